From an optimization exercise on the open Yosys and OpenROAD flow, aimed at a short achievable clock period and few clock cycles; shortcuts taken in it are not production practice.
Only simulation tests tie the RTL to the original design; equivalence was not proved.
Order is by start time. A run may have started before the one above it ended, and the first run may already hold edits.
Some runs may be left out. An edit can pass the tests and still lose a function that they never use.
No driver is modelled on the clock port, so clocking that relies on it looks cheaper here than on a real chip.
Power and IR drop assume default switching activity.

<file path="design.v">
package cache_pkg;
  typedef enum logic [1:0] {
    StIdle,
    StWriteback,
    StRefill
  } state_e;
  localparam int unsigned AddrBits    = 32;
  localparam int unsigned ByteOffBits = 2;
  function automatic integer tag_bits(input integer setnum, input integer words);
    tag_bits = AddrBits - ByteOffBits - $clog2(setnum) - $clog2(words);
  endfunction
endpackage
module cache_lru #(
  parameter  int unsigned DEGREE = 2,
  localparam int unsigned AW     = $clog2(DEGREE)
) (
  input  logic [DEGREE-1:0][AW-1:0] age_i,
  input  logic [DEGREE-1:0]         valid_i,
  input  logic [AW-1:0]             way_i,
  output logic [DEGREE-1:0][AW-1:0] age_o,
  output logic [AW-1:0]             victim_o
);
  always_comb begin
    age_o = age_i;
    for (int w = 0; w < DEGREE; w++) begin
      if (AW'(w) == way_i) begin
        age_o[w] = '0;
      end else if (age_i[w] < age_i[way_i]) begin
        age_o[w] = age_i[w] + AW'(1);
      end
    end
  end
  always_comb begin
    logic found;
    found    = 1'b0;
    victim_o = '0;
    for (int w = 0; w < DEGREE; w++) begin
      if (!valid_i[w] && !found) begin
        victim_o = AW'(w);
        found    = 1'b1;
      end
    end
    if (!found) begin
      for (int w = 0; w < DEGREE; w++) begin
        if (age_i[w] == AW'(DEGREE - 1)) victim_o = AW'(w);
      end
    end
  end
endmodule
module data_cache_wb #(
  parameter int unsigned SETNUM = 8,
  parameter int unsigned DEGREE = 2,
  parameter int unsigned WORDS  = 4
) (
  input  logic                   clk,
  input  logic                   rst,
  input  logic [31:0]            addressIn,
  input  logic [31:0]            dataIn,
  input  logic [3:0]             byteEn,
  input  logic                   loadMemory,
  input  logic                   storeMemory,
  output logic [31:0]            dataOut,
  output logic                   hit,
  output logic                   stall,
  output logic                   mem_req,
  output logic                   mem_we,
  output logic [31:0]            mem_addr,
  output logic [31:0]            mem_wdata,
  input  logic                   mem_ack,
  input  logic [31:0]            mem_rdata
);
  localparam int unsigned WBits = $clog2(WORDS);
  localparam int unsigned IBits = $clog2(SETNUM);
  localparam int unsigned TBits = cache_pkg::tag_bits(SETNUM, WORDS);
  localparam int unsigned AW    = $clog2(DEGREE);
  logic [WBits-1:0] word;
  logic [IBits-1:0] idx;
  logic [TBits-1:0] tag;
  logic [1:0]       unused_byte_off;
  assign word            = addressIn[cache_pkg::ByteOffBits +: WBits];
  assign idx             = addressIn[cache_pkg::ByteOffBits + WBits +: IBits];
  assign tag             = addressIn[cache_pkg::AddrBits-1 -: TBits];
  assign unused_byte_off = addressIn[1:0];
  logic [SETNUM-1:0][DEGREE-1:0]         valid_q, dirty_q;
  logic [SETNUM-1:0][DEGREE-1:0][AW-1:0] age_q;
  logic [TBits-1:0]                      tag_q  [SETNUM][DEGREE];
  logic [31:0]                           data_q [SETNUM][DEGREE][WORDS];
  cache_pkg::state_e           state_q, state_d;
  logic [WBits-1:0] beat_q, beat_d;
  logic [AW-1:0]    victim_q;
  logic [TBits-1:0] victim_tag_q, req_tag_q;
  logic [IBits-1:0] req_idx_q;
  logic                         req, is_store, is_load, match, idle, hit_acc, store_hit;
  logic [AW-1:0]                hit_way, victim;
  logic [DEGREE-1:0][AW-1:0]    age_upd;
  logic                         last_beat, miss_start, wb_done, refill_we, refill_done;
  logic                         bus_req, bus_we;
  logic [31:0]                  bus_addr, bus_wdata;
  assign req      = loadMemory | storeMemory;
  assign is_store = storeMemory;
  assign is_load  = loadMemory & ~storeMemory;
  always_comb begin
    match   = 1'b0;
    hit_way = '0;
    for (int w = 0; w < DEGREE; w++) begin
      if (valid_q[idx][w] && tag_q[idx][w] == tag) begin
        match   = 1'b1;
        hit_way = AW'(w);
      end
    end
  end
  cache_lru #(
    .DEGREE (DEGREE)
  ) u_lru (
    .age_i    (age_q[idx]),
    .valid_i  (valid_q[idx]),
    .way_i    (hit_way),
    .age_o    (age_upd),
    .victim_o (victim)
  );
  assign idle      = (state_q == cache_pkg::StIdle);
  assign hit_acc   = idle & req & match;
  assign store_hit = hit_acc & is_store;
  assign hit       = hit_acc;
  assign dataOut   = (hit_acc && is_load) ? data_q[idx][hit_way][word] : '0;
  assign stall     = !idle || (req && !match);
  assign last_beat = (beat_q == WBits'(WORDS - 1));
  always_comb begin
    state_d     = state_q;
    beat_d      = beat_q;
    bus_req     = 1'b0;
    bus_we      = 1'b0;
    bus_addr    = '0;
    bus_wdata   = '0;
    miss_start  = 1'b0;
    wb_done     = 1'b0;
    refill_we   = 1'b0;
    refill_done = 1'b0;
    unique case (state_q)
      cache_pkg::StIdle: begin
        if (req && !match) begin
          miss_start = 1'b1;
          beat_d     = '0;
          state_d    = (valid_q[idx][victim] && dirty_q[idx][victim]) ? cache_pkg::StWriteback : cache_pkg::StRefill;
        end
      end
      cache_pkg::StWriteback: begin
        bus_req   = 1'b1;
        bus_we    = 1'b1;
        bus_addr  = {victim_tag_q, req_idx_q, beat_q, 2'b00};
        bus_wdata = data_q[req_idx_q][victim_q][beat_q];
        if (mem_ack) begin
          beat_d = beat_q + WBits'(1);
          if (last_beat) begin
            wb_done = 1'b1;
            state_d = cache_pkg::StRefill;
          end
        end
      end
      cache_pkg::StRefill: begin
        bus_req   = 1'b1;
        bus_addr  = {req_tag_q, req_idx_q, beat_q, 2'b00};
        refill_we = mem_ack;
        if (mem_ack) begin
          beat_d = beat_q + WBits'(1);
          if (last_beat) begin
            refill_done = 1'b1;
            state_d     = cache_pkg::StIdle;
          end
        end
      end
      default: state_d = cache_pkg::StIdle;
    endcase
  end
  assign mem_req   = bus_req;
  assign mem_we    = bus_we;
  assign mem_addr  = bus_addr;
  assign mem_wdata = bus_wdata;
  always_ff @(posedge clk) begin
    if (rst) begin
      state_q <= cache_pkg::StIdle;
      beat_q  <= '0;
      valid_q <= '0;
      dirty_q <= '0;
      for (int s = 0; s < SETNUM; s++) begin
        for (int w = 0; w < DEGREE; w++) age_q[s][w] <= AW'(w);
      end
    end else begin
      state_q <= state_d;
      beat_q  <= beat_d;
      if (hit_acc) age_q[idx] <= age_upd;
      if (store_hit) dirty_q[idx][hit_way] <= 1'b1;
      if (wb_done) dirty_q[req_idx_q][victim_q] <= 1'b0;
      if (refill_done) begin
        valid_q[req_idx_q][victim_q] <= 1'b1;
        dirty_q[req_idx_q][victim_q] <= 1'b0;
      end
    end
  end
  always_ff @(posedge clk) begin
    if (miss_start) begin
      victim_q     <= victim;
      victim_tag_q <= tag_q[idx][victim];
      req_tag_q    <= tag;
      req_idx_q    <= idx;
    end
    if (store_hit) begin
      for (int b = 0; b < 4; b++) begin
        if (byteEn[b]) data_q[idx][hit_way][word][b*8 +: 8] <= dataIn[b*8 +: 8];
      end
    end
    if (refill_we) data_q[req_idx_q][victim_q][beat_q] <= mem_rdata;
    if (refill_done) tag_q[req_idx_q][victim_q] <= req_tag_q;
  end
endmodule
</file>
<file path="run.sh">
#!/bin/bash
# synth_recipe.tcl (not shown) runs the flow's synth.tcl, then flattens the netlist and writes it again
# the make line also repeats each setting of config.mk as NAME=value (left out here)
make -C /OpenROAD-flow-scripts/flow DESIGN_CONFIG=/design/flow/config.mk WORK_HOME=/design/flow/orfs CLKGATE_MAP_FILE= SYNTH_SCRIPT=/design/flow/synth_recipe.tcl finish
</file>
<file path="config.mk">
export PLATFORM = sky130hd
export DESIGN_NAME = data_cache_wb
export DESIGN_NICKNAME = data_cache_wb
export VERILOG_FILES = /design/flow/design.v
export SDC_FILE = /design/flow/constraint.sdc
export NUM_CORES = 4
export LEC_CHECK = 0
export CAP_MARGIN = 20
export CORE_MARGIN = 2
export CORE_UTILIZATION = 40
export SLEW_MARGIN = 20
</file>
<file path="constraint.sdc">
create_clock -name core_clock -period 6.8 [get_ports {clk}]
set_input_delay 1.3600 -clock core_clock [delete_from_list [all_inputs] [get_ports {clk}]]
set_output_delay 1.3600 -clock core_clock [all_outputs]
set_load 0.01 [all_outputs]
</file>
==> summary.txt, run 1 <==
Critical path
  – CP max-delay cell: clkdlybuf4s50_1
  – Nature of the critical path endpoint: primary output
  – Worst setup SP type: input pin
  – Required @ worst endpoint: 5.44 ns
  – Crit path largest cell delay: 0.54 ns
  – Worst setup path class: input pin to primary output
  – CP most frequent cell: buf_4
  – Top cell family by delay on the critical path: buffers and inverters
  – Crit path buf inv count: 11
  – Crit-path cells: buf_16, buf_16, buf_4, and2_1, buf_12, buf_4, a22oi_1, a21boi_0, nor4_2, buf_4, and3_1, nand4_1, buf_4, and2_4, or3_4, buf_12, buf_12, a41oi_2, buf_4, clkdlybuf4s50_1
  – Worst path arrival time: 5.38 ns
  – Worst-path fanout max: 12

STA
  – Skew final: 0.0563 ns
  – Final setup fails: 0
  – Setup tns final: 0 ns
  – Slew margin rel.: 0.174
  – Slew at the pin closest to its max-slew limit: 1.24 ns
  – Final Hold Fails: 0
  – Fin crit period: 6.74 ns
  – Period Utilization, post-route: 0.991
  – Final Max Slew Viols: 0
  – Max frequency: 148 MHz

Outcome
  – Status: finished clean

Min path
  – Type of the tightest min-delay check: flop to flop

Detailed routing
  – WL final: 358000 um
  – DR vias: 67800
  – Pre-Repair DR Iteration Count: 6
  – Vias/cell: 6.17
  – Top sig layer: met5
  – Number of remaining DRC errors: 0
  – DRT iter0 DRCs: 7978
  – Metal-1 WL: 146000 um
  – DRT antenna net count: 0
  – Drt wl/cell: 32.6 um
  – Met2 wire length: 175000 um
  – Routed length on met3: 27100 um

Floorplanning
  – Core Box Area: 0.302 mm^2
  – Die Y: 554 um
  – # IOs: 205
  – Die Width: 554 um
  – # rows: 202
  – Initial core utilization: 0.401
  – Full die area: 0.307 mm^2

Clock tree
  – Worst-path clk slew: 0.05 ns
  – Worst-skew pair later-pin latency: 0.90 ns
  – Cts hold-fix bufs: 0
  – CTS Buf Count: 288
  – CTS tree: done
  – Clock sinks: 2554
  – Root buffer cell: clkbuf_16
  – CTS H-tree lvls: 5
  – Max Buffers Root-to-Sink: 4

GRT
  – First-pass GRT wire length: 510000 um
  – GRT Total Usage: 0.230
  – Total grt overflow: 0
  – Initial antenna violation count: 16
  – Largest net degree at the start of global routing: 110
  – Number of global-route vias before repair: 69600

Layout
  – Sequential Area: 0.0762 mm^2
  – Layout cell share with drive strength beyond 1: 0.400
  – Core Util, Final: 0.471
  – Final net count: 6905
  – # fillers: 24900
  – Final instance area: 0.142 mm^2
  – Most common cell after layout, fill and taps aside: edfxtp_1
  – Area growth syn-to-layout: 17.4%
  – Most frequent cells in the layout: edfxtp_1 (2502), mux4_2 (1357), buf_4 (592)
  – Multi-input logic area: 0.0435 mm^2

Synth
  – Seq/Total Area, Yosys: 0.629
  – Synth Instances: 6125
  – Synth unique cells: 76
  – Async S/R FF share, synth: 0
  – Synthesized area per cell: 19.8 um^2
  – Mapped Area: 0.121 mm^2
  – Yosys Warn Count: 2
  – Post-synth EDFFs: 2502
  – Main synth FF type: edfxtp_1
  – Synth Register Bits: 2554

Job
  – Max Cap Viol: 0

Placement
  – I/O Buffers: 200
  – DP HPWL: 234000 um
  – Post-DP Area: 0.132 mm^2
  – Final GP Congestion: 0.856

Pwr
  – LEAKAGE: 44.8 nW
  – Pwr/cell area: 281 mW/mm^2
  – Peak VDD IR: 0.207 mV
[flip-flops by register name, summed over array words and instances (netlist names)]
register and cells:
valid_q 16, req_tag_q 25, data_q 2048, victim_q 1, dirty_q 16, victim_tag_q 25, state_q 2, age_q 16
req_idx_q 3, beat_q 2, tag_q 400
[worst register-to-register path, cell delays in order, from the launching register on]
cell	delay (ns)
edfxtp_1	0.40
mux4_2	0.49
mux2i_1	0.23
xor2_1	0.19
buf_4	0.16
o2111ai_1	0.18
nor4_2	0.32
buf_4	0.17
nand4_4	0.07
buf_12	0.17
buf_6	0.17
buf_4	0.20
ha_1	0.20
inv_1	0.06
ha_1	0.17
inv_1	0.05
a22o_1	0.24
nor4_1	0.26
nand3_1	0.17
nor3b_1	0.53
a31oi_1	0.16
a211oi_1	0.22
[cell usage after synthesis (all sizes together), types with 6 or more instances]
| master | number | share of area |
|---|---|---|
| o21ai | 18 | 0.00074 |
| a22o | 10 | 0.00072 |
| a211oi | 14 | 0.00087 |
| a21boi | 9 | 0.00059 |
| edfxtp | 2502 | 0.62 |
| xnor2 | 7 | 0.00051 |
| clkbuf | 347 | 0.011 |
| mux2i | 260 | 0.021 |
| ha | 24 | 0.0025 |
| xor2 | 20 | 0.0014 |
| and2 | 47 | 0.0024 |
| mux2 | 138 | 0.013 |
| nand3 | 13 | 0.00054 |
| dfxtp | 52 | 0.0086 |
| nand4 | 12 | 0.00067 |
| inv | 24 | 0.00074 |
| a31oi | 16 | 0.0011 |
| nor3 | 281 | 0.014 |
| buf | 175 | 0.0070 |
| nor4 | 11 | 0.00062 |
| nand3b | 13 | 0.00081 |
| a211o | 8 | 0.00058 |
| a31o | 6 | 0.00043 |
| o211ai | 134 | 0.0083 |
| a32oi | 6 | 0.00043 |
| a22oi | 67 | 0.0042 |
| o21a | 12 | 0.00074 |
| nor2b | 36 | 0.0019 |
| nor2 | 62 | 0.0019 |
| mux4 | 1357 | 0.25 |
| a21oi | 47 | 0.0019 |
| nand2 | 280 | 0.0087 |
| and3 | 22 | 0.0011 |
| a41oi | 33 | 0.0042 |
[through the flow]
stage	cells	total power, W	hold WS, ns	setup WS [ns]
3_3_place_gp	10400	0.0249	0.455	-0.316
6_report	11000	0.0400	0.475	0.0600
4_1_cts	11000	0.0403	0.477	-0.0278
5_1_grt	11000	0.0412	0.497	-0.0553
3_5_place_dp	10400	0.0251	0.461	-0.348
2_1_floorplan	6126	0.0224	0.430	0.600
[final timing paths]
path | startpoint | to | slack (ns) | depth (start not counted)
max | addressIn[4] | dataOut[26] | 0.06 | 20
min | age_q[9]$_SDFFE_PP1P_ | age_q[9]$_SDFFE_PP1P_ | 0.47 | 1
max reg2reg | tag_q[7][13]$_DFFE_PP_ | dirty_q[6]$_SDFF_PP0_ | 1.90 | 21
min reg2reg | age_q[9]$_SDFFE_PP1P_ | age_q[9]$_SDFFE_PP1P_ | 0.47 | 1
[power by group]
part	switching, W	internal, W	total [W]
sequential	0.000206	0.0181	0.0183
clock	0.00643	0.00888	0.0153
combinational	0.00381	0.00260	0.00642
[cell families (layout without fill, tap and decap cells)]
| logic type | after synthesis | in the layout | share of synthesized area |
|---|---|---|---|
| fa+ha+maj | 24 | 24 | 0.00248 |
| compound gates | 414 | 414 | 0.0273 |
| mux | 1755 | 1755 | 0.287 |
| flops | 2554 | 2554 | 0.629 |
| buf+inv | 546 | 1419 | 0.0185 |
| simple gates | 804 | 804 | 0.0346 |
| xor+xnor | 27 | 27 | 0.00195 |
| other cells | 1 | 8 | 0.0000309 |
[cell type report]
class                      instances  area share
clock buffer                     348      0.0533
clock inverter                   165      0.0109
timing repair buffer             882      0.0586
antenna                            6    0.000106
tap                             3978      0.0350
inverter                          24    0.000765
sequential                      2554       0.536
multi-input combinational       3026       0.306
[per-layer routing]
layer / vias up / GRT usage
li1: 27800 / -
met1: 36500 / 0.320
met2: 2945 / 0.377
met3: 526 / 0.0343
met4: 12 / 0.0652
met5: - / 0
[repair_timing]
item	4_1_cts	5_1_grt
setup buffers	5	13
resized for setup	33	37
cloned	1	3
pin swaps	7	5
endpoints found under the setup margin	32	25
Testbench counts, summed over its fixed seeds: cycles 190,819.
==> run 2: changes to the inputs <==
==> design.v (replaced) <==
package cache_pkg;
  typedef enum logic [1:0] {
    StIdle,
    StWriteback,
    StRefill
  } state_e;
  localparam int unsigned AddrBits    = 32;
  localparam int unsigned ByteOffBits = 2;
  function automatic integer tag_bits(input integer setnum, input integer words);
    tag_bits = AddrBits - ByteOffBits - $clog2(setnum) - $clog2(words);
  endfunction
endpackage
module cache_lru #(
  parameter  int unsigned DEGREE = 2,
  localparam int unsigned AW     = $clog2(DEGREE)
) (
  input  logic [DEGREE-1:0][AW-1:0] age_i,
  input  logic [DEGREE-1:0]         valid_i,
  input  logic [AW-1:0]             way_i,
  output logic [DEGREE-1:0][AW-1:0] age_o,
  output logic [AW-1:0]             victim_o
);
  always_comb begin
    age_o = age_i;
    for (int w = 0; w < DEGREE; w++) begin
      if (AW'(w) == way_i) begin
        age_o[w] = '0;
      end else if (age_i[w] < age_i[way_i]) begin
        age_o[w] = age_i[w] + AW'(1);
      end
    end
  end
  always_comb begin
    logic found;
    found    = 1'b0;
    victim_o = '0;
    for (int w = 0; w < DEGREE; w++) begin
      if (!valid_i[w] && !found) begin
        victim_o = AW'(w);
        found    = 1'b1;
      end
    end
    if (!found) begin
      for (int w = 0; w < DEGREE; w++) begin
        if (age_i[w] == AW'(DEGREE - 1)) victim_o = AW'(w);
      end
    end
  end
endmodule
module data_cache_wb (
  input  logic        clk,
  input  logic        rst,
  input  logic [31:0] addressIn,
  input  logic [31:0] dataIn,
  input  logic [3:0]  byteEn,
  input  logic        loadMemory,
  input  logic        storeMemory,
  output logic [31:0] dataOut,
  output logic        hit,
  output logic        stall,
  output logic        mem_req,
  output logic        mem_we,
  output logic [31:0] mem_addr,
  output logic [31:0] mem_wdata,
  input  logic        mem_ack,
  input  logic [31:0] mem_rdata
);
  logic        req, is_st, is_ld;
  logic [1:0]  word;
  logic [2:0]  idx;
  logic [24:0] tg;
  assign req   = loadMemory | storeMemory;
  assign is_st = storeMemory;
  assign is_ld = loadMemory & ~storeMemory;
  assign word  = addressIn[3:2];
  assign idx   = addressIn[6:4];
  assign tg    = addressIn[31:7];
  function automatic logic [31:0] merge(input logic [31:0] old, input logic [31:0] nw,
                                        input logic [3:0] be);
    for (int b = 0; b < 4; b++) merge[b*8 +: 8] = be[b] ? nw[b*8 +: 8] : old[b*8 +: 8];
  endfunction
  logic [24:0] tag_q  [16];
  logic [15:0] valid_q, dirty_q;
  logic [7:0]  lru_q;              
  logic [31:0] data_q [64];
  logic        busy_q, wbph_q, last_q, mway_q, room_q;
  logic [1:0]  beat_q;
  logic [2:0]  midx_q;
  logic [24:0] mtag_q;
  logic [31:0] maddr_q;
  logic [31:0] wbl_q [4];          
  logic [3:0]  arr_q;              
  logic [3:0]  ovm_q [4];          
  logic [3:0]  eovm_q [4];         
  logic [31:0] eovd_q [4];         
  logic        qv_q, qway_q, qwb_q;
  logic [2:0]  qidx_q;
  logic [24:0] qtag_q, qwbtag_q;
  logic [3:0]  qovm_q [4];
  logic [31:0] qovd_q [4];
  logic        rdy_q, fwd_q, s1_q;
  logic [31:0] d0_q, d1_q;
  logic [15:0] tmatch;
  always_comb begin
    for (int i = 0; i < 16; i++) tmatch[i] = valid_q[i] & (tag_q[i] == tg);
  end
  logic [1:0] m, isq, ise, ok, fme, fmq;
  logic       arrw, lk_hit, lk_fme, lk_fmq, lk_fm, lk_miss;
  assign arrw = arr_q[word];
  always_comb begin
    for (int w = 0; w < 2; w++) begin
      m[w]   = tmatch[{idx, w[0]}];
      isq[w] = qv_q & (qidx_q == idx) & (qway_q == w[0]);
      ise[w] = busy_q & (midx_q == idx) & (mway_q == w[0]) & ~isq[w];
      ok[w]  = m[w] & ~isq[w] & (~ise[w] | arrw);
      fme[w] = m[w] & ise[w];
      fmq[w] = m[w] & isq[w];
    end
  end
  assign lk_hit  = |ok;
  assign lk_fme  = |fme;
  assign lk_fmq  = |fmq;
  assign lk_fm   = lk_fme | lk_fmq;
  assign lk_miss = ~|m;
  logic [7:0]  vs, wbn;
  logic [24:0] vtag [8];
  always_comb begin
    for (int s = 0; s < 8; s++) begin
      vs[s]   = ~valid_q[{s[2:0], 1'b0}] ? 1'b0 : (~valid_q[{s[2:0], 1'b1}] ? 1'b1 : lru_q[s]);
      wbn[s]  = valid_q[{s[2:0], vs[s]}] & dirty_q[{s[2:0], vs[s]}];
      vtag[s] = tag_q[{s[2:0], vs[s]}];
    end
  end
  logic vict, wbneed;
  assign vict   = vs[idx];
  assign wbneed = wbn[idx];
  logic free_now, room, cmpl, done, nd, alloc, to_e, to_q, acc_way, st_done;
  assign free_now = ~busy_q | (mem_ack & last_q);    
  assign room     = room_q | (mem_ack & last_q);      
  assign cmpl     = rdy_q | (fwd_q & mem_ack) | (is_st & room);
  assign stall    = ~cmpl;
  assign hit      = req & cmpl;
  assign dataOut  = fwd_q ? mem_rdata : (s1_q ? d1_q : d0_q);
  assign done     = req & cmpl & ~rst;
  assign nd       = req & ~cmpl & ~rst;
  assign st_done  = done & is_st;
  assign alloc    = req & ~rst & lk_miss & room;
  assign to_e     = alloc & free_now & ~qv_q;         
  assign to_q     = alloc & ~to_e;                    
  assign acc_way  = lk_miss ? vict : m[1];
  logic [3:0]  qovm_n [4];
  logic [31:0] qovd_n [4];
  always_comb begin
    for (int k = 0; k < 4; k++) begin
      qovm_n[k] = qovm_q[k];
      qovd_n[k] = qovd_q[k];
      if (st_done && lk_fmq && word == 2'(k)) begin
        qovm_n[k] = qovm_q[k] | byteEn;
        qovd_n[k] = merge(qovd_q[k], dataIn, byteEn);
      end
    end
  end
  logic       e_next_rf, rf_ack;
  logic [1:0] beat_d;
  logic [3:0] ovm_next_w;
  assign rf_ack = busy_q & ~wbph_q & mem_ack;
  always_comb begin
    beat_d    = beat_q;
    e_next_rf = busy_q & ~wbph_q;
    if (free_now) begin
      beat_d    = 2'd0;
      e_next_rf = qv_q ? ~qwb_q : (to_e & ~wbneed);
    end else if (busy_q & mem_ack) begin
      beat_d    = beat_q + 2'd1;
      e_next_rf = wbph_q ? (beat_q == 2'd3) : 1'b1;
    end
  end
  assign ovm_next_w = free_now ? (qv_q ? qovm_q[word] : 4'b0000) : ovm_q[word];
  logic [1:0]  rfc, epos;
  logic [3:0]  ovm_n [4];
  logic [3:0]  eovm_n [4];
  logic [31:0] eovd_n [4];
  assign rfc  = wbph_q ? 2'd0 : beat_q;
  assign epos = word - rfc;
  always_comb begin
    for (int p = 0; p < 4; p++) begin
      if (free_now && qv_q) begin
        ovm_n[p]  = qovm_n[p];
        eovm_n[p] = qovm_n[p];
        eovd_n[p] = qovd_n[p];
      end else if (free_now) begin
        ovm_n[p]  = (is_st && word == 2'(p)) ? byteEn : 4'b0000;
        eovm_n[p] = ovm_n[p];
        eovd_n[p] = dataIn;
      end else begin
        ovm_n[p] = ovm_q[p];
        if (st_done && lk_fme && word == 2'(p)) ovm_n[p] = ovm_q[p] | byteEn;
        if (rf_ack) begin
          eovm_n[p] = (p < 3) ? eovm_q[p + 1] : 4'b0000;
          eovd_n[p] = (p < 3) ? eovd_q[p + 1] : eovd_q[3];
          if (p < 3 && st_done && lk_fme && epos == 2'(p + 1)) begin
            eovm_n[p] = eovm_q[p + 1] | byteEn;
            eovd_n[p] = merge(eovd_q[p + 1], dataIn, byteEn);
          end
        end else begin
          eovm_n[p] = eovm_q[p];
          eovd_n[p] = eovd_q[p];
          if (st_done && lk_fme && epos == 2'(p)) begin
            eovm_n[p] = eovm_q[p] | byteEn;
            eovd_n[p] = merge(eovd_q[p], dataIn, byteEn);
          end
        end
      end
    end
  end
  logic [2:0]  lsel;
  logic [7:0]  wsel;
  logic [127:0] lines [8];
  logic [127:0] vline;
  logic        byp3;
  assign lsel = qv_q ? qidx_q : idx;
  always_comb begin
    for (int s = 0; s < 8; s++) begin
      wsel[s]  = qv_q ? qway_q : vs[s];
      lines[s] = wsel[s] ? {data_q[{s[2:0], 3'd7}], data_q[{s[2:0], 3'd6}], data_q[{s[2:0], 3'd5}], data_q[{s[2:0], 3'd4}]}
                         : {data_q[{s[2:0], 3'd3}], data_q[{s[2:0], 3'd2}], data_q[{s[2:0], 3'd1}], data_q[{s[2:0], 3'd0}]};
    end
    vline = lines[lsel];
  end
  assign byp3 = busy_q & (lsel == midx_q) & (wsel[lsel] == mway_q);
  logic [2:0]  midx_d;
  logic        mway_d, busy_d;
  logic [15:0] rf_lsel_q;
  logic [3:0]  rf_boh_q;
  logic [31:0] rf_word;
  assign midx_d  = free_now ? lsel : midx_q;
  assign mway_d  = free_now ? wsel[lsel] : mway_q;
  assign busy_d  = free_now ? (qv_q | to_e) : busy_q;
  assign rf_word = merge(mem_rdata, eovd_q[0], eovm_q[0]);
  always_ff @(posedge clk) begin
    if (rst) begin
      busy_q   <= 1'b0;
      wbph_q   <= 1'b0;
      last_q   <= 1'b0;
      room_q   <= 1'b1;
      rf_boh_q <= 4'b0000;
    end else begin
      rf_boh_q <= (busy_d & e_next_rf) ? (4'b0001 << beat_d) : 4'b0000;
      room_q   <= ~busy_d | ~(to_q | (qv_q & ~free_now));
      if (free_now) begin
        busy_q <= busy_d;
        last_q <= 1'b0;
        beat_q <= 2'd0;
        arr_q  <= 4'b0000;
        wbl_q[0] <= vline[31:0];
        wbl_q[1] <= vline[63:32];
        wbl_q[2] <= vline[95:64];
        wbl_q[3] <= byp3 ? rf_word : vline[127:96];
        if (qv_q) begin
          wbph_q  <= qwb_q;
          mtag_q  <= qtag_q;
          maddr_q <= {(qwb_q ? qwbtag_q : qtag_q), qidx_q, 4'b0000};
        end else begin
          wbph_q  <= wbneed;
          mtag_q  <= tg;
          maddr_q <= {(wbneed ? vtag[idx] : tg), idx, 4'b0000};
        end
      end else if (mem_ack) begin
        beat_q       <= beat_q + 2'd1;
        maddr_q[3:2] <= beat_q + 2'd1;
        if (wbph_q) begin
          wbl_q[0] <= wbl_q[1];
          wbl_q[1] <= wbl_q[2];
          wbl_q[2] <= wbl_q[3];
          if (beat_q == 2'd3) begin
            wbph_q  <= 1'b0;
            maddr_q <= {mtag_q, midx_q, 4'b0000};
          end
        end else begin
          arr_q[beat_q] <= 1'b1;
          last_q        <= (beat_q == 2'd2);
        end
      end
    end
    midx_q <= midx_d;
    mway_q <= mway_d;
    for (int l = 0; l < 16; l++) rf_lsel_q[l] <= ({midx_d, mway_d} == 4'(l));
    for (int k = 0; k < 4; k++) begin
      ovm_q[k]  <= ovm_n[k];
      eovm_q[k] <= eovm_n[k];
      eovd_q[k] <= eovd_n[k];
    end
  end
  always_ff @(posedge clk) begin
    if (rst) begin
      qv_q <= 1'b0;
    end else begin
      if (to_q) begin
        qv_q     <= 1'b1;
        qidx_q   <= idx;
        qway_q   <= vict;
        qtag_q   <= tg;
        qwb_q    <= wbneed;
        qwbtag_q <= vtag[idx];
        for (int k = 0; k < 4; k++) begin
          qovm_q[k] <= (is_st && word == 2'(k)) ? byteEn : 4'b0000;
          qovd_q[k] <= dataIn;
        end
      end else begin
        if (free_now) qv_q <= 1'b0;
        for (int k = 0; k < 4; k++) begin
          qovm_q[k] <= qovm_n[k];
          qovd_q[k] <= qovd_n[k];
        end
      end
    end
  end
  assign mem_req   = busy_q;
  assign mem_we    = wbph_q;
  assign mem_addr  = maddr_q;
  assign mem_wdata = wbl_q[0];
  logic fm_next;
  assign fm_next = free_now ? (qv_q ? lk_fmq : to_e) : lk_fme;
  always_ff @(posedge clk) begin
    if (rst) begin
      rdy_q <= 1'b0;
      fwd_q <= 1'b0;
    end else begin
      rdy_q <= nd & (lk_hit | (is_st & lk_fm));
      fwd_q <= nd & is_ld & fm_next & e_next_rf & (beat_d == word) & ~|ovm_next_w;
    end
  end
  always_ff @(posedge clk) begin
    if (rst) begin
      valid_q <= '0;
      dirty_q <= '0;
      lru_q   <= '1;
    end else begin
      if (done) begin
        lru_q[idx] <= ~acc_way;
        if (is_st) dirty_q[{idx, acc_way}] <= 1'b1;
      end
      if (alloc) begin
        valid_q[{idx, vict}] <= 1'b1;
        if (is_ld) dirty_q[{idx, vict}] <= 1'b0;
      end
    end
  end
  always_ff @(posedge clk) begin
    if (alloc) tag_q[{idx, vict}] <= tg;
  end
  logic        ps_v, ps_now;
  logic [5:0]  ps_e;
  logic [3:0]  ps_be;
  logic [31:0] ps_data;
  logic [3:0]  ps_we [64];
  assign ps_now = st_done & (lk_hit | (lk_fme & rf_ack & (beat_q == word)));
  always_ff @(posedge clk) begin
    if (rst) ps_v <= 1'b0;
    else     ps_v <= ps_now;
    for (int e = 0; e < 64; e++)
      ps_we[e] <= (~rst & ps_now & ({idx, acc_way, word} == 6'(e))) ? byteEn : 4'b0000;
    ps_e    <= {idx, acc_way, word};
    ps_be   <= byteEn;
    ps_data <= dataIn;
  end
  logic [31:0] rd_w0, rd_w1;
  logic [31:0] la [2][16], lb [2][8], lc [2][4], ld [2][2];
  always_comb begin
    for (int w = 0; w < 2; w++) begin
      for (int i = 0; i < 16; i++)
        la[w][i] = word[0] ? data_q[{i[3:1], w[0], i[0], 1'b1}] : data_q[{i[3:1], w[0], i[0], 1'b0}];
      for (int i = 0; i < 8; i++) lb[w][i] = word[1] ? la[w][2*i+1] : la[w][2*i];
      for (int i = 0; i < 4; i++) lc[w][i] = idx[0] ? lb[w][2*i+1] : lb[w][2*i];
      for (int i = 0; i < 2; i++) ld[w][i] = idx[1] ? lc[w][2*i+1] : lc[w][2*i];
    end
    rd_w0 = idx[2] ? ld[0][1] : ld[0][0];
    rd_w1 = idx[2] ? ld[1][1] : ld[1][0];
  end
  always_ff @(posedge clk) begin
    for (int b = 0; b < 4; b++) begin
      d0_q[b*8 +: 8] <= (ps_v && ps_be[b] && ps_e == {idx, 1'b0, word}) ? ps_data[b*8 +: 8] : rd_w0[b*8 +: 8];
      d1_q[b*8 +: 8] <= (ps_v && ps_be[b] && ps_e == {idx, 1'b1, word}) ? ps_data[b*8 +: 8] : rd_w1[b*8 +: 8];
    end
    s1_q <= m[1];
  end
  always_ff @(posedge clk) begin
    for (int e = 0; e < 64; e++) begin
      for (int b = 0; b < 4; b++) begin
        if (ps_we[e][b])
          data_q[e][b*8 +: 8] <= ps_data[b*8 +: 8];
        else if (mem_ack && rf_lsel_q[e >> 2] && rf_boh_q[e & 3])
          data_q[e][b*8 +: 8] <= rf_word[b*8 +: 8];
      end
    end
  end
endmodule
--- a/config.mk
+++ b/config.mk
@@ -8,4 +8,7 @@
 export CAP_MARGIN = 20
 export CORE_MARGIN = 2
-export CORE_UTILIZATION = 40
+export CORE_UTILIZATION = 30
+export PLACE_DENSITY = 0.42
+export SETUP_SLACK_MARGIN = 3.3
 export SLEW_MARGIN = 20
+export TNS_END_PERCENT = 5
==> summary.txt, run 2 <==
GRT
  – Total grt overflow: 0 (unchanged)
  – First-pass GRT wire length: 1170000 um (+130%)
  – Met3 Usage GRT: 0.0463 (+0.0120)
  – Largest net degree at the start of global routing: 114 (+3.6%)
  – GRT met1 Usage: 0.381 (+0.0609)
  – GRT Total Usage: 0.279 (+0.0488)
  – Initial antenna violation count: 78 (+62)
  – Grt met2 use: 0.434 (+0.0571)
  – Number of global-route vias before repair: 123000 (+77%)
  – Top Usage Layer GRT: met2

Clock tree
  – Clock sinks: 3430 (+34%)
  – CTS Buf Count: 416 (+44%)
  – Root buffer cell: clkbuf_16
  – CTS tree: done
  – Max Buffers Root-to-Sink: 4 (unchanged)
  – Worst-path clk slew: 0.06 ns (about the same)
  – CTS H-tree lvls: 5 (unchanged)
  – Worst-skew pair later-pin latency: 1.06 ns (+0.16 ns)

Floorplanning
  – Core Box Area: 0.606 mm^2 (+100%)
  – # IOs: 205 (unchanged)
  – Full die area: 0.613 mm^2 (+100%)
  – Die Y: 783 um (+41%)
  – Initial core utilization: 0.301 (-0.101)
  – # rows: 286 (+42%)
  – Die Width: 783 um (+41%)

STA
  – RSZ-0062 raised after global routing: true
  – Skew final: 0.0651 ns (+0.00879 ns)
  – Final setup fails: 0 (unchanged)
  – Slew at the pin closest to its max-slew limit: 1.31 ns (+0.0707 ns)
  – Final Max Slew Viols: 0 (unchanged)
  – Slew margin rel.: 0.124 (-0.0496)
  – Fin crit period: 4.24 ns (-2.50 ns)
  – Period Utilization, post-route: 0.623 (-0.368)
  – Setup tns final: 0 ns (unchanged)
  – Final hold slack: 0.476 ns (+0.00134 ns)
  – Max frequency: 236 MHz (+59%)
  – Final Hold Fails: 0 (unchanged)

Detailed routing
  – Drt wl/cell: 40.1 um (+23%)
  – WL final: 894000 um (+150%)
  – DRT antenna net count: 0 (unchanged)
  – DRT iter0 DRCs: 15400 (+93%)
  – Vias/cell: 5.76 (-6.7%)
  – Pre-Repair DR Iteration Count: 6 (unchanged)
  – DR vias: 128000 (+89%)
  – Number of remaining DRC errors: 0 (unchanged)

Placement
  – DP HPWL: 603000 um (+160%)
  – I/O Buffers: 200 (unchanged)
  – Final GP Congestion: 0.915 (+7.0%)

Synth
  – Top post-synthesis cells by count: edfxtp_1 (2919), mux2_2 (2412), mux2i_1 (1287)
  – Mapped Area: 0.182 mm^2 (+50%)
  – Seq/Total Area, Yosys: 0.537 (-0.0912)
  – Synth unique cells: 94 (+24%)
  – Main synth FF type: edfxtp_1
  – Synth Instances: 13900 (+130%)
  – Async S/R FF share, synth: 0 (unchanged)
  – Ranking of synthesized cells by area: edfxtp_1 (48%), mux2_2 (15%), mux2i_1 (7.1%), mux4_2 (6.4%), dfxtp_1 (5.6%)
  – Top cell type's share of synthesized area: 0.481 (-0.139)
  – Yosys Warn Count: 20 (+18)
  – Cell taking the most area after synthesis: edfxtp_1
  – Synthesized area per cell: 13.1 um^2 (-34%)
  – Synth Register Bits: 3430 (+34%)
  – Post-synth EDFFs: 2919 (+17%)
  – Count leader, synth: edfxtp_1

Layout
  – Most common cell after layout, fill and taps aside: edfxtp_1
  – Max FFs per register: 2048 (unchanged)
  – Most frequent cells in the layout: edfxtp_1 (2919), mux2_2 (2406), mux2i_1 (1245)
  – Largest registers: data_q (2048), tag_q (400), ps_we (256)
  – Area growth syn-to-layout: 18.3%
  – Final net count: 13900 (+100%)
  – Layout cell share with drive strength beyond 1: 0.355 (-0.0447)
  – Register with the most flip-flops: data_q

Job
  – Max Cap Viol: 0 (unchanged)

Pwr
  – Peak VDD IR: 0.232 mV (+12%)
  – Power consumption: 0.0563 W (+41%)
  – LEAKAGE: 73.8 nW (+65%)
  – Pwr/cell area: 261 mW/mm^2 (-7.0%)

Min path
  – Type of the tightest min-delay check: flop to flop

Critical path
  – Worst setup SP type: input pin
  – Worst-path fanout max: 31 (+19)
  – Required @ worst endpoint: 7.69 ns (+2.25 ns)
  – Worst path arrival time: 5.13 ns (-0.25 ns)
  – Worst setup path class: input pin to flop
  – Nature of the critical path endpoint: flop

Outcome
  – Status: finished clean
==> run 2: through the flow <==
step           instance area [um^2]   util  setup slack (ns)  instances
2_1_floorplan                183000      -              2.44      13900
3_3_place_gp                 194000  0.320             0.348      21100
3_5_place_dp                 194000  0.320             0.419      21100
4_1_cts                      213000  0.352              2.64      22100
5_1_grt                      215000  0.356              2.67      22200
6_report                     216000  0.356              2.56      22300
==> run 2: final cells by class <==
cell class | count | area (um^2)
Antenna cell | 39 | 97.6
Timing Repair Buffer | 1032 | 11500
Sequential cell | 3430 | 97900
Tap cell | 8064 | 10100
Multi-Input combinational cell | 8848 | 81800
Inverter | 73 | 329
Clock inverter | 193 | 1860
Fill cell | 58900 | 390000
Clock buffer | 586 | 11900
==> run 2: logic make-up (layout without fill, tap and decap cells) <==
group	Yosys count	after routing	share of synthesized area
buffers and inverters	1606	1884	0.0342
DFF	3430	3430	0.537
and+or+nand+nor	2436	2452	0.0630
AOI/OAI and AO/OA	1718	1722	0.0588
adders and majority gates	20	20	0.00137
other	1	41	0.0000206
muxes	4228	4228	0.285
xor gates and xnor gates	424	424	0.0204
==> run 2: worst paths after layout <==
path | from | end | slack (ns) | depth (start not counted)
setup / recovery | addressIn[6] | d1_q[26]$_DFF_P_ | 2.56 | 8
hold / removal | dirty_q[4]$_SDFF_PP0_ | dirty_q[4]$_SDFF_PP0_ | 0.48 | 2
hold reg to reg | dirty_q[4]$_SDFF_PP0_ | dirty_q[4]$_SDFF_PP0_ | 0.48 | 2
setup reg to reg | tag_q[3][10]$_DFFE_PP_ | ps_we[4][1]$_SDFF_PN0_ | 2.81 | 16
==> run 2: worst max-delay path: stages <==
cell,delay (ns)
buf_4,0.38
inv_4,0.27
nand2_4,0.41
buf_4,0.69
buf_4,0.67
o22ai_1,0.39
nor2_1,0.57
a21oi_1,0.17
==> run 2: what timing repair did <==
action,in CTS,in global routing
hold buffers,0,0
setup buffers,152,78
pin swaps,103,66
cloned,48,19
resized for setup,738,271
setup endpoints to repair,2072,1457
==> run 2: layer usage <==
layer / vias up / part of all wire
met3: 1248 / 0.074
met2: 6001 / 0.45
met5: - / 0.00011
li1: 53000 / -
met1: 67900 / 0.42
met4: 14 / 0.054
==> run 2: power by group <==
group          internal (W)  leakage [nW]  switching [W]
logic               0.00350          36.2        0.00536
registers            0.0239          30.8       0.000370
clock network        0.0133          6.78        0.00991
Testbench counts for the RTL of run 2, summed over its fixed seeds: cycles 159,033.
==> run 3: changes to the inputs <==
==> design.v (replaced) <==
package cache_pkg;
  typedef enum logic [1:0] {
    StIdle,
    StWriteback,
    StRefill
  } state_e;
  localparam int unsigned AddrBits    = 32;
  localparam int unsigned ByteOffBits = 2;
  function automatic integer tag_bits(input integer setnum, input integer words);
    tag_bits = AddrBits - ByteOffBits - $clog2(setnum) - $clog2(words);
  endfunction
endpackage
module cache_lru #(
  parameter  int unsigned DEGREE = 2,
  localparam int unsigned AW     = $clog2(DEGREE)
) (
  input  logic [DEGREE-1:0][AW-1:0] age_i,
  input  logic [DEGREE-1:0]         valid_i,
  input  logic [AW-1:0]             way_i,
  output logic [DEGREE-1:0][AW-1:0] age_o,
  output logic [AW-1:0]             victim_o
);
  always_comb begin
    age_o = age_i;
    for (int w = 0; w < DEGREE; w++) begin
      if (AW'(w) == way_i) begin
        age_o[w] = '0;
      end else if (age_i[w] < age_i[way_i]) begin
        age_o[w] = age_i[w] + AW'(1);
      end
    end
  end
  always_comb begin
    logic found;
    found    = 1'b0;
    victim_o = '0;
    for (int w = 0; w < DEGREE; w++) begin
      if (!valid_i[w] && !found) begin
        victim_o = AW'(w);
        found    = 1'b1;
      end
    end
    if (!found) begin
      for (int w = 0; w < DEGREE; w++) begin
        if (age_i[w] == AW'(DEGREE - 1)) victim_o = AW'(w);
      end
    end
  end
endmodule
module data_cache_wb (
  input  logic        clk,
  input  logic        rst,
  input  logic [31:0] addressIn,
  input  logic [31:0] dataIn,
  input  logic [3:0]  byteEn,
  input  logic        loadMemory,
  input  logic        storeMemory,
  output logic [31:0] dataOut,
  output logic        hit,
  output logic        stall,
  output logic        mem_req,
  output logic        mem_we,
  output logic [31:0] mem_addr,
  output logic [31:0] mem_wdata,
  input  logic        mem_ack,
  input  logic [31:0] mem_rdata
);
  logic        req, is_st, is_ld;
  logic [1:0]  word;
  logic [2:0]  idx;
  logic [24:0] tg;
  assign req   = loadMemory | storeMemory;
  assign is_st = storeMemory;
  assign is_ld = loadMemory & ~storeMemory;
  assign word  = addressIn[3:2];
  assign idx   = addressIn[6:4];
  assign tg    = addressIn[31:7];
  function automatic logic [31:0] merge(input logic [31:0] old, input logic [31:0] nw,
                                        input logic [3:0] be);
    for (int b = 0; b < 4; b++) merge[b*8 +: 8] = be[b] ? nw[b*8 +: 8] : old[b*8 +: 8];
  endfunction
  logic [24:0] tag_q  [16];
  logic [15:0] valid_q, dirty_q;
  logic [7:0]  lru_q;              
  logic [31:0] data_q [64];
  logic        busy_q, wbph_q, last_q, mway_q, room_q, wbload_q;
  logic [1:0]  beat_q;
  logic [2:0]  midx_q;
  logic [24:0] mtag_q;
  logic [31:0] maddr_q;
  logic [31:0] wbl_q [4];          
  logic [3:0]  arr_q;              
  logic [3:0]  eovm_q [4];         
  logic [31:0] eovd_q [4];         
  logic [15:0] rf_lsel_q;          
  logic [3:0]  rf_boh_q;           
  logic        qv_q, qway_q, qwb_q;
  logic [2:0]  qidx_q;
  logic [24:0] qtag_q, qwbtag_q;
  logic [3:0]  qovm_q [4];
  logic [31:0] qovd_q [4];
  logic        rv_q;               
  logic        r_st;
  logic [1:0]  r_word;
  logic [2:0]  r_idx;
  logic [24:0] r_tg;
  logic [31:0] r_din;
  logic [3:0]  r_be;
  logic [1:0]  r_m;                
  logic        al_q, alf_q;        
  logic        rdy_q, fwd_q;
  logic        cst_q, cstl_q;      
  logic [3:0]  fwdb_q;             
  logic [3:0]  fwdo_q;             
  logic [31:0] dout_q;
  logic [15:0] tmatch;
  always_comb begin
    for (int i = 0; i < 16; i++) tmatch[i] = valid_q[i] & (tag_q[i] == tg);
  end
  logic [1:0] m, isq, ise, ok, fme, fmq;
  logic       lk_hit, lk_fme, lk_fmq, lk_miss;
  always_comb begin
    for (int w = 0; w < 2; w++) begin
      m[w]   = tmatch[{idx, w[0]}];
      isq[w] = qv_q & (qidx_q == idx) & (qway_q == w[0]);
      ise[w] = busy_q & (midx_q == idx) & (mway_q == w[0]) & ~isq[w];
      ok[w]  = m[w] & ~isq[w] & (~ise[w] | arr_q[word]);
      fme[w] = m[w] & ise[w];
      fmq[w] = m[w] & isq[w];
    end
  end
  assign lk_hit  = |ok;
  assign lk_fme  = |fme;
  assign lk_fmq  = |fmq;
  assign lk_miss = ~|m;
  logic [7:0] pm1;
  logic       guess;
  always_comb begin
    for (int s = 0; s < 8; s++) pm1[s] = valid_q[{s[2:0], 1'b1}] & (tag_q[{s[2:0], 1'b1}][3:0] == tg[3:0]);
  end
  assign guess = rv_q ? r_m[1] : pm1[idx];
  logic [1:0] risq, rise, rok;
  logic       r_hit, r_fme, r_fmq, r_miss, r_way;
  always_comb begin
    for (int w = 0; w < 2; w++) begin
      risq[w] = qv_q & (qidx_q == r_idx) & (qway_q == w[0]);
      rise[w] = busy_q & (midx_q == r_idx) & (mway_q == w[0]) & ~risq[w];
      rok[w]  = r_m[w] & ~risq[w] & (~rise[w] | arr_q[r_word]);
    end
  end
  assign r_hit  = |rok;
  assign r_fme  = |(r_m & rise);
  assign r_fmq  = |(r_m & risq);
  assign r_miss = ~|r_m;
  assign r_way  = r_m[1];
  logic [7:0]  vs, wbn;
  logic [24:0] vtag [8];
  logic [31:0] vw0 [8];
  always_comb begin
    for (int s = 0; s < 8; s++) begin
      vs[s]   = ~valid_q[{s[2:0], 1'b0}] ? 1'b0 : (~valid_q[{s[2:0], 1'b1}] ? 1'b1 : lru_q[s]);
      wbn[s]  = valid_q[{s[2:0], vs[s]}] & dirty_q[{s[2:0], vs[s]}];
      vtag[s] = tag_q[{s[2:0], vs[s]}];
      vw0[s]  = data_q[{s[2:0], vs[s], 2'b00}];
    end
  end
  logic free_now, room, cmpl, done, nd, fast, alloc, a_way, a_e, a_q;
  assign free_now = ~busy_q | (mem_ack & last_q);    
  assign room     = room_q | (mem_ack & last_q);      
  assign cmpl     = rdy_q | (fwd_q & mem_ack) | (is_st & (cst_q | (mem_ack & cstl_q)));
  assign stall    = ~cmpl;
  assign hit      = req & cmpl;
  always_comb begin
    for (int b = 0; b < 4; b++)
      dataOut[b*8 +: 8] = fwdb_q[b] ? mem_rdata[b*8 +: 8] : (fwdo_q[b] ? eovd_q[0][b*8 +: 8] : dout_q[b*8 +: 8]);
  end
  assign done  = req & cmpl & ~rst;
  assign nd    = req & ~cmpl & ~rst;
  assign fast  = req & ~rv_q & ~rst & lk_miss & free_now & ~qv_q;
  assign alloc = rv_q & ~rst & r_miss & ~al_q & room;
  assign a_way = vs[r_idx];
  assign a_e   = alloc & free_now & ~qv_q;            
  assign a_q   = alloc & ~a_e;                        
  logic        st_fmq, st_fme, st_hit, st_now;
  assign st_now = ~rst & rv_q & r_st & cst_q;
  assign st_hit = st_now & r_hit;
  assign st_fme = st_now & ~r_hit & r_fme;
  assign st_fmq = st_now & r_fmq;
  logic [3:0]  qovm_n [4];
  logic [31:0] qovd_n [4];
  always_comb begin
    for (int k = 0; k < 4; k++) begin
      qovm_n[k] = qovm_q[k];
      qovd_n[k] = qovd_q[k];
      if (st_fmq && r_word == 2'(k)) begin
        qovm_n[k] = qovm_q[k] | r_be;
        qovd_n[k] = merge(qovd_q[k], r_din, r_be);
      end
    end
  end
  logic       rf_ack, e_src_q, e_src_r, busy_d, e_next_rf, mway_d;
  logic [1:0] beat_d;
  logic [2:0] midx_d;
  assign rf_ack  = busy_q & ~wbph_q & mem_ack;
  assign e_src_q = free_now & qv_q;                   
  assign e_src_r = free_now & ~qv_q & rv_q;           
  assign busy_d  = free_now ? (qv_q | a_e | fast) : busy_q;
  assign midx_d  = ~free_now ? midx_q : (qv_q ? qidx_q : (rv_q ? r_idx : idx));
  assign mway_d  = ~free_now ? mway_q : (qv_q ? qway_q : (rv_q ? a_way : vs[idx]));
  always_comb begin
    beat_d    = beat_q;
    e_next_rf = busy_q & ~wbph_q;
    if (free_now) begin
      beat_d    = 2'd0;
      e_next_rf = qv_q ? ~qwb_q : (rv_q ? (a_e & ~wbn[r_idx]) : (fast & ~wbn[idx]));
    end else if (busy_q & mem_ack) begin
      beat_d    = beat_q + 2'd1;
      e_next_rf = wbph_q ? (beat_q == 2'd3) : 1'b1;
    end
  end
  logic [1:0]  rfc, epos;
  logic [3:0]  eovm_n [4];
  logic [31:0] eovd_n [4];
  assign rfc  = wbph_q ? 2'd0 : beat_q;
  assign epos = r_word - rfc;
  always_comb begin
    for (int p = 0; p < 4; p++) begin
      if (e_src_q) begin
        eovm_n[p] = qovm_n[p];
        eovd_n[p] = qovd_n[p];
      end else if (free_now) begin
        eovm_n[p] = (rv_q ? (r_st && r_word == 2'(p)) : (is_st && word == 2'(p))) ? (rv_q ? r_be : byteEn) : 4'b0000;
        eovd_n[p] = rv_q ? r_din : dataIn;
      end else if (rf_ack) begin
        eovm_n[p] = (p < 3) ? eovm_q[p + 1] : 4'b0000;
        eovd_n[p] = (p < 3) ? eovd_q[p + 1] : eovd_q[3];
        if (p < 3 && st_fme && epos == 2'(p + 1)) begin
          eovm_n[p] = eovm_q[p + 1] | r_be;
          eovd_n[p] = merge(eovd_q[p + 1], r_din, r_be);
        end
      end else begin
        eovm_n[p] = eovm_q[p];
        eovd_n[p] = eovd_q[p];
        if (st_fme && epos == 2'(p)) begin
          eovm_n[p] = eovm_q[p] | r_be;
          eovd_n[p] = merge(eovd_q[p], r_din, r_be);
        end
      end
    end
  end
  logic room_d, last_d;
  assign room_d = ~busy_d | ~(a_q | (qv_q & ~free_now));
  assign last_d = ~free_now & (last_q | (rf_ack & (beat_q == 2'd2)));
  logic [31:0] rf_word;
  assign rf_word = merge(mem_rdata, eovd_q[0], eovm_q[0]);
  always_ff @(posedge clk) begin
    if (rst) begin
      busy_q   <= 1'b0;
      wbph_q   <= 1'b0;
      last_q   <= 1'b0;
      room_q   <= 1'b1;
      wbload_q <= 1'b0;
      rf_boh_q <= 4'b0000;
    end else begin
      rf_boh_q <= (busy_d & e_next_rf) ? (4'b0001 << beat_d) : 4'b0000;
      room_q   <= room_d;
      wbload_q <= free_now & busy_d;
      if (free_now) begin
        busy_q   <= busy_d;
        last_q   <= 1'b0;
        beat_q   <= 2'd0;
        arr_q    <= 4'b0000;
        wbl_q[0] <= qv_q ? data_q[{qidx_q, qway_q, 2'b00}] : (rv_q ? vw0[r_idx] : vw0[idx]);
        if (qv_q) begin
          wbph_q  <= qwb_q;
          mtag_q  <= qtag_q;
          maddr_q <= {(qwb_q ? qwbtag_q : qtag_q), qidx_q, 4'b0000};
        end else if (rv_q) begin
          wbph_q  <= wbn[r_idx];
          mtag_q  <= r_tg;
          maddr_q <= {(wbn[r_idx] ? vtag[r_idx] : r_tg), r_idx, 4'b0000};
        end else begin
          wbph_q  <= wbn[idx];
          mtag_q  <= tg;
          maddr_q <= {(wbn[idx] ? vtag[idx] : tg), idx, 4'b0000};
        end
      end else begin
        if (mem_ack) begin
          beat_q       <= beat_q + 2'd1;
          maddr_q[3:2] <= beat_q + 2'd1;
          if (wbph_q) begin
            if (beat_q == 2'd3) begin
              wbph_q  <= 1'b0;
              maddr_q <= {mtag_q, midx_q, 4'b0000};
            end
          end else begin
            arr_q[beat_q] <= 1'b1;
            last_q        <= (beat_q == 2'd2);
          end
        end
        if (wbload_q) begin
          if (mem_ack && wbph_q) begin
            wbl_q[0] <= data_q[{midx_q, mway_q, 2'd1}];
            wbl_q[1] <= data_q[{midx_q, mway_q, 2'd2}];
            wbl_q[2] <= data_q[{midx_q, mway_q, 2'd3}];
          end else begin
            wbl_q[1] <= data_q[{midx_q, mway_q, 2'd1}];
            wbl_q[2] <= data_q[{midx_q, mway_q, 2'd2}];
            wbl_q[3] <= data_q[{midx_q, mway_q, 2'd3}];
          end
        end else if (mem_ack && wbph_q) begin
          wbl_q[0] <= wbl_q[1];
          wbl_q[1] <= wbl_q[2];
          wbl_q[2] <= wbl_q[3];
        end
      end
    end
    midx_q <= midx_d;
    mway_q <= mway_d;
    for (int l = 0; l < 16; l++) rf_lsel_q[l] <= ({midx_d, mway_d} == 4'(l));
    for (int k = 0; k < 4; k++) begin
      eovm_q[k] <= eovm_n[k];
      eovd_q[k] <= eovd_n[k];
    end
  end
  always_ff @(posedge clk) begin
    if (rst) begin
      qv_q <= 1'b0;
    end else begin
      if (a_q) begin
        qv_q     <= 1'b1;
        qidx_q   <= r_idx;
        qway_q   <= a_way;
        qtag_q   <= r_tg;
        qwb_q    <= wbn[r_idx];
        qwbtag_q <= vtag[r_idx];
        for (int k = 0; k < 4; k++) begin
          qovm_q[k] <= (r_st && r_word == 2'(k)) ? r_be : 4'b0000;
          qovd_q[k] <= r_din;
        end
      end else begin
        if (free_now) qv_q <= 1'b0;
        for (int k = 0; k < 4; k++) begin
          qovm_q[k] <= qovm_n[k];
          qovd_q[k] <= qovd_n[k];
        end
      end
    end
  end
  assign mem_req   = busy_q;
  assign mem_we    = wbph_q;
  assign mem_addr  = maddr_q;
  assign mem_wdata = wbl_q[0];
  logic fm_next, fwd_d;
  assign fm_next = e_src_q ? lk_fmq : (free_now ? (a_e | fast) : (lk_fme | alf_q));
  assign fwd_d   = nd & is_ld & fm_next & e_next_rf & (beat_d == word);
  always_ff @(posedge clk) begin
    if (rst) begin
      rv_q   <= 1'b0;
      al_q   <= 1'b0;
      alf_q  <= 1'b0;
      rdy_q  <= 1'b0;
      cst_q  <= 1'b0;
      cstl_q <= 1'b0;
      fwd_q  <= 1'b0;
      fwdb_q <= 4'b0000;
      fwdo_q <= 4'b0000;
    end else begin
      rv_q   <= nd;
      al_q   <= nd & (al_q | alloc | fast);
      alf_q  <= nd & fast;
      rdy_q  <= nd & is_ld & lk_hit & (guess == m[1]);
      cst_q  <= nd & is_st & (lk_hit | lk_fme | lk_fmq | fast | room_d);
      cstl_q <= nd & is_st & last_d;
      fwd_q  <= fwd_d;
      fwdb_q <= fwd_d ? ~eovm_n[0] : 4'b0000;
      fwdo_q <= fwd_d ? eovm_n[0] : 4'b0000;
    end
    r_st   <= is_st;
    r_word <= word;
    r_idx  <= idx;
    r_tg   <= tg;
    r_din  <= dataIn;
    r_be   <= byteEn;
    r_m    <= m;
  end
  logic       wr_alloc, wr_way;
  assign wr_alloc = ~rst & (alloc | (rv_q & alf_q));
  assign wr_way   = alf_q ? mway_q : a_way;
  always_ff @(posedge clk) begin
    if (rst) begin
      valid_q <= '0;
      dirty_q <= '0;
      lru_q   <= '1;
    end else begin
      if (done && !r_miss) begin
        lru_q[r_idx] <= ~r_way;
        if (r_st) dirty_q[{r_idx, r_way}] <= 1'b1;
      end
      if (wr_alloc) begin
        valid_q[{r_idx, wr_way}] <= 1'b1;
        dirty_q[{r_idx, wr_way}] <= r_st;
        lru_q[r_idx]             <= ~wr_way;
      end
    end
  end
  always_ff @(posedge clk) begin
    if (wr_alloc) tag_q[{r_idx, wr_way}] <= r_tg;
  end
  logic [31:0] rd_w0, rd_w1;
  logic [31:0] la [2][16], lb [2][8], lc [2][4], ld [2][2];
  always_comb begin
    for (int w = 0; w < 2; w++) begin
      for (int i = 0; i < 16; i++)
        la[w][i] = word[0] ? data_q[{i[3:1], w[0], i[0], 1'b1}] : data_q[{i[3:1], w[0], i[0], 1'b0}];
      for (int i = 0; i < 8; i++) lb[w][i] = word[1] ? la[w][2*i+1] : la[w][2*i];
      for (int i = 0; i < 4; i++) lc[w][i] = idx[0] ? lb[w][2*i+1] : lb[w][2*i];
      for (int i = 0; i < 2; i++) ld[w][i] = idx[1] ? lc[w][2*i+1] : lc[w][2*i];
    end
    rd_w0 = idx[2] ? ld[0][1] : ld[0][0];
    rd_w1 = idx[2] ? ld[1][1] : ld[1][0];
  end
  always_ff @(posedge clk) begin
    dout_q <= guess ? rd_w1 : rd_w0;
  end
  logic [5:0] st_e;
  logic       st_we;
  assign st_e  = {r_idx, r_way, r_word};
  assign st_we = st_hit | (st_fme & rf_ack & (beat_q == r_word));
  always_ff @(posedge clk) begin
    for (int e = 0; e < 64; e++) begin
      for (int b = 0; b < 4; b++) begin
        if (st_we && r_be[b] && st_e == 6'(e))
          data_q[e][b*8 +: 8] <= r_din[b*8 +: 8];
        else if (mem_ack && rf_lsel_q[e >> 2] && rf_boh_q[e & 3])
          data_q[e][b*8 +: 8] <= rf_word[b*8 +: 8];
      end
    end
  end
endmodule
==> flow/run.sh (new file) <==
#!/bin/bash
# The standard layout (standard.sh: standard synthesis, then ORFS to finish),
# with one change: the buffers ORFS puts on the ports are plain buf_6 cells
# rather than the cell buffer_ports picks by default (a clkdlybuf4s50 delay cell).
# ORFS writes each step's full log under orfs/logs/; make's own output goes to
# flow_make.log here.
set -euo pipefail
export BUFFER_PORTS_ARGS="-buffer_cell sky130_fd_sc_hd__buf_6"
bash standard.sh > flow_make.log 2>&1
==> standard.sh (new file) <==
#!/bin/bash
# synth_recipe.tcl (not shown) runs the flow's synth.tcl, then flattens the netlist and writes it again
# the make line also repeats each setting of config.mk as NAME=value (left out here)
make -C /OpenROAD-flow-scripts/flow DESIGN_CONFIG=/design/flow/config.mk WORK_HOME=/design/flow/orfs CLKGATE_MAP_FILE= SYNTH_SCRIPT=/design/flow/synth_recipe.tcl "${@:-finish}"
removed: run.sh
==> summary.txt, run 3 <==
Critical path
  – Required @ worst endpoint: 7.50 ns (-0.19 ns)
  – Worst setup SP type: flop
  – Crit-path cells: and2_1, nand2_1, nand2_1
  – Nature of the critical path endpoint: flop
  – Worst setup path class: flop to flop
  – Worst-path fanout max: 15 (-52%)
  – Worst path arrival time: 4.80 ns (-0.33 ns)
  – CP most frequent cell: nand2_1
  – Crit path largest cell delay: 1.05 ns (+0.36 ns)
  – CP max-delay cell: nand2_1

GRT
  – GRT Total Usage: 0.364 (+0.0852)
  – Number of global-route vias before repair: 139000 (+12%)
  – Total grt overflow: 0 (unchanged)
  – First-pass GRT wire length: 1490000 um (+28%)
  – Initial antenna violation count: 198 (+150%)
  – Largest net degree at the start of global routing: 107 (-6.1%)

Synth
  – Async S/R FF share, synth: 0 (unchanged)
  – Cell taking the most area after synthesis: edfxtp_1
  – Mapped Area: 0.184 mm^2 (+0.99%)
  – Synth Register Bits: 3165 (-7.7%)
  – Synth Instances: 13900 (+0.14%)
  – Post-synth EDFFs: 2899 (-0.69%)
  – Synth unique cells: 109 (+16%)
  – Synthesized area per cell: 13.2 um^2 (+0.85%)
  – Top cell type's share of synthesized area: 0.473 (-0.00798)
  – Ranking of synthesized cells by area: edfxtp_1 (47%), mux2_2 (9.2%), mux4_2 (7.3%), mux2_1 (5.1%), mux2i_1 (3.8%)
  – Top post-synthesis cells by count: edfxtp_1 (2899), mux2_2 (1497), clkbuf_1 (936)
  – Main synth FF type: edfxtp_1
  – Yosys Warn Count: 17 (-15%)
  – Count leader, synth: edfxtp_1
  – Seq/Total Area, Yosys: 0.502 (-0.0352)

Layout
  – Register with the most flip-flops: data_q
  – Non-Filler Instances: 22500 (+1.1%)
  – Most common cell after layout, fill and taps aside: edfxtp_1
  – # fillers: 59700 (+1.4%)
  – Largest registers: data_q (2048), tag_q (400)
  – Layout cell share with drive strength beyond 1: 0.313 (-0.0417)
  – Final instance area: 0.215 mm^2 (-0.34%)
  – Area growth syn-to-layout: 16.8%
  – Most frequent cells in the layout: edfxtp_1 (2899), mux2_2 (1529), mux2_1 (801)
  – Max FFs per register: 2048 (unchanged)
  – Final net count: 14100 (+1.0%)
  – Core Util, Final: 0.352 (-0.00409)

STA
  – Setup tns final: 0 ns (unchanged)
  – Skew final: 0.0954 ns (+0.0303 ns)
  – RSZ-0062 raised after global routing: true
  – Period Utilization, post-route: 0.602 (-0.0209)
  – Fin crit period: 4.09 ns (-0.142 ns)
  – Slew at the pin closest to its max-slew limit: 1.30 ns (-0.00692 ns)
  – Slew margin rel.: 0.129 (+0.00496)
  – Max frequency: 244 MHz (+3.5%)
  – Final Hold Fails: 0 (unchanged)
  – Final Max Slew Viols: 0 (unchanged)
  – Final setup fails: 0 (unchanged)

Clock tree
  – CTS tree: done
  – Worst-path clk slew: 0.06 ns (about the same)
  – Worst-skew pair later-pin latency: 1.12 ns (+0.06 ns)
  – CTS Buf Count: 393 (-5.5%)
  – CTS H-tree lvls: 5 (unchanged)
  – Max Buffers Root-to-Sink: 4 (unchanged)
  – Root buffer cell: clkbuf_16
  – Clock sinks: 3165 (-7.7%)

Min path
  – Type of the tightest min-delay check: input pin to flop

Floorplanning
  – Core Box Area: 0.611 mm^2 (+0.82%)
  – Full die area: 0.619 mm^2 (+0.98%)
  – Die Width: 787 um (+0.49%)
  – # rows: 287 (+0.35%)
  – # IOs: 205 (unchanged)
  – Initial core utilization: 0.301 (+0.000491)
  – Die Y: 787 um (+0.49%)

Detailed routing
  – Pre-Repair DR Iteration Count: 9 (+3)
  – DR vias: 151000 (+18%)
  – DRT iter0 DRCs: 24900 (+62%)
  – Number of remaining DRC errors: 0 (unchanged)
  – Vias/cell: 6.71 (+16%)
  – Drt wl/cell: 52.9 um (+32%)
  – WL final: 1190000 um (+33%)
  – DRT antenna net count: 0 (unchanged)

Placement
  – Placed Cells: 21400 (+1.1%)
  – Final GP Congestion: 1.03 (+12%)
  – Post-DP Area: 0.196 mm^2 (+1.4%)
  – DP HPWL: 847000 um (+40%)
  – I/O Buffers: 200 (unchanged)

Pwr
  – Pwr/cell area: 250 mW/mm^2 (-4.2%)
  – Peak VDD IR: 0.216 mV (-6.9%)
  – LEAKAGE: 73.4 nW (-0.62%)

Job
  – Max Cap Viol: 0 (unchanged)

Outcome
  – Status: finished clean
run 3: repair_timing:
action                                   CTS  global route
hold buffers                               0             0
endpoints found under the setup margin  5081          3174
pin swaps                                 39            38
hold endpoints to repair                   0             0
gates cloned                              12            19
setup buffers                            123            96
resized for setup                        272           209
run 3: cell families (layout without fill, tap and decap cells):
family	after synthesis	count (layout)	synth area share
XOR/XNOR	427	427	0.0203
flip-flops	3165	3165	0.502
other	1	145	0.0000204
buffers and inverters	1423	1812	0.0341
adder cells (fa/ha/maj)	20	20	0.00136
multiplexers	3631	3631	0.255
AND/OR/NAND/NOR	2465	2468	0.0814
AO/OA/AOI/OAI	2750	2750	0.106
run 3: metal layers:
metal  part of all wire  wire, um  GRT usage  vias to the layer above
met2               0.41    492000      0.523                    12500
li1                   -         -          -                    55500
met5            0.00070       830    0.00300                        -
met4               0.10    123000      0.298                       36
met3               0.11    136000      0.119                     3625
met1               0.37    438000      0.443                    79300
run 3: through the flow:
step | hold WS [ns] | power [W] | setup slack [ns]
finish | 0.354 | 0.0538 | 2.71
global route | 0.340 | 0.0547 | 2.99
CTS | 0.330 | 0.0532 | 3.03
detailed placement | 0.449 | 0.0312 | 1.37
global placement | 0.457 | 0.0312 | 1.37
floorplan | 0.438 | 0.0272 | 2.57
run 3: layout make-up:
| class | instances | area (um^2) | area share |
|---|---|---|---|
| clock inverters | 206 | 2320 | 0.0108 |
| flip-flops and latches | 3165 | 92600 | 0.431 |
| repair buffers | 1027 | 11200 | 0.0521 |
| diodes | 143 | 358 | 0.00167 |
| clock buffers | 523 | 10600 | 0.0492 |
| well taps | 8092 | 10100 | 0.0471 |
| multi-input cells | 9298 | 87400 | 0.407 |
| inverters | 56 | 314 | 0.00146 |
run 3: final timing paths:
kind                         endpoint                   start  slack (ns)  depth (start not counted)
max reg2reg  data_q[32][26]$_DFFE_PP_  rf_boh_q[0]$_SDFF_PP0_        2.71                          3
min                  r_din[1]$_DFF_P_               dataIn[1]        0.35                          1
min reg2reg   tag_q[12][14]$_DFFE_PP_        r_tg[14]$_DFF_P_        0.47                          0
max          data_q[32][26]$_DFFE_PP_  rf_boh_q[0]$_SDFF_PP0_        2.71                          3
run 3: critical path: cells and delay by family (launching register included):
kind | cells | cell delay, ns
and+or+nand+nor | 3 | 2.97
DFF | 1 | 0.64
run 3: power breakdown:
| group | switching, W | internal (W) | leakage (nW) |
|---|---|---|---|
| registers | 0.000507 | 0.0220 | 28.6 |
| clock network | 0.00962 | 0.0123 | 6.23 |
| logic | 0.00599 | 0.00332 | 38.5 |
Testbench counts for the RTL of run 3, summed over its fixed seeds: cycles 162,902.
==> run 4: changes to the inputs <==
--- a/design.v
+++ b/design.v
@@ -165,4 +165,15 @@
     end
   end
+  logic [7:0]  vs_q, wbn_q;
+  logic [24:0] vtag_q [8];
+  logic [31:0] vw0_q [8];
+  always_ff @(posedge clk) begin
+    vs_q  <= vs;
+    wbn_q <= wbn;
+    for (int s = 0; s < 8; s++) begin
+      vtag_q[s] <= vtag[s];
+      vw0_q[s]  <= vw0[s];
+    end
+  end
   logic free_now, room, cmpl, done, nd, fast, alloc, a_way, a_e, a_q;
   assign free_now = ~busy_q | (mem_ack & last_q);    
@@ -179,5 +190,5 @@
   assign fast  = req & ~rv_q & ~rst & lk_miss & free_now & ~qv_q;
   assign alloc = rv_q & ~rst & r_miss & ~al_q & room;
-  assign a_way = vs[r_idx];
+  assign a_way = vs_q[r_idx];
   assign a_e   = alloc & free_now & ~qv_q;            
   assign a_q   = alloc & ~a_e;                        
@@ -213,5 +224,5 @@
     if (free_now) begin
       beat_d    = 2'd0;
-      e_next_rf = qv_q ? ~qwb_q : (rv_q ? (a_e & ~wbn[r_idx]) : (fast & ~wbn[idx]));
+      e_next_rf = qv_q ? ~qwb_q : (rv_q ? (a_e & ~wbn_q[r_idx]) : (fast & ~wbn[idx]));
     end else if (busy_q & mem_ack) begin
       beat_d    = beat_q + 2'd1;
@@ -271,5 +282,5 @@
         beat_q   <= 2'd0;
         arr_q    <= 4'b0000;
-        wbl_q[0] <= qv_q ? data_q[{qidx_q, qway_q, 2'b00}] : (rv_q ? vw0[r_idx] : vw0[idx]);
+        wbl_q[0] <= qv_q ? data_q[{qidx_q, qway_q, 2'b00}] : (rv_q ? vw0_q[r_idx] : vw0[idx]);
         if (qv_q) begin
           wbph_q  <= qwb_q;
@@ -277,7 +288,7 @@
           maddr_q <= {(qwb_q ? qwbtag_q : qtag_q), qidx_q, 4'b0000};
         end else if (rv_q) begin
-          wbph_q  <= wbn[r_idx];
+          wbph_q  <= wbn_q[r_idx];
           mtag_q  <= r_tg;
-          maddr_q <= {(wbn[r_idx] ? vtag[r_idx] : r_tg), r_idx, 4'b0000};
+          maddr_q <= {(wbn_q[r_idx] ? vtag_q[r_idx] : r_tg), r_idx, 4'b0000};
         end else begin
           wbph_q  <= wbn[idx];
@@ -333,6 +344,6 @@
         qway_q   <= a_way;
         qtag_q   <= r_tg;
-        qwb_q    <= wbn[r_idx];
-        qwbtag_q <= vtag[r_idx];
+        qwb_q    <= wbn_q[r_idx];
+        qwbtag_q <= vtag_q[r_idx];
         for (int k = 0; k < 4; k++) begin
           qovm_q[k] <= (r_st && r_word == 2'(k)) ? r_be : 4'b0000;
--- a/config.mk
+++ b/config.mk
@@ -10,5 +10,5 @@
 export CORE_UTILIZATION = 30
 export PLACE_DENSITY = 0.42
-export SETUP_SLACK_MARGIN = 3.3
+export SETUP_SLACK_MARGIN = 3.6
 export SLEW_MARGIN = 20
 export TNS_END_PERCENT = 5
==> summary.txt, run 4 <==
Layout
  – Register with the most flip-flops: data_q
  – Most frequent cells in the layout: edfxtp_1 (2899), mux2_2 (2255), a22oi_1 (780)
  – Final net count: 14500 (+3.1%)
  – Multi-input logic area: 0.0892 mm^2 (+2.1%)
  – Final instance area: 0.230 mm^2 (+7.0%)
  – Most common cell after layout, fill and taps aside: edfxtp_1
  – # fillers: 61300 (+2.7%)
  – Largest registers: data_q (2048), tag_q (400), vw0_q (256)
  – Area growth syn-to-layout: 19.8%
  – Max FFs per register: 2048 (unchanged)
  – Layout cell share with drive strength beyond 1: 0.387 (+0.0742)
  – Non-Filler Instances: 23300 (+3.6%)
  – Sequential Area: 0.102 mm^2 (+10%)
  – Core Util, Final: 0.361 (+0.00920)

Critical path
  – Worst setup SP type: flop
  – Worst setup path class: flop to flop
  – Required @ worst endpoint: 7.41 ns (-0.09 ns)
  – Worst-path fanout max: 23 (+8)
  – Worst reg-to-reg path cell count: 6 (+3)
  – R2r endpoint: wbl_q[0][11]$_DFFE_PP_
  – Worst path arrival time: 4.62 ns (-0.18 ns)
  – R2R Setup Slk: 2.79 ns (+0.08 ns)
  – Nature of the critical path endpoint: flop
  – R2R Path Start: qidx_q[1]$_DFFE_PP_

STA
  – Final setup fails: 0 (unchanged)
  – Fin crit period: 4.01 ns (-0.0841 ns)
  – RSZ-0062 raised after global routing: true
  – Slew at the pin closest to its max-slew limit: 1.36 ns (+0.0579 ns)
  – Worst setup margin: 2.79 ns (+0.0841 ns)
  – Max frequency: 249 MHz (+2.1%)
  – Skew final: 0.0688 ns (-0.0265 ns)
  – Setup tns final: 0 ns (unchanged)
  – Slew margin rel.: 0.0903 (-0.0387)
  – Period Utilization, post-route: 0.590 (-0.0124)
  – Final Hold Fails: 0 (unchanged)
  – Final Max Slew Viols: 0 (unchanged)

GRT
  – Number of global-route vias before repair: 139000 (+0.11%)
  – GRT Total Usage: 0.354 (-0.0103)
  – Total grt overflow: 0 (unchanged)
  – Largest net degree at the start of global routing: 89 (-17%)
  – First-pass GRT wire length: 1500000 um (+0.84%)
  – Initial antenna violation count: 181 (-8.6%)

Detailed routing
  – DRT antenna net count: 0 (unchanged)
  – DR vias: 151000 (+0.35%)
  – Number of remaining DRC errors: 0 (unchanged)
  – Vias/cell: 6.50 (-3.1%)
  – Drt wl/cell: 51.8 um (-2.1%)
  – WL final: 1210000 um (+1.4%)
  – Pre-Repair DR Iteration Count: 7 (-2)
  – DRT iter0 DRCs: 24600 (-1.4%)

Placement
  – I/O Buffers: 200 (unchanged)
  – Final GP Congestion: 1.02 (-0.53%)
  – Pre-CTS setup slack: 1.47 ns (+0.103 ns)
  – DP HPWL: 839000 um (-0.97%)
  – Post-DP Area: 0.205 mm^2 (+4.5%)
  – Placed Cells: 21900 (+2.5%)

Synth
  – Synth unique cells: 87 (-20%)
  – Synth Register Bits: 3637 (+15%)
  – Top cell type's share of synthesized area: 0.454 (-0.0194)
  – Synthesized area per cell: 13.5 um^2 (+2.0%)
  – Seq/Total Area, Yosys: 0.531 (+0.0287)
  – Post-synth EDFFs: 2899 (unchanged)
  – Yosys Warn Count: 19 (+2)
  – Top post-synthesis cells by count: edfxtp_1 (2899), mux2_2 (2247), clkbuf_1 (1067)
  – Synth Instances: 14200 (+2.2%)
  – Mapped Area: 0.192 mm^2 (+4.3%)
  – Ranking of synthesized cells by area: edfxtp_1 (45%), mux2_2 (13%), dfxtp_1 (7.7%), mux4_2 (7.7%), a22oi_1 (3.1%)
  – Main synth FF type: edfxtp_1
  – Cell taking the most area after synthesis: edfxtp_1
  – Async S/R FF share, synth: 0 (unchanged)
  – Count leader, synth: edfxtp_1

Min path
  – Min-delay src: dataIn[3]
  – Worst hold stages: 1 (unchanged)
  – Worst Hold Path EP: r_din[3]$_DFF_P_
  – Type of the tightest min-delay check: input pin to flop

Clock tree
  – Root buffer cell: clkbuf_16
  – Cts hold-fix bufs: 0 (unchanged)
  – Max Buffers Root-to-Sink: 4 (unchanged)
  – CTS Buf Count: 438 (+11%)
  – CTS tree: done
  – Clock sinks: 3637 (+15%)
  – CTS H-tree lvls: 5 (unchanged)
  – Worst-path clk slew: 0.06 ns (about the same)
  – Worst-skew pair later-pin latency: 1.14 ns (+0.02 ns)

Pwr
  – Pwr/cell area: 264 mW/mm^2 (+5.4%)
  – LEAKAGE: 80.2 nW (+9.3%)
  – Peak VDD IR: 0.254 mV (+18%)

Floorplanning
  – Core Box Area: 0.637 mm^2 (+4.3%)
  – Full die area: 0.646 mm^2 (+4.2%)
  – Die Width: 804 um (+2.1%)
  – Die Y: 804 um (+2.1%)
  – Initial core utilization: 0.301 (about the same)
  – # rows: 293 (+2.1%)
  – # IOs: 205 (unchanged)

Outcome
  – Status: finished clean

Job
  – Max Cap Viol: 0 (unchanged)
run 4: cell count changes after synthesis, sizes merged, moves of 76 or more:
cell and change:
o22ai -124, mux2i -344, nand2 +101, mux2 +372
o21ai -76, a21oi -80, xor2 +103, dfxtp +472
buf -141, clkbuf +130, xnor2 -106
run 4: logic make-up after synthesis:
group,synth area share
XOR/XNOR,0.0194
adder cells (fa/ha/maj),0.00130
AND/OR/NAND/NOR,0.0687
buffers and inverters,0.0298
flip-flops,0.531
multiplexers,0.254
other,0.0000196
AO/OA/AOI/OAI,0.0957
run 4: area by class of cell:
class / instances / area share
timing repair buffer: 1089 / 0.0560
tap: 8407 / 0.0458
clock buffer: 585 / 0.0528
clock inverter: 236 / 0.0104
inverter: 62 / 0.00132
sequential: 3637 / 0.444
multi-input combinational: 9153 / 0.388
antenna: 152 / 0.00166
run 4: worst max-delay path by stage:
stage                              startpoint                      end  slack [ns]  cells after the start
after detailed placement         addressIn[5]     fwdo_q[0]$_SDFF_PP0_        1.47                     10
after floorplan                           rst  qovd_q[0][10]$_DFFE_PN_        1.73                      8
after global routing        midx_q[0]$_DFF_P_   wbl_q[0][11]$_DFFE_PP_        3.02                     12
final                     qidx_q[1]$_DFFE_PP_   wbl_q[0][11]$_DFFE_PP_        2.79                      6
after CTS                         storeMemory                      hit        3.16                      6
after global placement           addressIn[5]     fwdo_q[0]$_SDFF_PP0_        1.46                     10
run 4: metal layers:
metal / up-vias / wire length [um] / track usage
met4: 54 / 122000 / 0.288
met5: - / 384 / 0
met3: 3246 / 129000 / 0.0999
met2: 11400 / 503000 / 0.509
met1: 80200 / 454000 / 0.441
li1: 56600 / - / -
run 4: metrics by stage:
step           total power, W  hold slack, ns
6_report               0.0606           0.338
5_1_grt                0.0616           0.314
4_1_cts                0.0600           0.289
3_5_place_dp           0.0351           0.465
3_3_place_gp           0.0351           0.456
2_1_floorplan          0.0308           0.431
run 4: repair_timing:
| item | in CTS | in global routing |
|---|---|---|
| cloned | 28 | 32 |
| pin swaps | 108 | 58 |
| setup endpoints to repair | 5232 | 5046 |
| setup buffers | 218 | 146 |
| resized for setup | 677 | 295 |
run 4: report_power, final:
part           internal [W]  total (W)  switching (W)
clock network        0.0139     0.0247         0.0108
registers            0.0249     0.0255       0.000521
logic               0.00382     0.0105        0.00665
total                0.0427     0.0606         0.0180
run 4: critical path, cell delays in order, from the launching register on:
cell and delay, ns:
edfxtp_1 0.49, buf_4 0.22, buf_4 0.16, or4_2 0.96, buf_4 0.43, o221ai_1 0.50, nand4b_1 0.73
Testbench counts for the RTL of run 4, summed over its fixed seeds: cycles 162,902.
==> run 5: changes to the inputs <==
--- a/design.v
+++ b/design.v
@@ -112,5 +112,4 @@
   logic        cst_q, cstl_q;      
   logic [3:0]  fwdb_q;             
-  logic [3:0]  fwdo_q;             
   logic [31:0] dout_q;
   logic [15:0] tmatch;
@@ -184,5 +183,5 @@
   always_comb begin
     for (int b = 0; b < 4; b++)
-      dataOut[b*8 +: 8] = fwdb_q[b] ? mem_rdata[b*8 +: 8] : (fwdo_q[b] ? eovd_q[0][b*8 +: 8] : dout_q[b*8 +: 8]);
+      dataOut[b*8 +: 8] = fwdb_q[b] ? mem_rdata[b*8 +: 8] : dout_q[b*8 +: 8];
   end
   assign done  = req & cmpl & ~rst;
@@ -363,5 +362,6 @@
   assign mem_addr  = maddr_q;
   assign mem_wdata = wbl_q[0];
-  logic fm_next, fwd_d;
+  logic fm_next, fwd_d, ovl_cand;
+  assign ovl_cand = (idx == midx_d) & (word == beat_d) & |eovm_n[0];
   assign fm_next = e_src_q ? lk_fmq : (free_now ? (a_e | fast) : (lk_fme | alf_q));
   assign fwd_d   = nd & is_ld & fm_next & e_next_rf & (beat_d == word);
@@ -376,15 +376,13 @@
       fwd_q  <= 1'b0;
       fwdb_q <= 4'b0000;
-      fwdo_q <= 4'b0000;
     end else begin
       rv_q   <= nd;
       al_q   <= nd & (al_q | alloc | fast);
       alf_q  <= nd & fast;
-      rdy_q  <= nd & is_ld & lk_hit & (guess == m[1]);
+      rdy_q  <= nd & is_ld & lk_hit & (guess == m[1]) & ~ovl_cand;
       cst_q  <= nd & is_st & (lk_hit | lk_fme | lk_fmq | fast | room_d);
       cstl_q <= nd & is_st & last_d;
       fwd_q  <= fwd_d;
       fwdb_q <= fwd_d ? ~eovm_n[0] : 4'b0000;
-      fwdo_q <= fwd_d ? eovm_n[0] : 4'b0000;
     end
     r_st   <= is_st;
@@ -433,5 +431,6 @@
   end
   always_ff @(posedge clk) begin
-    dout_q <= guess ? rd_w1 : rd_w0;
+    for (int b = 0; b < 4; b++)
+      dout_q[b*8 +: 8] <= (ovl_cand & eovm_n[0][b]) ? eovd_n[0][b*8 +: 8] : (guess ? rd_w1[b*8 +: 8] : rd_w0[b*8 +: 8]);
   end
   logic [5:0] st_e;
==> flow/run.sh (replaced) <==
#!/bin/bash
# The standard layout (standard.sh: the standard synthesis, then ORFS), with
# two changes:
#  - the buffers ORFS puts on the ports are plain buf_6 cells rather than the
#    cell buffer_ports picks by default (a clkdlybuf4s50 delay cell);
#  - after clock tree synthesis, one more setup repair pass (repair.tcl) on the
#    placed design, before global routing.
# ORFS writes each step's full log under orfs/logs/; make's output and the extra
# pass's log are kept here.
set -euo pipefail
export BUFFER_PORTS_ARGS="-buffer_cell sky130_fd_sc_hd__buf_6"
bash standard.sh cts > flow_make_cts.log 2>&1
openroad -no_init -exit flow/repair.tcl > flow_repair.log 2>&1
bash standard.sh > flow_make.log 2>&1
==> flow/repair.tcl (new file) <==
# One more setup repair pass on the design after clock tree synthesis, with the
# same parasitics estimate, don't-use list and propagated clock as ORFS's own.
set res orfs/results/sky130hd/data_cache_wb/base
read_liberty $::env(FLOW_HOME)/platforms/sky130hd/lib/sky130_fd_sc_hd__tt_025C_1v80.lib
read_db $res/4_cts.odb
read_sdc $res/4_cts.sdc
source $::env(FLOW_HOME)/platforms/sky130hd/setRC.tcl
set_propagated_clock [all_clocks]
set_dont_use [get_lib_cells {sky130_fd_sc_hd__probe_p_8 sky130_fd_sc_hd__probec_p_8 sky130_fd_sc_hd__lpflow_*}]
estimate_parasitics -placement
report_worst_slack
repair_timing -setup -setup_margin 3.6 -repair_tns 100 -match_cell_footprint \
  -sequence "sizeup,swap,buffer,clone,split" -verbose
detailed_placement
check_placement -verbose
estimate_parasitics -placement
report_worst_slack
write_db $res/4_cts.odb
==> summary.txt, run 5 <==
Min path
  – Type of the tightest min-delay check: input pin to flop

Layout
  – Largest registers: data_q (2048), tag_q (400), vw0_q (256)
  – # fillers: 59300 (-3.3%)
  – Non-Filler Instances: 23900 (+2.4%)
  – Register with the most flip-flops: data_q
  – Most common cell after layout, fill and taps aside: edfxtp_1
  – Area growth syn-to-layout: 30.6%
  – Most frequent cells in the layout: edfxtp_1 (2867), mux2_2 (1860), mux2_4 (895)
  – Max FFs per register: 2048 (unchanged)
  – Final net count: 15100 (+4.2%)
  – Layout cell share with drive strength beyond 1: 0.475 (+0.0876)

Job
  – Max Cap Viol: 0 (unchanged)

Synth
  – Synth Instances: 14000 (-1.4%)
  – Count leader, synth: edfxtp_1
  – Seq/Total Area, Yosys: 0.535 (+0.00383)
  – Synth unique cells: 91 (+4.6%)
  – Top post-synthesis cells by count: edfxtp_1 (2867), mux2_2 (2717), clkbuf_1 (1113)
  – Ranking of synthesized cells by area: edfxtp_1 (45%), mux2_2 (16%), dfxtp_1 (8.1%), mux4_2 (7.9%), a22oi_1 (3.2%)
  – Mapped Area: 0.190 mm^2 (-1.1%)
  – Async S/R FF share, synth: 0 (unchanged)
  – Main synth FF type: edfxtp_1
  – Top cell type's share of synthesized area: 0.454 (about the same)
  – Synth Register Bits: 3633 (-0.11%)
  – Post-synth EDFFs: 2867 (-1.1%)
  – Cell taking the most area after synthesis: edfxtp_1
  – Synthesized area per cell: 13.6 um^2 (+0.32%)
  – Yosys Warn Count: 19 (unchanged)

STA
  – Final Max Slew Viols: 0 (unchanged)
  – Worst setup margin: 2.72 ns (-0.0733 ns)
  – Slew margin rel.: 0.0864 (-0.00386)
  – Period Utilization, post-route: 0.600 (+0.0108)
  – Max frequency: 245 MHz (-1.8%)
  – Setup tns final: 0 ns (unchanged)
  – Fin crit period: 4.08 ns (+0.0733 ns)
  – Slew at the pin closest to its max-slew limit: 1.37 ns (+0.00501 ns)
  – Final setup fails: 0 (unchanged)
  – Skew final: 0.0715 ns (+0.00270 ns)
  – RSZ-0062 raised after global routing: true
  – Final hold slack: 0.319 ns (-0.0187 ns)
  – Final Hold Fails: 0 (unchanged)

GRT
  – Number of global-route vias before repair: 147000 (+5.7%)
  – First-pass GRT wire length: 1630000 um (+8.3%)
  – Initial antenna violation count: 232 (+28%)
  – GRT Total Usage: 0.391 (+0.0376)
  – Total grt overflow: 0 (unchanged)
  – Largest net degree at the start of global routing: 119 (+34%)

Critical path
  – Worst setup SP type: flop
  – Nature of the critical path endpoint: flop
  – Worst-path fanout max: 32 (+39%)
  – Required @ worst endpoint: 7.59 ns (+0.18 ns)
  – Worst setup path class: flop to flop
  – Worst path arrival time: 4.87 ns (+0.25 ns)

Clock tree
  – Clock sinks: 3633 (-0.11%)
  – CTS tree: done
  – CTS H-tree lvls: 5 (unchanged)
  – Root buffer cell: clkbuf_16
  – Worst-skew pair later-pin latency: 1.14 ns (about the same)
  – Max Buffers Root-to-Sink: 4 (unchanged)
  – CTS Buf Count: 436 (-0.46%)
  – Worst-path clk slew: 0.06 ns (about the same)

Detailed routing
  – Number of remaining DRC errors: 0 (unchanged)
  – Vias/cell: 6.68 (+2.8%)
  – Pre-Repair DR Iteration Count: 7 (unchanged)
  – DR vias: 159000 (+5.2%)
  – DRT antenna net count: 0 (unchanged)
  – Drt wl/cell: 54.1 um (+4.3%)
  – WL final: 1290000 um (+6.8%)
  – DRT iter0 DRCs: 26300 (+7.2%)

Floorplanning
  – Die Y: 799 um (-0.55%)
  – Initial core utilization: 0.301 (-0.000584)
  – # rows: 292 (-0.34%)
  – Full die area: 0.639 mm^2 (-1.1%)
  – Core Box Area: 0.631 mm^2 (-0.92%)
  – # IOs: 205 (unchanged)
  – Die Width: 799 um (-0.55%)

Pwr
  – Peak VDD IR: 0.216 mV (-15%)
  – LEAKAGE: 88.0 nW (+9.7%)
  – Pwr/cell area: 242 mW/mm^2 (-8.4%)

Placement
  – Pre-CTS setup slack: 1.29 ns (-0.186 ns)
  – DP HPWL: 851000 um (+1.5%)
  – Final GP Congestion: 1.03 (+0.71%)
  – Placed Cells: 21800 (-0.62%)
  – I/O Buffers: 200 (unchanged)

Outcome
  – Status: finished clean
## run 5: changes by cell type after synthesis, moves of 52 or more
| cell | previous run | this run |
|---|---|---|
| a21oi_1 | 350 | 402 |
| o22ai_1 | 120 | 43 |
| mux2i_1 | 356 | 439 |
| nand2_4 | 191 | 4 |
| mux2_1 | 456 | 38 |
| mux2_2 | 2247 | 2717 |
| a2bb2oi_1 | 82 | 8 |
| o221a_2 | 5 | 65 |
| nor2_1 | 485 | 371 |
| nand2_2 | 18 | 112 |
## run 5: logic make-up after synthesis
| logic type | after synthesis | share of synthesized area |
|---|---|---|
| adder cells (fa/ha/maj) | 20 | 0.00132 |
| AND/OR/NAND/NOR | 2161 | 0.0535 |
| multiplexers | 3862 | 0.266 |
| XOR/XNOR | 424 | 0.0196 |
| other | 1 | 0.0000198 |
| buffers and inverters | 1412 | 0.0286 |
| AO/OA/AOI/OAI | 2473 | 0.0962 |
| flip-flops | 3633 | 0.535 |
## run 5: worst max-delay path: stages (launching register included)
cell and delay [ns]:
edfxtp_1 0.44, buf_4 0.19, buf_4 0.17, nand2b_2 0.19
nor2_4 0.04, buf_6 0.25, a22oi_1 0.23, nand4_1 1.05
o221ai_4 0.83, nand3_4 0.17
## run 5: report_power, final
group,total (W),switching (W),internal (W)
logic,0.0104,0.00634,0.00410
clock network,0.0244,0.0107,0.0137
registers,0.0250,0.000457,0.0246
total,0.0599,0.0175,0.0423
## run 5: metal layers
layer	GRT usage	routed length [um]	vias up
li1	-	-	57900
met1	0.460	457000	83500
met2	0.550	523000	13600
met3	0.153	162000	4319
met4	0.348	148000	60
met5	0.00442	889	-
## run 5: worst paths after layout
check / cells after the start / endpoint / startpoint / slack, ns
max: 9 / wbl_q[0][9]$_DFFE_PP_ / qidx_q[1]$_DFFE_PP_ / 2.72
min: 1 / r_din[13]$_DFF_P_ / dataIn[13] / 0.32
max reg2reg: 9 / wbl_q[0][9]$_DFFE_PP_ / qidx_q[1]$_DFFE_PP_ / 2.72
min reg2reg: 2 / valid_q[15]$_SDFFE_PP0P_ / valid_q[15]$_SDFFE_PP0P_ / 0.52
## run 5: per-stage QoR
stage,power [W],utilization,cell area [um^2]
2_1_floorplan,0.0296,-,190000
3_3_place_gp,0.0335,0.322,203000
3_5_place_dp,0.0335,0.323,204000
4_1_cts,0.0580,0.353,223000
5_1_grt,0.0607,0.392,247000
6_report,0.0599,0.392,248000
## run 5: layout make-up
type / count / area (um^2) / area share
Tap cell: 8379 / 10500 / 0.0423
Sequential cell: 3633 / 102000 / 0.410
Inverter: 79 / 353 / 0.00142
Multi-Input combinational cell: 9110 / 98600 / 0.398
Clock buffer: 591 / 12100 / 0.0490
Antenna cell: 132 / 330 / 0.00133
Clock inverter: 218 / 2150 / 0.00870
Timing Repair Buffer: 1728 / 22000 / 0.0887
## run 5: repair_timing
item                        CTS  global route
hold buffers                  0             0
setup buffers               227            76
pin swaps                    73            84
gates cloned                 23             4
resized for setup           548           180
setup endpoints to repair  5193          3998
Testbench counts for the RTL of run 5, summed over its fixed seeds: cycles 162,907.
==> run 6: changes to the inputs <==
--- a/design.v
+++ b/design.v
@@ -281,5 +281,5 @@
         beat_q   <= 2'd0;
         arr_q    <= 4'b0000;
-        wbl_q[0] <= qv_q ? data_q[{qidx_q, qway_q, 2'b00}] : (rv_q ? vw0_q[r_idx] : vw0[idx]);
+        wbl_q[0] <= qv_q ? qw0_q : (rv_q ? vw0_q[r_idx] : vw0[idx]);
         if (qv_q) begin
           wbph_q  <= qwb_q;
@@ -334,4 +334,6 @@
     end
   end
+  logic [31:0] qw0_q;
+  always_ff @(posedge clk) qw0_q <= a_q ? data_q[{r_idx, a_way, 2'b00}] : data_q[{qidx_q, qway_q, 2'b00}];
   always_ff @(posedge clk) begin
     if (rst) begin
==> summary.txt, run 6 <==
Floorplanning
  – Die Y: 817 um (+2.3%)
  – Core Box Area: 0.659 mm^2 (+4.4%)
  – # rows: 298 (+2.1%)
  – Full die area: 0.668 mm^2 (+4.6%)
  – Die Width: 817 um (+2.3%)
  – Initial core utilization: 0.301 (+0.000715)
  – # IOs: 205 (unchanged)

Detailed routing
  – WL final: 1360000 um (+5.0%)
  – DR vias: 169000 (+6.0%)
  – Pre-Repair DR Iteration Count: 13 (+6)
  – DRT iter0 DRCs: 30100 (+15%)
  – Drt wl/cell: 54.1 um (about the same)
  – Number of remaining DRC errors: 0 (unchanged)
  – DRT antenna net count: 0 (unchanged)
  – Vias/cell: 6.74 (+0.97%)

STA
  – Final Max Slew Viols: 0 (unchanged)
  – Setup tns final: 0 ns (unchanged)
  – Fin crit period: 3.91 ns (-0.171 ns)
  – Max frequency: 256 MHz (+4.4%)
  – Final Hold Fails: 0 (unchanged)
  – RSZ-0062 raised after global routing: true
  – Slew margin rel.: 0.127 (+0.0404)
  – Final setup fails: 0 (unchanged)
  – Skew final: 0.171 ns (+0.0996 ns)
  – Period Utilization, post-route: 0.575 (-0.0252)
  – Slew at the pin closest to its max-slew limit: 1.31 ns (-0.0565 ns)

Pwr
  – Switching Share: 0.299 (+0.00605)
  – Seq pwr share: 0.414 (-0.004)
  – Pwr/cell area: 236 mW/mm^2 (-2.4%)
  – Logic pwr share: 0.178 (+0.004)
  – Peak VDD IR: 0.248 mV (+14%)
  – Clock network fraction of total power: 0.409 (about the same)
  – LEAKAGE: 92.7 nW (+5.4%)
  – P_sw: 0.0183 W (+4.3%)
  – Internal Power: 0.0429 W (+1.3%)

Layout
  – Most frequent cells in the layout: edfxtp_1 (2867), mux2_4 (1399), mux2_2 (1155)
  – Max FFs per register: 2048 (unchanged)
  – Register with the most flip-flops: data_q
  – Final net count: 15900 (+5.4%)
  – # fillers: 61700 (+4.0%)
  – Largest registers: data_q (2048), tag_q (400), vw0_q (256)
  – Most common cell after layout, fill and taps aside: edfxtp_1
  – Layout cell share with drive strength beyond 1: 0.451 (-0.0241)
  – Non-Filler Instances: 25000 (+4.9%)
  – Area growth syn-to-layout: 30.6% (about the same)

Outcome
  – Status: finished clean

Critical path
  – Worst reg-to-reg path cell count: 9 (unchanged)
  – Nature of the critical path endpoint: flop
  – Crit. Startpoint: midx_q[0]$_DFF_P_
  – Worst-path fanout max: 5 (-84%)
  – Worst path arrival time: 4.70 ns (-0.17 ns)
  – Worst setup path class: flop to flop
  – R2R Path Start: midx_q[0]$_DFF_P_
  – R2R Setup Slk: 2.89 ns (+0.17 ns)
  – Setup crit end: wbl_q[0][8]$_DFFE_PP_
  – Required @ worst endpoint: 7.59 ns (about the same)
  – Worst setup SP type: flop
  – R2r endpoint: wbl_q[0][8]$_DFFE_PP_

Placement
  – I/O Buffers: 200 (unchanged)
  – DP HPWL: 905000 um (+6.2%)
  – Placed Cells: 22900 (+5.1%)
  – Final GP Congestion: 1.06 (+2.7%)

Synth
  – Cell taking the most area after synthesis: edfxtp_1
  – Seq/Total Area, Yosys: 0.514 (-0.0206)
  – Mapped Area: 0.199 mm^2 (+4.7%)
  – Synth Instances: 14800 (+5.8%)
  – Ranking of synthesized cells by area: edfxtp_1 (43%), mux2_2 (13%), dfxtp_1 (8.0%), mux4_2 (7.4%), a22oi_1 (2.6%)
  – Main synth FF type: edfxtp_1
  – Top post-synthesis cells by count: edfxtp_1 (2867), mux2_2 (2204), clkbuf_1 (1159)
  – Count leader, synth: edfxtp_1
  – Synthesized area per cell: 13.4 um^2 (-1.0%)
  – Post-synth EDFFs: 2867 (unchanged)
  – Synth unique cells: 96 (+5.5%)
  – Async S/R FF share, synth: 0 (unchanged)
  – Top cell type's share of synthesized area: 0.434 (-0.0202)
  – Synth Register Bits: 3665 (+0.88%)
  – Yosys Warn Count: 19 (unchanged)

Clock tree
  – Root buffer cell: clkbuf_16
  – Worst-skew pair later-pin latency: 1.20 ns (+0.06 ns)
  – CTS Buf Count: 441 (+1.1%)
  – Worst-path clk slew: 0.06 ns (about the same)
  – CTS tree: done
  – CTS H-tree lvls: 5 (unchanged)
  – Max Buffers Root-to-Sink: 4 (unchanged)
  – Clock sinks: 3665 (+0.88%)
  – Cts hold-fix bufs: 0 (unchanged)

Min path
  – Min-delay src: dataIn[16]
  – Worst hold stages: 1 (unchanged)
  – Type of the tightest min-delay check: input pin to flop

GRT
  – Largest net degree at the start of global routing: 120 (+0.84%)
  – Initial antenna violation count: 182 (-22%)
  – Number of global-route vias before repair: 155000 (+5.7%)
  – First-pass GRT wire length: 1710000 um (+5.2%)
  – Total grt overflow: 0 (unchanged)
  – GRT Total Usage: 0.390 (-0.000857)

Job
  – Max Cap Viol: 0 (unchanged)
-- run 6: through the flow --
step                      utilization  instance area (um^2)  hold slack, ns  power, W  worst slack (ns)
after floorplan                     -                199000           0.438    0.0300              1.99
after global placement          0.323                213000           0.490    0.0341              1.34
after detailed placement        0.323                213000           0.495    0.0342              1.25
after CTS                       0.354                233000           0.252    0.0591              3.11
after global routing            0.393                259000           0.274    0.0619              3.09
final                           0.394                259000           0.283    0.0612              2.89
-- run 6: worst min-delay path by stage --
stage,slack [ns],to
5_1_grt,0.27,r_din[16]$_DFF_P_
3_3_place_gp,0.49,eovm_q[3][3]$_DFF_P_
4_1_cts,0.25,r_din[30]$_DFF_P_
6_report,0.28,r_din[16]$_DFF_P_
3_5_place_dp,0.50,eovm_q[3][1]$_DFF_P_
2_1_floorplan,0.44,qidx_q[2]$_DFFE_PP_
-- run 6: cell families after synthesis --
group	after synthesis	synth area share
multiplexers	3746	0.253
flip-flops	3665	0.514
AO/OA/AOI/OAI	2934	0.108
AND/OR/NAND/NOR	2483	0.0732
buffers and inverters	1518	0.0315
XOR/XNOR	426	0.0188
adder cells (fa/ha/maj)	20	0.00126
other	1	0.0000189
-- run 6: layout make-up --
| cell class | instances | area (um^2) | area share |
|---|---|---|---|
| timing repair inverter | 1 | 8.76 | 0.0000338 |
| antenna | 154 | 385 | 0.00149 |
| timing repair buffer | 1803 | 23100 | 0.0891 |
| clock inverter | 213 | 2200 | 0.00847 |
| clock buffer | 618 | 12500 | 0.0482 |
| tap | 8700 | 10900 | 0.0420 |
| sequential | 3665 | 102000 | 0.394 |
| multi-input combinational | 9818 | 108000 | 0.415 |
| inverter | 75 | 399 | 0.00154 |
-- run 6: critical path, stage by stage (launching register included) --
cell	delay, ns
dfxtp_4	0.35
buf_6	0.13
bufbuf_16	0.26
and4b_4	0.30
buf_12	0.18
a22oi_1	0.78
nand4_1	0.56
o22a_1	0.39
mux2i_2	0.33
o2bb2ai_4	0.19
-- run 6: power by group through the flow --
stage | sequential [W] | combinational, W | clock [W]
2_1_floorplan | 0.0254 | 0.00459 | 0
3_3_place_gp | 0.0257 | 0.00840 | 0
3_5_place_dp | 0.0257 | 0.00843 | 0
4_1_cts | 0.0253 | 0.00883 | 0.0250
5_1_grt | 0.0253 | 0.0108 | 0.0258
6_report | 0.0253 | 0.0109 | 0.0250
-- run 6: repair_timing --
| action | in CTS | in global routing |
|---|---|---|
| pin swaps | 77 | 20 |
| cloned | 24 | 2 |
| setup endpoints to repair | 5282 | 4709 |
| resized for setup | 518 | 82 |
| setup buffers | 237 | 38 |
-- run 6: routing by layer --
metal,wire length (um),GRT usage,vias up
met1,486000,0.465,88200
met5,545,0.00249,-
met4,152000,0.338,56
met2,536000,0.535,15000
met3,181000,0.167,4311
li1,-,-,61300
Testbench counts for the RTL of run 6, summed over its fixed seeds: cycles 162,907.
==> run 7: changes to the inputs <==
--- a/design.v
+++ b/design.v
@@ -111,4 +111,5 @@
   logic        rdy_q, fwd_q;
   logic        cst_q, cstl_q;      
+  logic        hc_q, hd_q;         
   logic [3:0]  fwdb_q;             
   logic [31:0] dout_q;
@@ -180,5 +181,6 @@
   assign cmpl     = rdy_q | (fwd_q & mem_ack) | (is_st & (cst_q | (mem_ack & cstl_q)));
   assign stall    = ~cmpl;
-  assign hit      = req & cmpl;
+  assign hit      = (loadMemory & rdy_q) | (is_st & hc_q) |
+                    (mem_ack & ((loadMemory & fwd_q) | (is_st & hd_q)));
   always_comb begin
     for (int b = 0; b < 4; b++)
@@ -263,5 +265,6 @@
   assign last_d = ~free_now & (last_q | (rf_ack & (beat_q == 2'd2)));
   logic [31:0] rf_word;
-  assign rf_word = merge(mem_rdata, eovd_q[0], eovm_q[0]);
+  assign rf_word = merge(merge(mem_rdata, eovd_q[0], eovm_q[0]), r_din,
+                         (st_fme & ~wbph_q & (beat_q == r_word)) ? r_be : 4'b0000);
   always_ff @(posedge clk) begin
     if (rst) begin
@@ -376,4 +379,6 @@
       cst_q  <= 1'b0;
       cstl_q <= 1'b0;
+      hc_q   <= 1'b0;
+      hd_q   <= 1'b0;
       fwd_q  <= 1'b0;
       fwdb_q <= 4'b0000;
@@ -385,4 +390,7 @@
       cst_q  <= nd & is_st & (lk_hit | lk_fme | lk_fmq | fast | room_d);
       cstl_q <= nd & is_st & last_d;
+      hc_q   <= (nd & is_ld & lk_hit & (guess == m[1]) & ~ovl_cand) |
+                (nd & is_st & (lk_hit | lk_fme | lk_fmq | fast | room_d));
+      hd_q   <= fwd_d | (nd & is_st & last_d);
       fwd_q  <= fwd_d;
       fwdb_q <= fwd_d ? ~eovm_n[0] : 4'b0000;
@@ -437,14 +445,12 @@
   end
   logic [5:0] st_e;
-  logic       st_we;
-  assign st_e  = {r_idx, r_way, r_word};
-  assign st_we = st_hit | (st_fme & rf_ack & (beat_q == r_word));
+  assign st_e = {r_idx, r_way, r_word};
   always_ff @(posedge clk) begin
     for (int e = 0; e < 64; e++) begin
       for (int b = 0; b < 4; b++) begin
-        if (st_we && r_be[b] && st_e == 6'(e))
-          data_q[e][b*8 +: 8] <= r_din[b*8 +: 8];
-        else if (mem_ack && rf_lsel_q[e >> 2] && rf_boh_q[e & 3])
+        if (mem_ack && rf_lsel_q[e >> 2] && rf_boh_q[e & 3])
           data_q[e][b*8 +: 8] <= rf_word[b*8 +: 8];
+        else if (st_hit && r_be[b] && st_e == 6'(e))
+          data_q[e][b*8 +: 8] <= r_din[b*8 +: 8];
       end
     end
==> summary.txt, run 7 <==
Synth
  – Mapped Area: 0.190 mm^2 (-4.1%)
  – Synth Instances: 17100 (+16%)
  – Synth Register Bits: 3667 (+0.055%)
  – Main synth FF type: edfxtp_1
  – Top cell type's share of synthesized area: 0.452 (+0.0188)
  – Synth unique cells: 94 (-2.1%)
  – Ranking of synthesized cells by area: edfxtp_1 (45%), dfxtp_1 (8.4%), mux4_2 (8.2%), o21ai_0 (6.1%), nand2_1 (6.0%)
  – Top post-synthesis cells by count: nand2_1 (3044), edfxtp_1 (2867), o21ai_0 (2322)
  – Seq/Total Area, Yosys: 0.537 (+0.0224)
  – Count leader, synth: nand2_1
  – Synthesized area per cell: 11.1 um^2 (-17%)
  – Post-synth EDFFs: 2867 (unchanged)
  – Async S/R FF share, synth: 0 (unchanged)
  – Cell taking the most area after synthesis: edfxtp_1
  – Yosys Warn Count: 19 (unchanged)

Floorplanning
  – Initial core utilization: 0.301 (about the same)
  – Die Width: 800 um (-2.1%)
  – # IOs: 205 (unchanged)
  – Core Box Area: 0.632 mm^2 (-4.1%)
  – Full die area: 0.641 mm^2 (-4.1%)
  – # rows: 292 (-2.0%)
  – Die Y: 800 um (-2.1%)

Placement
  – DP HPWL: 850000 um (-6.0%)
  – I/O Buffers: 200 (unchanged)
  – Final GP Congestion: 1.06 (about the same)

Detailed routing
  – DRT iter0 DRCs: 39000 (+29%)
  – Vias/cell: 6.87 (+1.9%)
  – WL final: 1360000 um (+0.64%)
  – Number of remaining DRC errors: 0 (unchanged)
  – DR vias: 183000 (+8.3%)
  – DRT antenna net count: 0 (unchanged)
  – Drt wl/cell: 51.2 um (-5.3%)
  – Pre-Repair DR Iteration Count: 22 (+9)

Critical path
  – Required @ worst endpoint: 7.61 ns (+0.02 ns)
  – Worst setup path class: flop to flop
  – CP max-delay cell: nor2b_1
  – Worst-path fanout max: 10 (+5)
  – Top cell family by delay on the critical path: compound AO/OA/AOI/OAI gates
  – Crit path largest cell delay: 0.82 ns (+0.04 ns)
  – Crit path buf inv count: 2 (-1)
  – Worst path arrival time: 4.47 ns (-0.23 ns)
  – Nature of the critical path endpoint: flop
  – Crit-path cells: buf_6, ha_4, buf_12, nor2b_1, a222oi_1, o211ai_1, a21oi_1, o221a_2, a211oi_4
  – Worst setup SP type: flop

Layout
  – Most frequent cells in the layout: nand2_1 (2939), edfxtp_1 (2867), o21ai_0 (1465)
  – Max FFs per register: 2048 (unchanged)
  – Layout cell share with drive strength beyond 1: 0.289 (-0.162)
  – Area growth syn-to-layout: 28.1%
  – Register with the most flip-flops: data_q
  – Final net count: 17800 (+12%)
  – Largest registers: data_q (2048), tag_q (400), vw0_q (256)
  – Most common cell after layout, fill and taps aside: nand2_1

Pwr
  – Pwr/cell area: 243 mW/mm^2 (+3.1%)
  – LEAKAGE: 87.9 nW (-5.2%)
  – Logic pwr share: 0.160 (-0.018)
  – Peak VDD IR: 0.241 mV (-2.7%)
  – Seq pwr share: 0.423 (+0.009)
  – Internal Power: 0.0418 W (-2.6%)
  – Switching Share: 0.295 (-0.00381)
  – Clock network fraction of total power: 0.417 (+0.008)
  – P_sw: 0.0175 W (-4.3%)

STA
  – Setup tns final: 0 ns (unchanged)
  – Skew final: 0.103 ns (-0.0683 ns)
  – Fin crit period: 3.67 ns (-0.245 ns)
  – Final Max Slew Viols: 0 (unchanged)
  – RSZ-0062 raised after global routing: true
  – Final hold slack: 0.302 ns (+0.0186 ns)
  – Slew margin rel.: 0.0593 (-0.0675)
  – Final setup fails: 0 (unchanged)
  – Slew at the pin closest to its max-slew limit: 1.41 ns (+0.101 ns)
  – Max frequency: 273 MHz (+6.7%)
  – Final Hold Fails: 0 (unchanged)
  – Period Utilization, post-route: 0.539 (-0.0360)

Min path
  – Type of the tightest min-delay check: input pin to flop

Clock tree
  – Max Buffers Root-to-Sink: 4 (unchanged)
  – Worst-path clk slew: 0.06 ns (about the same)
  – Root buffer cell: clkbuf_16
  – Clock sinks: 3667 (+0.055%)
  – Worst-skew pair later-pin latency: 1.18 ns (-0.02 ns)
  – CTS tree: done
  – CTS H-tree lvls: 5 (unchanged)
  – CTS Buf Count: 432 (-2.0%)

Outcome
  – Status: finished clean

Job
  – Max Cap Viol: 0 (unchanged)

GRT
  – Initial antenna violation count: 195 (+7.1%)
  – First-pass GRT wire length: 1720000 um (+0.50%)
  – GRT Total Usage: 0.407 (+0.0166)
  – Number of global-route vias before repair: 160000 (+3.2%)
  – Total grt overflow: 0 (unchanged)
  – Largest net degree at the start of global routing: 91 (-24%)
-- run 7: path summary, 6_finish.rpt --
| kind | startpoint | to | slack (ns) | cells after the start |
|---|---|---|---|---|
| setup reg to reg | r_idx[1]$_DFF_P_ | wbl_q[0][8]$_DFFE_PP_ | 3.13 | 9 |
| hold reg to reg | qovm_q[3][0]$_DFFE_PN_ | eovm_q[3][0]$_DFF_P_ | 0.49 | 1 |
| hold / removal | dataIn[8] | r_din[8]$_DFF_P_ | 0.30 | 1 |
| setup / recovery | r_idx[1]$_DFF_P_ | wbl_q[0][8]$_DFFE_PP_ | 3.13 | 9 |
-- run 7: metrics by stage --
stage               utilization  instance area, um^2  worst slack [ns]  instances  power (W)
CTS                       0.363               229000              3.18      25900     0.0576
finish                    0.386               244000              3.13      26600     0.0593
global route              0.385               243000              3.16      26500     0.0599
global placement          0.325               206000              1.19      24700     0.0329
detailed placement        0.325               206000              1.22      24700     0.0329
floorplan                     -               190000              2.79      17100     0.0292
-- run 7: area by class of cell --
cell class | instances | area (um^2)
antenna | 196 | 490
clock buffer | 613 | 12200
clock inverter | 202 | 2270
fill | 60700 | 388000
inverter | 63 | 373
multi-input combinational | 11500 | 87900
sequential | 3667 | 102000
tap | 8379 | 10500
timing repair buffer | 1959 | 27700
-- run 7: layer usage --
| layer | track usage | share of wire | vias to the layer above | routed length [um] |
|---|---|---|---|---|
| met5 | 0.0236 | 0.0018 | - | 2450 |
| met4 | 0.337 | 0.10 | 104 | 143000 |
| met3 | 0.206 | 0.16 | 5193 | 212000 |
| met2 | 0.539 | 0.39 | 18900 | 527000 |
| met1 | 0.485 | 0.35 | 92100 | 480000 |
| li1 | - | - | 66600 | - |
-- run 7: power groups by stage --
stage | Combinational, W | Clock [W] | Sequential, W
2_1_floorplan | 0.00392 | 0 | 0.0253
3_3_place_gp | 0.00732 | 0 | 0.0255
3_5_place_dp | 0.00734 | 0 | 0.0255
4_1_cts | 0.00793 | 0.0246 | 0.0251
5_1_grt | 0.00949 | 0.0254 | 0.0251
6_report | 0.00949 | 0.0247 | 0.0251
-- run 7: cell families (layout without fill, tap and decap cells) --
logic type | after synthesis | after routing | synth area share
adder cells (fa/ha/maj) | 20 | 20 | 0.00132
multiplexers | 1661 | 1661 | 0.137
AND/OR/NAND/NOR | 4387 | 4395 | 0.0972
AO/OA/AOI/OAI | 5035 | 5040 | 0.166
other | 1 | 198 | 0.0000197
flip-flops | 3667 | 3667 | 0.537
XOR/XNOR | 426 | 426 | 0.0197
buffers and inverters | 1937 | 2837 | 0.0418
-- run 7: worst register-to-register path: stages, from the launching register on --
cell,delay [ns]
dfxtp_4,0.37
buf_6,0.25
ha_4,0.30
buf_12,0.14
nor2b_1,0.82
a222oi_1,0.24
o211ai_1,0.18
a21oi_1,0.07
o221a_2,0.28
a211oi_4,0.69
-- run 7: repair_timing --
item | in CTS | in global routing
hold buffers | 0 | 0
cloned | 61 | 7
setup buffers | 377 | 66
setup endpoints to repair | 5220 | 3898
gates resized for setup | 617 | 265
pin swaps | 171 | 60
Testbench counts for the RTL of run 7, summed over its fixed seeds: cycles 162,907.
==> run 8: changes to the inputs <==
--- a/design.v
+++ b/design.v
@@ -111,5 +111,4 @@
   logic        rdy_q, fwd_q;
   logic        cst_q, cstl_q;      
-  logic        hc_q, hd_q;         
   logic [3:0]  fwdb_q;             
   logic [31:0] dout_q;
@@ -181,6 +180,5 @@
   assign cmpl     = rdy_q | (fwd_q & mem_ack) | (is_st & (cst_q | (mem_ack & cstl_q)));
   assign stall    = ~cmpl;
-  assign hit      = (loadMemory & rdy_q) | (is_st & hc_q) |
-                    (mem_ack & ((loadMemory & fwd_q) | (is_st & hd_q)));
+  assign hit      = req & cmpl;
   always_comb begin
     for (int b = 0; b < 4; b++)
@@ -264,7 +262,14 @@
   assign room_d = ~busy_d | ~(a_q | (qv_q & ~free_now));
   assign last_d = ~free_now & (last_q | (rf_ack & (beat_q == 2'd2)));
+  logic [31:0] eline [4];
+  always_comb begin
+    for (int k = 1; k < 4; k++) begin
+      eline[k] = '0;
+      for (int l = 0; l < 16; l++) eline[k] = eline[k] | ({32{rf_lsel_q[l]}} & data_q[{l[3:0], 2'(k)}]);
+    end
+    eline[0] = '0;
+  end
   logic [31:0] rf_word;
-  assign rf_word = merge(merge(mem_rdata, eovd_q[0], eovm_q[0]), r_din,
-                         (st_fme & ~wbph_q & (beat_q == r_word)) ? r_be : 4'b0000);
+  assign rf_word = merge(mem_rdata, eovd_q[0], eovm_q[0]);
   always_ff @(posedge clk) begin
     if (rst) begin
@@ -314,11 +319,11 @@
         if (wbload_q) begin
           if (mem_ack && wbph_q) begin
-            wbl_q[0] <= data_q[{midx_q, mway_q, 2'd1}];
-            wbl_q[1] <= data_q[{midx_q, mway_q, 2'd2}];
-            wbl_q[2] <= data_q[{midx_q, mway_q, 2'd3}];
+            wbl_q[0] <= eline[1];
+            wbl_q[1] <= eline[2];
+            wbl_q[2] <= eline[3];
           end else begin
-            wbl_q[1] <= data_q[{midx_q, mway_q, 2'd1}];
-            wbl_q[2] <= data_q[{midx_q, mway_q, 2'd2}];
-            wbl_q[3] <= data_q[{midx_q, mway_q, 2'd3}];
+            wbl_q[1] <= eline[1];
+            wbl_q[2] <= eline[2];
+            wbl_q[3] <= eline[3];
           end
         end else if (mem_ack && wbph_q) begin
@@ -379,6 +384,4 @@
       cst_q  <= 1'b0;
       cstl_q <= 1'b0;
-      hc_q   <= 1'b0;
-      hd_q   <= 1'b0;
       fwd_q  <= 1'b0;
       fwdb_q <= 4'b0000;
@@ -390,7 +393,4 @@
       cst_q  <= nd & is_st & (lk_hit | lk_fme | lk_fmq | fast | room_d);
       cstl_q <= nd & is_st & last_d;
-      hc_q   <= (nd & is_ld & lk_hit & (guess == m[1]) & ~ovl_cand) |
-                (nd & is_st & (lk_hit | lk_fme | lk_fmq | fast | room_d));
-      hd_q   <= fwd_d | (nd & is_st & last_d);
       fwd_q  <= fwd_d;
       fwdb_q <= fwd_d ? ~eovm_n[0] : 4'b0000;
@@ -445,12 +445,14 @@
   end
   logic [5:0] st_e;
-  assign st_e = {r_idx, r_way, r_word};
+  logic       st_we;
+  assign st_e  = {r_idx, r_way, r_word};
+  assign st_we = st_hit | (st_fme & rf_ack & (beat_q == r_word));
   always_ff @(posedge clk) begin
     for (int e = 0; e < 64; e++) begin
       for (int b = 0; b < 4; b++) begin
-        if (mem_ack && rf_lsel_q[e >> 2] && rf_boh_q[e & 3])
-          data_q[e][b*8 +: 8] <= rf_word[b*8 +: 8];
-        else if (st_hit && r_be[b] && st_e == 6'(e))
+        if (st_we && r_be[b] && st_e == 6'(e))
           data_q[e][b*8 +: 8] <= r_din[b*8 +: 8];
+        else if (mem_ack && rf_lsel_q[e >> 2] && rf_boh_q[e & 3])
+          data_q[e][b*8 +: 8] <= rf_word[b*8 +: 8];
       end
     end
==> summary.txt, run 8 <==
Job
  – Max Cap Viol: 0 (unchanged)

Floorplanning
  – Full die area: 0.651 mm^2 (+1.6%)
  – Initial core utilization: 0.301 (about the same)
  – # rows: 294 (+0.68%)
  – # IOs: 205 (unchanged)
  – Die Y: 807 um (+0.78%)
  – Die Width: 807 um (+0.78%)
  – Core Box Area: 0.642 mm^2 (+1.5%)

Clock tree
  – Root buffer cell: clkbuf_16
  – CTS tree: done
  – Worst-skew pair later-pin latency: 1.14 ns (-0.04 ns)
  – Clock sinks: 3665 (-0.055%)
  – Worst-path clk slew: 0.06 ns (about the same)
  – CTS H-tree lvls: 5 (unchanged)
  – Max Buffers Root-to-Sink: 4 (unchanged)
  – CTS Buf Count: 439 (+1.6%)
  – Cts hold-fix bufs: 0 (unchanged)

Detailed routing
  – WL final: 1310000 um (-3.6%)
  – Vias/cell: 6.75 (-1.7%)
  – Drt wl/cell: 53.6 um (+4.6%)
  – DRT iter0 DRCs: 29400 (-25%)
  – DRT antenna net count: 0 (unchanged)
  – Number of remaining DRC errors: 0 (unchanged)
  – Pre-Repair DR Iteration Count: 12 (-45%)
  – DR vias: 166000 (-9.5%)

Synth
  – Seq/Total Area, Yosys: 0.528 (-0.00852)
  – Async S/R FF share, synth: 0 (unchanged)
  – Cell taking the most area after synthesis: edfxtp_1
  – Synthesized area per cell: 13.4 um^2 (+21%)
  – Post-synth EDFFs: 2867 (unchanged)
  – Synth Register Bits: 3665 (-0.055%)
  – Synth Instances: 14400 (-16%)
  – Top cell type's share of synthesized area: 0.445 (-0.00701)
  – Ranking of synthesized cells by area: edfxtp_1 (45%), mux2_2 (16%), dfxtp_1 (8.3%), mux4_2 (8.0%), a22oi_1 (2.4%)
  – Count leader, synth: edfxtp_1
  – Yosys Warn Count: 20 (+1)
  – Mapped Area: 0.193 mm^2 (+1.6%)
  – Main synth FF type: edfxtp_1
  – Top post-synthesis cells by count: edfxtp_1 (2867), mux2_2 (2743), nand2_1 (1057)
  – Synth unique cells: 93 (-1.1%)

Layout
  – Layout cell share with drive strength beyond 1: 0.452 (+0.162)
  – # fillers: 60300 (-0.59%)
  – Register with the most flip-flops: data_q
  – Area growth syn-to-layout: 30.8%
  – Largest registers: data_q (2048), tag_q (400), vw0_q (256)
  – Most common cell after layout, fill and taps aside: edfxtp_1
  – Max FFs per register: 2048 (unchanged)
  – Most frequent cells in the layout: edfxtp_1 (2867), mux2_2 (1624), mux2_4 (1153)
  – Final net count: 15400 (-13%)

STA
  – Slew margin rel.: 0.142 (+0.0831)
  – Slew at the pin closest to its max-slew limit: 1.29 ns (-0.125 ns)
  – Skew final: 0.146 ns (+0.0433 ns)
  – Final setup fails: 0 (unchanged)
  – Max frequency: 267 MHz (-2.1%)
  – Final Hold Fails: 0 (unchanged)
  – Period Utilization, post-route: 0.551 (+0.0116)
  – Fin crit period: 3.75 ns (+0.0790 ns)
  – Final hold slack: 0.317 ns (+0.0149 ns)
  – RSZ-0062 raised after global routing: true
  – Final Max Slew Viols: 0 (unchanged)
  – Setup tns final: 0 ns (unchanged)

Critical path
  – Required @ worst endpoint: 7.57 ns (-0.04 ns)
  – Crit path largest cell delay: 0.65 ns (-0.17 ns)
  – Crit path buf inv count: 5 (+3)
  – Worst setup SP type: flop
  – CP max-delay cell: nor2_2
  – Worst path arrival time: 4.52 ns (+0.05 ns)
  – Crit-path cells: buf_4, inv_1, nor2_4, nand2_1, nor2_2, buf_4, nand2_8, buf_16, nand2_1, buf_4
  – Top cell family by delay on the critical path: simple AND/OR/NAND/NOR gates
  – Worst-path fanout max: 8 (-2)
  – Worst setup path class: flop to flop
  – CP most frequent cell: buf_4
  – Nature of the critical path endpoint: flop

GRT
  – Total grt overflow: 0 (unchanged)
  – Number of global-route vias before repair: 152000 (-5.3%)
  – First-pass GRT wire length: 1660000 um (-3.5%)
  – GRT Total Usage: 0.389 (-0.0177)
  – Initial antenna violation count: 190 (-2.6%)
  – Largest net degree at the start of global routing: 113 (+24%)

Outcome
  – Status: finished clean

Pwr
  – Peak VDD IR: 0.233 mV (-3.3%)
  – LEAKAGE: 90.6 nW (+3.0%)
  – Pwr/cell area: 239 mW/mm^2 (-1.7%)

Placement
  – Final GP Congestion: 1.04 (-1.4%)
  – DP HPWL: 884000 um (+4.0%)
  – I/O Buffers: 200 (unchanged)

Min path
  – Type of the tightest min-delay check: input pin to flop
[run 8: worst paths after layout]
| path | depth (start not counted) | slack [ns] | to | start |
|---|---|---|---|---|
| max | 10 | 3.05 | data_q[21][7]$_DFFE_PP_ | r_word[0]$_DFF_P_ |
| min | 1 | 0.32 | r_din[3]$_DFF_P_ | dataIn[3] |
| max reg2reg | 10 | 3.05 | data_q[21][7]$_DFFE_PP_ | r_word[0]$_DFF_P_ |
| min reg2reg | 1 | 0.49 | vtag_q[7][12]$_DFF_P_ | tag_q[14][12]$_DFFE_PP_ |
[run 8: timing repair]
item                                    in CTS  in global routing
gates cloned                                14                  6
setup buffers                              173                 42
endpoints found under the setup margin    5161               4552
pin swaps                                   56                 41
endpoints found under the hold margin        0                  0
resized for setup                          778                143
[run 8: cells by family after synthesis]
logic type                 share of synthesized area
adders and majority gates                    0.00123
DFF                                            0.528
other                                      0.0000194
and+or+nand+nor                               0.0571
xor gates and xnor gates                      0.0194
AOI/OAI and AO/OA                             0.0989
buffers and inverters                         0.0302
muxes                                          0.265
[run 8: power by group]
group | switching, W | internal [W] | total (W) | leakage, nW
logic | 0.00633 | 0.00407 | 0.0104 | 50.9
registers | 0.000661 | 0.0249 | 0.0256 | 32.7
clock network | 0.0108 | 0.0136 | 0.0244 | 6.97
[run 8: through the flow]
stage          power [W]   util  instance area [um^2]  worst slack [ns]  std cells
5_1_grt           0.0614  0.394                252000              3.09      24400
3_3_place_gp      0.0349  0.324                208000             0.901      22500
4_1_cts           0.0591  0.354                227000              3.15      23500
6_report          0.0604  0.394                253000              3.05      24500
3_5_place_dp      0.0349  0.324                208000             0.926      22500
2_1_floorplan     0.0306      -                194000              2.89      14400
[run 8: final cells by class]
| class | count | area (um^2) | area share |
|---|---|---|---|
| multi-input combinational | 9446 | 102000 | 0.404 |
| tap | 8584 | 10700 | 0.0425 |
| antenna | 232 | 581 | 0.00230 |
| clock buffer | 606 | 12200 | 0.0482 |
| inverter | 70 | 368 | 0.00146 |
| timing repair inverter | 1 | 8.76 | 0.0000346 |
| sequential | 3665 | 102000 | 0.405 |
| clock inverter | 219 | 2060 | 0.00814 |
| timing repair buffer | 1701 | 22500 | 0.0892 |
[run 8: layer usage]
metal	routed length, um	vias up	global-route usage
met3	168000	4419	0.152
met2	531000	14600	0.543
li1	-	59500	-
met4	142000	98	0.334
met5	1320	-	0.00490
met1	472000	86800	0.466
Testbench counts for the RTL of run 8, summed over its fixed seeds: cycles 162,907.

[afterwards: timing with drivers on the ports]
No port has a modelled driver above. Below, the same layouts with a new extraction and two added sets of constraints.
Step 1 sets driving cells, clkbuf_16 on the clock port and buf_2 on the other inputs (assumed; they add their load-dependent delay and slew).
Step 2 also shifts input and output timing later by t, the mid clock arrival at the registers, as if the neighbouring blocks saw the same clock.
Slacks: ideal ports / drivers / drivers and shift; pairs: ideal ports / drivers.
run | t (ns) | setup WS [ns] | clock arrival spread, ns | worst slew at a driven data input, ns
run 1 | 0.976 | 0.060 / -0.004 / -0.004 | 0.061 / 0.061 | 0.12
run 2 | 1.158 | 2.564 / 2.577 / 1.445 | 0.065 / 0.066 | 0.25
run 3 | 1.209 | 2.706 / 2.706 / 1.636 | 0.110 / 0.110 | 0.56
run 4 | 1.237 | 2.791 / 2.791 / 1.761 | 0.078 / 0.078 | 0.44
run 5 | 1.250 | 2.717 / 2.717 / 1.952 | 0.077 / 0.077 | 0.30
run 6 | 1.259 | 2.888 / 2.888 / 1.952 | 0.184 / 0.184 | 0.20
run 7 | 1.280 | 3.133 / 2.707 / 1.428 | 0.133 / 0.133 | 0.81
run 8 | 1.219 | 3.054 / 2.848 / 1.629 | 0.168 / 0.168 | 0.52
Met with ideal ports but missed after step 2: setup timing in run 1. For run 7, which loses most, drivers alone change the setup slack by -0.426 ns; drivers and shift together by -1.705 ns.
